Source: an optimization exercise on an open RTL-to-GDS flow (aim: small area, a short achievable clock period and few clock cycles). Production flows keep margins and buffers that such runs may drop.
At most, simulation tests tie the RTL to the original design; equivalence was not proved.
The runs stand in the order in which they began. Some may have run side by side, so a run need not build on the results above it, and the first need not be the original design.
Not every run is shown, and edits may drop behaviour that the tests do not exercise.
The RTL of run 3 was laid out without a check of its function.

$ cat design.v
package rv_pkg;
  typedef struct packed {
    logic [6:0]                opcode;
    logic [2:0]                funct3;
    logic [6:0]                funct7;
    logic [5-1:0] rs1;
    logic [5-1:0] rs2;
    logic [5-1:0] rd;
    logic [32-1:0]       i_imm;
    logic [32-1:0]       s_imm;
    logic [32-1:0]       u_imm;
  } instr_t;
  typedef enum logic [3:0] {
    ALU_ADD,
    ALU_SUB,
    ALU_SLL,
    ALU_SLT,
    ALU_SLTU,
    ALU_XOR,
    ALU_SRL,
    ALU_SRA,
    ALU_OR,
    ALU_AND
  } alu_op_t;
  typedef enum logic [1:0] {
    OP2_REG,
    OP2_IMM_I,
    OP2_IMM_S
  } op2_sel_t;
  typedef enum logic [1:0] {
    WB_ALU,
    WB_UIMM,
    WB_MEM
  } wb_sel_t;
  typedef struct packed {
    alu_op_t  alu_op;
    op2_sel_t op2_sel;
    wb_sel_t  wb_sel;
    logic     reg_write;
    logic     mem_read;
    logic     mem_write;
  } ctrl_t;
  typedef enum logic [1:0] {
    FWD_NONE,
    FWD_EXMEM,
    FWD_MEMWB
  } fwd_sel_t;
endpackage
`timescale 1ns/1ps
module hazard_ctrl (
  input  logic                      icache_read,
  input  logic                      icache_resp,
  input  logic                      dcache_read,
  input  logic                      dcache_write,
  input  logic                      dcache_resp,
  input  logic [5-1:0] idex_rs1,
  input  logic [5-1:0] idex_rs2,
  input  logic [5-1:0] exmem_rd,
  input  logic [5-1:0] memwb_rd,
  input  logic                      exmem_wr,
  input  logic                      memwb_wr,
  input  logic [5-1:0] exmem_rs2,
  output logic                      advance,
  output rv_pkg::fwd_sel_t          fwd_a_sel,
  output rv_pkg::fwd_sel_t          fwd_b_sel,
  output logic                      fwd_store
);
  logic icache_stall;
  logic dcache_stall;
  function automatic rv_pkg::fwd_sel_t pick_source(
    input logic [5-1:0] rs,
    input logic [5-1:0] ex_rd,
    input logic                      ex_wr,
    input logic [5-1:0] wb_rd,
    input logic                      wb_wr
  );
    if (ex_wr && ex_rd != '0 && ex_rd == rs) begin
      pick_source = rv_pkg::FWD_EXMEM;
    end else if (wb_wr && wb_rd != '0 && wb_rd == rs) begin
      pick_source = rv_pkg::FWD_MEMWB;
    end else begin
      pick_source = rv_pkg::FWD_NONE;
    end
  endfunction
  assign icache_stall = icache_read & ~icache_resp;
  assign dcache_stall = (dcache_read | dcache_write) & ~dcache_resp;
  assign advance      = ~icache_stall & ~dcache_stall;
  assign fwd_a_sel = pick_source(idex_rs1, exmem_rd, exmem_wr, memwb_rd, memwb_wr);
  assign fwd_b_sel = pick_source(idex_rs2, exmem_rd, exmem_wr, memwb_rd, memwb_wr);
  assign fwd_store = dcache_write & memwb_wr & (memwb_rd != '0) & (memwb_rd == exmem_rs2);
endmodule
`timescale 1ns/1ps
module fetch_stage (
  input  logic                clk,
  input  logic                rst_n,
  input  logic                advance,
  input  logic [32-1:0] icache_rdata,
  output logic [32-1:0] icache_address,
  output logic                icache_read,
  output rv_pkg::instr_t      ifid_instr,
  output logic                ifid_valid
);
  logic [32-1:0] pc;
  logic                fetch_en;
  function automatic rv_pkg::instr_t decode_word(input logic [32-1:0] word);
    rv_pkg::instr_t d;
    d.opcode = word[6:0];
    d.funct3 = word[14:12];
    d.funct7 = word[31:25];
    d.rs1    = word[19:15];
    d.rs2    = word[24:20];
    d.rd     = word[11:7];
    d.i_imm  = {{21{word[31]}}, word[30:20]};
    d.s_imm  = {{21{word[31]}}, word[30:25], word[11:7]};
    d.u_imm  = {word[31:12], 12'h000};
    decode_word = d;
  endfunction
  always_ff @(posedge clk) begin
    if (!rst_n) begin
      fetch_en <= 1'b0;
    end else begin
      fetch_en <= 1'b1;
    end
  end
  assign icache_read    = fetch_en;
  assign icache_address = {pc[32-1:2], 2'b00};
  always_ff @(posedge clk) begin
    if (!rst_n) begin
      pc         <= '0;
      ifid_valid <= 1'b0;
    end else if (advance) begin
      if (fetch_en) begin
        pc <= pc + 32'd4;
      end
      ifid_valid <= fetch_en;
    end
  end
  always_ff @(posedge clk) begin
    if (advance) begin
      ifid_instr <= decode_word(icache_rdata);
    end
  end
endmodule
`timescale 1ns/1ps
module decode_stage (
  input  logic                      clk,
  input  logic                      rst_n,
  input  logic                      advance,
  input  rv_pkg::instr_t            ifid_instr,
  input  logic                      ifid_valid,
  input  logic [5-1:0] wb_rd,
  input  logic [32-1:0]       wb_data,
  input  logic                      wb_en,
  output rv_pkg::instr_t            idex_instr,
  output rv_pkg::ctrl_t             idex_ctrl,
  output logic [32-1:0]       idex_rs1_data,
  output logic [32-1:0]       idex_rs2_data,
  output logic                      idex_valid
);
  logic [32-1:0] regs [32];
  rv_pkg::ctrl_t       ctrl;
  logic [32-1:0] rs1_data;
  logic [32-1:0] rs2_data;
  function automatic rv_pkg::alu_op_t alu_from_funct(input logic [2:0] funct3, input logic alt);
    case (funct3)
      3'b000:  alu_from_funct = alt ? rv_pkg::ALU_SUB : rv_pkg::ALU_ADD;
      3'b001:  alu_from_funct = rv_pkg::ALU_SLL;
      3'b010:  alu_from_funct = rv_pkg::ALU_SLT;
      3'b011:  alu_from_funct = rv_pkg::ALU_SLTU;
      3'b100:  alu_from_funct = rv_pkg::ALU_XOR;
      3'b101:  alu_from_funct = alt ? rv_pkg::ALU_SRA : rv_pkg::ALU_SRL;
      3'b110:  alu_from_funct = rv_pkg::ALU_OR;
      default: alu_from_funct = rv_pkg::ALU_AND;
    endcase
  endfunction
  always_comb begin
    ctrl.alu_op    = rv_pkg::ALU_ADD;
    ctrl.op2_sel   = rv_pkg::OP2_REG;
    ctrl.wb_sel    = rv_pkg::WB_ALU;
    ctrl.reg_write = 1'b0;
    ctrl.mem_read  = 1'b0;
    ctrl.mem_write = 1'b0;
    case (ifid_instr.opcode)
      7'b0010011: begin
        ctrl.alu_op    = alu_from_funct(ifid_instr.funct3,
                                        ifid_instr.funct7[5] && ifid_instr.funct3 == 3'b101);
        ctrl.op2_sel   = rv_pkg::OP2_IMM_I;
        ctrl.reg_write = 1'b1;
      end
      7'b0110011: begin
        ctrl.alu_op    = alu_from_funct(ifid_instr.funct3, ifid_instr.funct7[5]);
        ctrl.reg_write = 1'b1;
      end
      7'b0110111: begin
        ctrl.wb_sel    = rv_pkg::WB_UIMM;
        ctrl.reg_write = 1'b1;
      end
      7'b0000011: begin
        ctrl.op2_sel   = rv_pkg::OP2_IMM_I;
        ctrl.wb_sel    = rv_pkg::WB_MEM;
        ctrl.reg_write = 1'b1;
        ctrl.mem_read  = 1'b1;
      end
      7'b0100011: begin
        ctrl.op2_sel   = rv_pkg::OP2_IMM_S;
        ctrl.mem_write = (ifid_instr.funct3 == 3'b000 || ifid_instr.funct3 == 3'b001 ||
                          ifid_instr.funct3 == 3'b010);
      end
      default: begin
      end
    endcase
  end
  always_comb begin
    if (ifid_instr.rs1 == '0) begin
      rs1_data = '0;
    end else if (wb_en && wb_rd == ifid_instr.rs1) begin
      rs1_data = wb_data;
    end else begin
      rs1_data = regs[ifid_instr.rs1];
    end
    if (ifid_instr.rs2 == '0) begin
      rs2_data = '0;
    end else if (wb_en && wb_rd == ifid_instr.rs2) begin
      rs2_data = wb_data;
    end else begin
      rs2_data = regs[ifid_instr.rs2];
    end
  end
  always_ff @(posedge clk) begin
    if (wb_en && wb_rd != '0) begin
      regs[wb_rd] <= wb_data;
    end
  end
  always_ff @(posedge clk) begin
    if (!rst_n) begin
      idex_valid <= 1'b0;
    end else if (advance) begin
      idex_valid <= ifid_valid;
    end
  end
  always_ff @(posedge clk) begin
    if (advance) begin
      idex_instr    <= ifid_instr;
      idex_ctrl     <= ctrl;
      idex_rs1_data <= rs1_data;
      idex_rs2_data <= rs2_data;
    end
  end
endmodule
`timescale 1ns/1ps
module execute_stage (
  input  logic                clk,
  input  logic                rst_n,
  input  logic                advance,
  input  rv_pkg::instr_t      idex_instr,
  input  rv_pkg::ctrl_t       idex_ctrl,
  input  logic [32-1:0] idex_rs1_data,
  input  logic [32-1:0] idex_rs2_data,
  input  logic                idex_valid,
  input  rv_pkg::fwd_sel_t    fwd_a_sel,
  input  rv_pkg::fwd_sel_t    fwd_b_sel,
  input  logic [32-1:0] exmem_fwd_value,
  input  logic [32-1:0] memwb_fwd_value,
  output rv_pkg::instr_t      exmem_instr,
  output rv_pkg::ctrl_t       exmem_ctrl,
  output logic [32-1:0] exmem_result,
  output logic [32-1:0] exmem_store_data,
  output logic                exmem_valid
);
  logic [32-1:0] op_a;
  logic [32-1:0] rs2_val;
  logic [32-1:0] op_b;
  logic [32-1:0] result;
  logic [4:0]          shamt;
  function automatic logic [32-1:0] fwd_pick(
    input rv_pkg::fwd_sel_t    sel,
    input logic [32-1:0] reg_val,
    input logic [32-1:0] ex_val,
    input logic [32-1:0] wb_val
  );
    case (sel)
      rv_pkg::FWD_EXMEM: fwd_pick = ex_val;
      rv_pkg::FWD_MEMWB: fwd_pick = wb_val;
      default:           fwd_pick = reg_val;
    endcase
  endfunction
  assign op_a    = fwd_pick(fwd_a_sel, idex_rs1_data, exmem_fwd_value, memwb_fwd_value);
  assign rs2_val = fwd_pick(fwd_b_sel, idex_rs2_data, exmem_fwd_value, memwb_fwd_value);
  always_comb begin
    case (idex_ctrl.op2_sel)
      rv_pkg::OP2_IMM_I: op_b = idex_instr.i_imm;
      rv_pkg::OP2_IMM_S: op_b = idex_instr.s_imm;
      default:           op_b = rs2_val;
    endcase
  end
  assign shamt = op_b[4:0];
  always_comb begin
    case (idex_ctrl.alu_op)
      rv_pkg::ALU_SUB:  result = op_a - op_b;
      rv_pkg::ALU_SLL:  result = op_a << shamt;
      rv_pkg::ALU_SLT:  result = {{(32-1){1'b0}}, $signed(op_a) < $signed(op_b)};
      rv_pkg::ALU_SLTU: result = {{(32-1){1'b0}}, op_a < op_b};
      rv_pkg::ALU_XOR:  result = op_a ^ op_b;
      rv_pkg::ALU_SRL:  result = op_a >> shamt;
      rv_pkg::ALU_SRA:  result = $unsigned($signed(op_a) >>> shamt);
      rv_pkg::ALU_OR:   result = op_a | op_b;
      rv_pkg::ALU_AND:  result = op_a & op_b;
      default:          result = op_a + op_b;
    endcase
    if (idex_ctrl.wb_sel == rv_pkg::WB_UIMM) begin
      result = idex_instr.u_imm;
    end
  end
  always_ff @(posedge clk) begin
    if (!rst_n) begin
      exmem_valid <= 1'b0;
    end else if (advance) begin
      exmem_valid <= idex_valid;
    end
  end
  always_ff @(posedge clk) begin
    if (advance) begin
      exmem_instr      <= idex_instr;
      exmem_ctrl       <= idex_ctrl;
      exmem_result     <= result;
      exmem_store_data <= rs2_val;
    end
  end
endmodule
`timescale 1ns/1ps
module mem_stage (
  input  logic                      clk,
  input  logic                      rst_n,
  input  logic                      advance,
  input  rv_pkg::instr_t            exmem_instr,
  input  rv_pkg::ctrl_t             exmem_ctrl,
  input  logic [32-1:0]       exmem_result,
  input  logic [32-1:0]       exmem_store_data,
  input  logic                      exmem_valid,
  input  logic                      fwd_store,
  input  logic [32-1:0]       dcache_rdata,
  output logic [32-1:0]       dcache_address,
  output logic                      dcache_read,
  output logic                      dcache_write,
  output logic [32-1:0]       dcache_wdata,
  output logic [4-1:0]      dcache_mbe,
  output logic [32-1:0]       exmem_fwd_value,
  output logic [32-1:0]       memwb_fwd_value,
  output logic [5-1:0] wb_rd,
  output logic [32-1:0]       wb_data,
  output logic                      wb_en
);
  logic [1:0]                byte_off;
  logic [32-1:0]       store_val;
  logic [32-1:0]       load_shifted;
  logic [32-1:0]       load_data;
  logic                      memwb_valid;
  rv_pkg::ctrl_t             memwb_ctrl;
  logic [5-1:0] memwb_rd;
  logic [32-1:0]       memwb_result;
  logic [32-1:0]       memwb_load_data;
  assign byte_off       = exmem_result[1:0];
  assign dcache_address = {exmem_result[32-1:2], 2'b00};
  assign dcache_read    = exmem_valid & exmem_ctrl.mem_read;
  assign dcache_write   = exmem_valid & exmem_ctrl.mem_write;
  assign store_val = fwd_store ? wb_data : exmem_store_data;
  always_comb begin
    dcache_wdata = store_val << {byte_off, 3'b000};
    case (exmem_instr.funct3[1:0])
      2'b00:   dcache_mbe = 4'b0001 << byte_off;
      2'b01:   dcache_mbe = 4'b0011 << byte_off;
      2'b10: begin
        dcache_wdata = store_val;
        dcache_mbe   = 4'b1111;
      end
      default: dcache_mbe = 4'b0000;
    endcase
  end
  always_comb begin
    load_shifted = dcache_rdata >> {byte_off, 3'b000};
    case (exmem_instr.funct3)
      3'b000:  load_data = {{24{load_shifted[7]}}, load_shifted[7:0]};
      3'b001:  load_data = {{16{load_shifted[15]}}, load_shifted[15:0]};
      3'b100:  load_data = {24'b0, load_shifted[7:0]};
      3'b101:  load_data = {16'b0, load_shifted[15:0]};
      default: load_data = dcache_rdata;
    endcase
  end
  always_comb begin
    case (exmem_ctrl.wb_sel)
      rv_pkg::WB_MEM:  exmem_fwd_value = load_data;
      default:         exmem_fwd_value = exmem_result;
    endcase
  end
  always_ff @(posedge clk) begin
    if (!rst_n) begin
      memwb_valid <= 1'b0;
    end else if (advance) begin
      memwb_valid <= exmem_valid;
    end
  end
  always_ff @(posedge clk) begin
    if (advance) begin
      memwb_ctrl      <= exmem_ctrl;
      memwb_rd        <= exmem_instr.rd;
      memwb_result    <= exmem_result;
      memwb_load_data <= load_data;
    end
  end
  always_comb begin
    case (memwb_ctrl.wb_sel)
      rv_pkg::WB_MEM:  wb_data = memwb_load_data;
      default:         wb_data = memwb_result;
    endcase
  end
  assign wb_rd           = memwb_rd;
  assign wb_en           = memwb_valid & memwb_ctrl.reg_write;
  assign memwb_fwd_value = wb_data;
endmodule
`timescale 1ns/1ps
module rv_core (
  input  logic                 clk,
  input  logic                 rst_n,
  input  logic                 icache_resp,
  input  logic [32-1:0]  icache_rdata,
  output logic [32-1:0]  icache_address,
  output logic                 icache_read,
  input  logic                 dcache_resp,
  input  logic [32-1:0]  dcache_rdata,
  output logic [32-1:0]  dcache_address,
  output logic                 dcache_read,
  output logic                 dcache_write,
  output logic [32-1:0]  dcache_wdata,
  output logic [4-1:0] dcache_mbe
);
  logic                      advance;
  rv_pkg::fwd_sel_t          fwd_a_sel;
  rv_pkg::fwd_sel_t          fwd_b_sel;
  logic                      fwd_store;
  rv_pkg::instr_t            ifid_instr;
  logic                      ifid_valid;
  rv_pkg::instr_t            idex_instr;
  rv_pkg::ctrl_t             idex_ctrl;
  logic [32-1:0]       idex_rs1_data;
  logic [32-1:0]       idex_rs2_data;
  logic                      idex_valid;
  rv_pkg::instr_t            exmem_instr;
  rv_pkg::ctrl_t             exmem_ctrl;
  logic [32-1:0]       exmem_result;
  logic [32-1:0]       exmem_store_data;
  logic                      exmem_valid;
  logic [32-1:0]       exmem_fwd_value;
  logic [32-1:0]       memwb_fwd_value;
  logic [5-1:0] wb_rd;
  logic [32-1:0]       wb_data;
  logic                      wb_en;
  hazard_ctrl u_hazard (
    .icache_read  (icache_read),
    .icache_resp  (icache_resp),
    .dcache_read  (dcache_read),
    .dcache_write (dcache_write),
    .dcache_resp  (dcache_resp),
    .idex_rs1     (idex_instr.rs1),
    .idex_rs2     (idex_instr.rs2),
    .exmem_rd     (exmem_instr.rd),
    .memwb_rd     (wb_rd),
    .exmem_wr     (exmem_valid & exmem_ctrl.reg_write),
    .memwb_wr     (wb_en),
    .exmem_rs2    (exmem_instr.rs2),
    .advance      (advance),
    .fwd_a_sel    (fwd_a_sel),
    .fwd_b_sel    (fwd_b_sel),
    .fwd_store    (fwd_store)
  );
  fetch_stage u_fetch (.*);
  decode_stage u_decode (.*);
  execute_stage u_execute (.*);
  mem_stage u_mem (.*);
endmodule
$ cat run.sh
#!/bin/bash
# synth_recipe.tcl (not shown) runs the flow's synth.tcl, then flattens the netlist and writes it again
# the make line also repeats each setting of config.mk as NAME=value (left out here)
make -C /OpenROAD-flow-scripts/flow DESIGN_CONFIG=/design/flow/config.mk WORK_HOME=/design/flow/orfs CLKGATE_MAP_FILE= SYNTH_SCRIPT=/design/flow/synth_recipe.tcl finish
$ cat config.mk
export PLATFORM = sky130hd
export DESIGN_NAME = rv_core
export DESIGN_NICKNAME = rv_core
export VERILOG_FILES = /design/flow/design.v
export SDC_FILE = /design/flow/constraint.sdc
export NUM_CORES = 4
export LEC_CHECK = 0
export CAP_MARGIN = 20
export CORE_MARGIN = 2
export CORE_UTILIZATION = 40
export SLEW_MARGIN = 20
$ cat constraint.sdc
create_clock -name core_clock -period 8.0 [get_ports {clk}]
set_input_delay 1.6000 -clock core_clock [delete_from_list [all_inputs] [get_ports {clk}]]
set_output_delay 1.6000 -clock core_clock [all_outputs]
set_load 0.01 [all_outputs]
==> results of run 1 <==
## metrics by stage
stage	worst slack (ps)	instance area (sq um)	util	hold slack, ps	std cells
floorplan	943	71900	-	400	4830
global placement	869	76600	0.429	401	7141
detailed placement	772	76600	0.429	405	7141
CTS	1350	81600	0.457	381	7414
global route	954	81600	0.457	388	7416
finish	1200	81600	0.457	376	7419
## critical path: cells and delay by family, from the launching register on
family,cells,cell delay [ps]
fa+ha+maj,2,400
simple gates,1,600
buf+inv,4,540
compound gates,11,2770
xor+xnor,1,160
flops,1,400
mux,2,1610
## kinds of logic (layout without fill, tap and decap cells)
| kind of cell | after synthesis | after routing | share of synthesized area |
|---|---|---|---|
| flip-flops | 1345 | 1345 | 0.558 |
| multiplexers | 1055 | 1055 | 0.247 |
| AO/OA/AOI/OAI | 862 | 862 | 0.0817 |
| AND/OR/NAND/NOR | 800 | 800 | 0.0516 |
| buffers and inverters | 534 | 765 | 0.0320 |
| adder cells (fa/ha/maj) | 102 | 102 | 0.0180 |
| XOR/XNOR | 96 | 96 | 0.0117 |
| other | 1 | 39 | 0.0000522 |
## cells in the mapped netlist (29+ instances only)
library cell,count
o221ai_1,34
o211ai_1,35
a221oi_1,54
nor2b_1,30
and2_1,35
buf_4,43
nand2_1,205
nor3_1,40
nand2b_1,33
o21ai_0,120
xnor2_1,67
clkbuf_1,236
nor2_1,319
ha_1,100
nand3_1,46
mux4_2,563
dfxtp_1,35
mux2_2,112
a211oi_1,100
a21oi_1,223
edfxtp_1,1310
o22ai_1,56
buf_2,35
inv_1,139
buf_1,66
xor2_1,29
a21o_1,34
mux2i_1,377
## worst max-delay path by stage
stage	startpoint	end	slack, ps	depth (start not counted)
after floorplan	icache_resp	u_decode.idex_ctrl[0]	940	2
after global placement	dcache_rdata[31]	u_execute.exmem_result[30]	870	17
after detailed placement	dcache_rdata[31]	u_execute.exmem_result[30]	770	17
after CTS	u_mem.memwb_rd[3]	u_execute.exmem_result[28]	1350	19
after global routing	u_mem.memwb_ctrl[3]	u_execute.exmem_result[29]	950	19
final	u_mem.memwb_ctrl[3]	u_execute.exmem_result[30]	1200	21
## per-layer routing
layer / part of all wire / vias up / GRT usage / wire, um
li1: - / 19600 / - / -
met2: 0.46 / 2777 / 0.438 / 120000
met4: 0.048 / 12 / 0.121 / 12600
met1: 0.39 / 25300 / 0.386 / 103000
met3: 0.10 / 534 / 0.0679 / 26800
met5: 0.00067 / - / 0 / 176
## registers in the layout, indices dropped and copies added (netlist names)
| name | cells |
|---|---|
| u_execute.exmem_store_data | 32 |
| u_fetch.fetch_en | 1 |
| u_fetch.pc | 30 |
| u_mem.memwb_ctrl | 3 |
| u_mem.memwb_load_data | 32 |
| u_decode.idex_rs1_data | 32 |
| u_mem.memwb_result | 32 |
| u_decode.regs | 1024 |
| u_fetch.ifid_instr | 32 |
| u_execute.exmem_instr | 13 |
| u_decode.idex_ctrl | 11 |
| u_fetch.ifid_valid | 1 |
| u_mem.memwb_rd | 5 |
| u_mem.memwb_valid | 1 |
| u_decode.idex_valid | 1 |
| u_decode.idex_rs2_data | 32 |
| u_execute.exmem_ctrl | 5 |
| u_execute.exmem_result | 32 |
| u_decode.idex_instr | 25 |
| u_execute.exmem_valid | 1 |
## layout make-up
class,instances,area [sq um],area share
clock inverter,89,1000,0.0123
antenna,3,7.51,0.0000920
tap,2355,2950,0.0361
sequential,1345,40000,0.491
inverter,146,566,0.00693
clock buffer,184,3970,0.0486
timing repair buffer,346,3190,0.0391
multi-input combinational,2951,29900,0.366
==> run_results.csv, run 1 <==
group,metric,value,unit
outcome,status,"no timing/DRC/antenna violations",
routing,via_per_inst,6.50,
global_routing,grt_max_degree,137,
die,start_util,0.402,
die,die_h,428,um
setup_path,cp-end-kind,"flip-flop",
logic_synthesis,syn_area,71800,sq um
logic_synthesis,synth-main-ff-cell,"edfxtp_1",
logic_synthesis,synth_top_area_frac,0.548,
timing,rsz0062_at_grt,"no",
cts,clk_pin_slew,60,ps
die,core,178000,sq um
global_routing,grt_usage,0.284,
timing,fin_crit,6800,ps
timing,setup_viol,0,
timing,finalCritPeriodShare,0.850,
timing,max_freq,147,MHz
setup_path,crit_fanout,14,
setup_path,rrSetupSlack,1200,ps
timing,finalSetupTns,0,ps
global_routing,antenna_found_initial,10,
setup_path,required,8570,ps
final_layout,layout_commonest_cell,"edfxtp_1",
hold_path,min_from,"u_fetch.ifid_instr[97]",
setup_path,crit_path_max_incr_delay,820,ps
routing,antenna_left,0,
timing,max_slew_margin,0.198,
logic_synthesis,synth_area_leader_cell,"edfxtp_1",
place,globalplace.congestion,1.03,
final_layout,final_nets,5110,
logic_synthesis,synth.area.top_cells,"edfxtp_1 (55%), mux4_2 (18%), mux2i_1 (5.3%)",
setup_path,r2r_end,"u_execute.exmem_result[30]",
cts,clock_latency,830,ps
die,die_area,183000,sq um
place,io_buffer_count,166,
routing,dr.pass1.iters,9,
logic_synthesis,netlist_instances,4795,
routing,routed_wl,263000,um
cts,clkSinkCount,1345,
die,die_w,428,um
logic_synthesis,syn_avg_cell_area,15.0,sq um
routing,drc,0,
die,io_pins,171,
cts,cts.path.max_buffers,3,
timing,finalMaxSlewViolations,0,
die,row_count,155,
logic_synthesis,seq_area_frac_synth,0.558,
timing,clock_skew,57.6,ps
logic_synthesis,ys_warn_count,5,
setup_path,worstReg2RegStart,"u_mem.memwb_ctrl[3]",
cts,cts-resized-gates,0,
final_layout,fill_cells,15600,
setup_path,cp-start-kind,"flip-flop",
global_routing,gr-total-overflow,0,
flow_run,maxCapViolCount,0,
cts,cts_tree,"done",
global_routing,grt_pass1_wl,367000,um
cts,numCtsBuffers,150,
routing,drt_iter0_markers,6898,
setup_path,crit_chain,"nor2b_4 -> mux2i_1 -> inv_1 -> mux2i_1 -> a21bo_2 -> inv_12 -> ha_1 -> inv_1 -> fa_1 -> a21o_1 -> a21o_1 -> a31oi_1 -> o21ai_0 -> a211oi_1 -> buf_4 -> o211ai_1 -> o221ai_1 -> o31ai_1 -> xnor2_1 -> o22ai_1 -> o22a_1",
logic_synthesis,synth-edff-count,1310,
setup_path,crit_type,"reg -> reg",
logic_synthesis,ys_types,95,
place,hpwl,169000,um
routing,wl_per_cell,35.4,um
hold_path,hold_class,"reg -> reg",
timing,hold_violations,0,
logic_synthesis,synthArstFlopShare,0,
global_routing,first_global_vias,47200,
final_layout,area_growth,13.7,%
timing,worstMarginPinSlew,1190,ps
hold_path,hold_end,"u_decode.idex_instr[97]",
hold_path,hold_depth,0,
cts,cts_hold_buf,0,
cts,htreeDepth,4,
final_layout,final_cell_mix,"edfxtp_1 (1310), mux4_2 (563), mux2i_1 (376)",
cts,root_buffer,"clkbuf_16",
setup_path,crit_path_top_delay_cell,"mux2i_1",
setup_path,critical_path_arrival,7370,ps
routing,vias,48300,
cts,postCtsSetupBuffers,0,
logic_synthesis,ys_seq_elements,1345,
final_layout,drive_gt1_frac,0.228,
setup_path,reg2regPathDepth,21,
Testbench counts, summed over its fixed seeds: cycles 10,376.
Power of run 1 is not shown: the default activity estimate is doubtful for this run.
==> run 2, diff against run 1 <==
--- a/config.mk
+++ b/config.mk
@@ -5,7 +5,9 @@
 export SDC_FILE = /design/flow/constraint.sdc
 export NUM_CORES = 4
 export LEC_CHECK = 0
+export ABC_CLOCK_PERIOD_IN_PS = 3000
 export CAP_MARGIN = 20
 export CORE_MARGIN = 2
 export CORE_UTILIZATION = 40
+export SETUP_SLACK_MARGIN = 4.5
 export SLEW_MARGIN = 20
==> run 2 against run 1 <==
Synthesized area stayed put. Non-clock buffer count increased by 271. Via count grew 4.1%. Synthesized cell count stayed put. First-iteration DRC count fell by 0.20%. Final area is 7.5% higher.
==> run_results.csv, run 2 <==
group,metric,value,unit
outcome,status,"no timing/DRC/antenna violations",
routing,wl_met1,107000,um
setup_path,required,8550,ps
timing,setup_viol,0,
logic_synthesis,ys_warn_count,5,
place,globalplace.congestion,0.997,
routing,wl_per_cell,35.6,um
die,die_w,428,um
global_routing,antenna_found_initial,9,
setup_path,crit_fanout,11,
timing,max_freq,184,MHz
setup_path,path_delay_family,"compound AO/OA/AOI/OAI gates",
setup_path,crit_path_top_delay_cell,"a2111oi_0",
die,die_area,183000,sq um
routing,antenna_left,0,
logic_synthesis,synth-edff-count,1310,
final_layout,largest_reg_flops,1024,
logic_synthesis,synth_area_leader_cell,"edfxtp_1",
final_layout,final_nets,5393,
final_layout,post-route-util,0.492,
cts,numCtsBuffers,149,
logic_synthesis,ys_top_cells_by_count,"edfxtp_1 (1310), mux4_2 (563), mux2i_1 (377)",
hold_path,min_from,"u_fetch.ifid_instr[98]",
logic_synthesis,seq_area_frac_synth,0.558,
setup_path,crit_chain,"buf_8 -> or3_4 -> o311a_4 -> nand4_4 -> buf_12 -> buf_16 -> buf_4 -> mux2i_2 -> mux2_2 -> inv_1 -> ha_2 -> o31ai_1 -> a2111oi_0 -> o221ai_1 -> a31oi_1 -> a21oi_1",
setup_path,critPathBufInv,5,
timing,hold_violations,0,
timing,finalSetupTns,0,ps
global_routing,gr-total-overflow,0,
cts,cts_tree,"done",
logic_synthesis,synth-main-ff-cell,"edfxtp_1",
logic_synthesis,netlist_instances,4795,
routing,drt_iter0_markers,6884,
logic_synthesis,syn_avg_cell_area,15.0,sq um
routing,wl_met3,28100,um
routing,route.met2.wl,123000,um
final_layout,largest-register,"u_decode.regs",
setup_path,crit_path_max_incr_delay,1010,ps
routing,via_per_inst,6.53,
global_routing,first_global_vias,48700,
final_layout,layout_commonest_cell,"edfxtp_1",
die,io_pins,171,
flow_run,maxCapViolCount,0,
cts,clkSinkCount,1345,
final_layout,final_cells,7694,
final_layout,area_growth,22.2,%
routing,drc,0,
die,row_count,155,
setup_path,cp-start-kind,"flip-flop",
die,start_util,0.402,
timing,max_slew_margin,0.229,
cts,htreeDepth,4,
routing,routed_wl,274000,um
timing,finalCritPeriodShare,0.678,
routing,vias,50200,
place,place_inst,7121,
logic_synthesis,synth_top_area_frac,0.548,
die,core,178000,sq um
final_layout,drive_gt1_frac,0.361,
die,die_h,428,um
routing,topRoutingLayerUsed,"met5",
final_layout,final_cell_mix,"edfxtp_1 (1310), mux4_2 (563), buf_4 (322)",
setup_path,cp-end-kind,"flip-flop",
timing,rsz0062_at_grt,"yes",
logic_synthesis,ys_types,95,
timing,finalMaxSlewViolations,0,
cts,cts_hold_buf,0,
cts,clock_latency,830,ps
logic_synthesis,syn_area,71800,sq um
timing,fin_crit,5420,ps
setup_path,critical_path_arrival,5970,ps
logic_synthesis,ys_seq_elements,1345,
timing,worstMarginPinSlew,1130,ps
timing,clock_skew,56.5,ps
cts,clk_pin_slew,60,ps
hold_path,hold_class,"reg -> reg",
global_routing,grt_max_degree,149,
global_routing,grt_usage,0.293,
logic_synthesis,yosysMostFrequentCell,"edfxtp_1",
routing,dr.pass1.iters,9,
setup_path,crit_type,"reg -> reg",
place,io_buffer_count,166,
setup_path,worstReg2RegStart,"u_mem.memwb_rd[2]",
global_routing,grt_pass1_wl,378000,um
place,hpwl,167000,um
setup_path,crit_start,"u_mem.memwb_rd[2]",
logic_synthesis,synthArstFlopShare,0,
cts,cts.path.max_buffers,3,
cts,root_buffer,"clkbuf_16",
logic_synthesis,synth.area.top_cells,"edfxtp_1 (55%), mux4_2 (18%), mux2i_1 (5.3%)",
## run 2: cell counts after synthesis
No cell type changed its count.
## run 2: repair_timing
item / in CTS / in global routing
gates cloned: 24 / 5
gates resized for setup: 597 / 212
setup buffers: 198 / 78
endpoints found under the setup margin: 152 / 96
pin swaps: 108 / 113
## run 2: worst paths after layout
path,end,slack (ps),cells past startpoint
worst max register to register,u_execute.exmem_result[28],2580,16
worst min-delay path,u_decode.idex_instr[98],400,0
worst max-delay path,u_execute.exmem_result[28],2580,16
worst min register to register,u_decode.idex_instr[98],400,0
## run 2: stage by stage
stage	setup slack, ps	hold WS, ps	area, sq um
final	2580	395	87800
after global routing	2570	423	87800
after CTS	2660	392	86100
after detailed placement	948	405	77500
after global placement	1040	402	77500
after floorplan	1370	400	73200
## run 2: cell families (layout without fill, tap and decap cells)
group	after synthesis	in the layout	synth area share
buf+inv	534	1037	0.0320
fa+ha+maj	102	102	0.0180
compound gates	862	863	0.0817
simple gates	800	801	0.0516
mux	1055	1055	0.247
xor+xnor	96	96	0.0117
other cells	1	40	0.0000522
flops	1345	1345	0.558
## run 2: layer usage
layer / track usage / vias to the layer above
met5: 0 / -
met1: 0.399 / 26300
met3: 0.0609 / 608
met4: 0.139 / 2
li1: - / 20200
met2: 0.450 / 3174
## run 2: area by class of cell
type	instances	area, sq um
tap	2355	2950
multi-input combinational	2953	33000
timing repair inverter	11	58.8
clock inverter	83	961
inverter	146	644
antenna	4	10.0
sequential	1345	40000
timing repair buffer	617	6170
clock buffer	180	3880
fill	15000	90700
Power of run 2 is not shown: the default activity estimate is doubtful for this run.
==> run 3, diff against run 2 <==
==> design.v (replaced) <==
`timescale 1ns/1ps
module rv_core (
  input  logic                 clk,
  input  logic                 rst_n,
  input  logic                 icache_resp,
  input  logic [32-1:0]  icache_rdata,
  output logic [32-1:0]  icache_address,
  output logic                 icache_read,
  input  logic                 dcache_resp,
  input  logic [32-1:0]  dcache_rdata,
  output logic [32-1:0]  dcache_address,
  output logic                 dcache_read,
  output logic                 dcache_write,
  output logic [32-1:0]  dcache_wdata,
  output logic [4-1:0] dcache_mbe
);
  logic        fr;           
  logic        lds;          
  logic [29:0] pc;
  logic        d_wr, d_ld, d_st, d_op, d_opi, d_lui, d_use1, d_use2;
  logic [31:7] d_w;
  logic        e_wr, e_ld, e_st;
  logic [4:0]  e_rd;
  logic [2:0]  e_f3;
  logic [31:0] e_a, e_b;
  logic [11:0] e_imm;
  logic        e_selimm, e_fa, e_fb;
  logic        e_sub, e_uns, e_arith;
  logic        e_radd, e_rcmp, e_rxor, e_ror, e_rand, e_rsl, e_rsr;
  logic        m_we, m_dr, m_dw;
  logic [4:0]  m_rd;
  logic [2:0]  m_f3;
  logic [31:0] m_res;
  logic [31:0] m_wdata;
  logic [3:0]  m_mbe;
  logic [31:0] rf [1:31];
  logic go;
  assign go = ~(fr & ~icache_resp) & ~((m_dr | m_dw) & ~dcache_resp);
  assign icache_read    = fr;
  assign icache_address = {pc, 2'b00};
  assign dcache_read    = m_dr;
  assign dcache_write   = m_dw;
  assign dcache_address = {m_res[31:2], 2'b00};
  assign dcache_wdata   = m_wdata;
  assign dcache_mbe     = m_mbe;
  logic [31:0] ld_sh, ld_val, m_final;
  always_comb begin
    ld_sh = dcache_rdata >> {m_res[1:0], 3'b000};
    case (m_f3)
      3'b000:  ld_val = {{24{ld_sh[7]}}, ld_sh[7:0]};
      3'b001:  ld_val = {{16{ld_sh[15]}}, ld_sh[15:0]};
      3'b100:  ld_val = {24'b0, ld_sh[7:0]};
      3'b101:  ld_val = {16'b0, ld_sh[15:0]};
      default: ld_val = dcache_rdata;
    endcase
    m_final = m_dr ? ld_val : m_res;
  end
  always_ff @(posedge clk) begin
    for (int i = 1; i < 32; i++) begin
      if (go && m_we && m_rd == 5'(i)) rf[i] <= m_final;
    end
  end
  logic [31:0] iw;
  logic        f_op, f_opi, f_lui, f_ld, f_st, f_use1, f_use2, f_wr, ldu;
  always_comb begin
    iw     = icache_rdata;
    f_op   = iw[6:0] == 7'b0110011;
    f_opi  = iw[6:0] == 7'b0010011;
    f_lui  = iw[6:0] == 7'b0110111;
    f_ld   = iw[6:0] == 7'b0000011;
    f_st   = iw[6:0] == 7'b0100011 &&
             (iw[14:12] == 3'b000 || iw[14:12] == 3'b001 || iw[14:12] == 3'b010);
    f_use1 = f_op | f_opi | f_ld | f_st;
    f_use2 = f_op | f_st;
    f_wr   = (f_op | f_opi | f_lui | f_ld) & (iw[11:7] != 5'd0);
    ldu    = d_ld & d_wr & ((f_use1 & (iw[19:15] == d_w[11:7])) |
                            (f_op & (iw[24:20] == d_w[11:7])));
  end
  always_ff @(posedge clk) begin
    if (!rst_n) begin
      fr  <= 1'b0;
      lds <= 1'b0;
    end else if (go) begin
      fr  <= ~(fr & ldu);
      lds <= fr & ldu;
    end
  end
  always_ff @(posedge clk) begin
    if (!rst_n) begin
      pc <= '0;
    end else if (go && fr) begin
      pc <= pc + 30'd1;
    end
  end
  always_ff @(posedge clk) begin
    if (!rst_n) begin
      d_wr <= 1'b0;
      d_ld <= 1'b0;
      d_st <= 1'b0;
    end else if (go && !lds) begin
      d_wr <= fr & f_wr;
      d_ld <= fr & f_ld;
      d_st <= fr & f_st;
    end
  end
  always_ff @(posedge clk) begin
    if (go && !lds) begin
      d_op   <= f_op;
      d_opi  <= f_opi;
      d_lui  <= f_lui;
      d_use1 <= f_use1;
      d_use2 <= f_use2;
      d_w    <= iw[31:7];
    end
  end
  logic [4:0]  d_rs1, d_rs2, d_rd;
  logic [2:0]  d_f3;
  logic [31:1] s1, s2;
  logic [31:0] r1, r2, a_val, b_val;
  logic        byp1, byp2;
  always_comb begin
    d_rs1 = d_w[19:15];
    d_rs2 = d_w[24:20];
    d_rd  = d_w[11:7];
    d_f3  = d_w[14:12];
    for (int i = 1; i < 32; i++) begin
      s1[i] = d_use1 & (d_rs1 == 5'(i));
      s2[i] = d_use2 & (d_rs2 == 5'(i));
    end
    r1 = '0;
    r2 = '0;
    for (int i = 1; i < 32; i++) begin
      r1 = r1 | ({32{s1[i]}} & rf[i]);
      r2 = r2 | ({32{s2[i]}} & rf[i]);
    end
    byp1  = m_we & d_use1 & (m_rd == d_rs1);
    byp2  = m_we & d_use2 & (m_rd == d_rs2);
    a_val = d_lui ? {d_w[31:12], 12'b0} : (byp1 ? m_final : r1);
    b_val = byp2 ? m_final : r2;
  end
  always_ff @(posedge clk) begin
    if (!rst_n) begin
      e_wr <= 1'b0;
      e_ld <= 1'b0;
      e_st <= 1'b0;
    end else if (go) begin
      e_wr <= d_wr & ~lds;
      e_ld <= d_ld & ~lds;
      e_st <= d_st & ~lds;
    end
  end
  always_ff @(posedge clk) begin
    if (go && !lds) begin
      e_rd     <= d_rd;
      e_f3     <= d_f3;
      e_a      <= a_val;
      e_b      <= b_val;
      e_imm    <= d_st ? {d_w[31:25], d_w[11:7]} : (d_lui ? 12'b0 : d_w[31:20]);
      e_selimm <= ~d_op;
      e_fa     <= e_wr & d_use1 & (e_rd == d_rs1);
      e_fb     <= e_wr & d_use2 & (e_rd == d_rs2);
      e_sub    <= (d_op & d_f3 == 3'b000 & d_w[30]) |
                  ((d_op | d_opi) & d_f3[2:1] == 2'b01);
      e_uns    <= d_f3[0];
      e_arith  <= d_w[30];
      e_radd   <= ~(d_op | d_opi) | d_f3 == 3'b000;
      e_rcmp   <= (d_op | d_opi) & d_f3[2:1] == 2'b01;
      e_rxor   <= (d_op | d_opi) & d_f3 == 3'b100;
      e_ror    <= (d_op | d_opi) & d_f3 == 3'b110;
      e_rand   <= (d_op | d_opi) & d_f3 == 3'b111;
      e_rsl    <= (d_op | d_opi) & d_f3 == 3'b001;
      e_rsr    <= (d_op | d_opi) & d_f3 == 3'b101;
    end
  end
  logic [31:0] op_a, rs2v, op_b, stv, bx, sum, sh_in, sh_out, sh_res, res, st_sh;
  logic [32:0] sum33;
  logic        lt, ltu, cmp;
  logic [1:0]  off;
  logic [3:0]  mbe;
  always_comb begin
    op_a  = e_fa ? m_res : e_a;
    rs2v  = e_fb ? m_res : e_b;
    op_b  = e_selimm ? {{20{e_imm[11]}}, e_imm} : rs2v;
    stv   = e_fb ? m_final : e_b;
    bx    = op_b ^ {32{e_sub}};
    sum33 = {1'b0, op_a} + {1'b0, bx} + {32'b0, e_sub};
    sum   = sum33[31:0];
    lt    = (op_a[31] ^ op_b[31]) ? op_a[31] : sum[31];
    ltu   = ~sum33[32];
    cmp   = e_uns ? ltu : lt;
    for (int i = 0; i < 32; i++) sh_in[i] = e_rsl ? op_a[31 - i] : op_a[i];
    sh_out = 32'($signed({e_rsr & e_arith & op_a[31], sh_in}) >>> op_b[4:0]);
    for (int i = 0; i < 32; i++) sh_res[i] = e_rsl ? sh_out[31 - i] : sh_out[i];
    res = ({32{e_radd}} & sum) |
          ({32{e_rcmp}} & {31'b0, cmp}) |
          ({32{e_rxor}} & (op_a ^ op_b)) |
          ({32{e_ror}}  & (op_a | op_b)) |
          ({32{e_rand}} & (op_a & op_b)) |
          ({32{e_rsl | e_rsr}} & sh_res);
    off   = sum[1:0];
    st_sh = stv << {off, 3'b000};
    case (e_f3[1:0])
      2'b00:   mbe = 4'b0001 << off;
      2'b01:   mbe = 4'b0011 << off;
      default: mbe = 4'b1111;
    endcase
  end
  always_ff @(posedge clk) begin
    if (!rst_n) begin
      m_we <= 1'b0;
      m_dr <= 1'b0;
      m_dw <= 1'b0;
    end else if (go) begin
      m_we <= e_wr;
      m_dr <= e_ld;
      m_dw <= e_st;
    end
  end
  always_ff @(posedge clk) begin
    if (go) begin
      m_rd    <= e_rd;
      m_f3    <= e_f3;
      m_res   <= res;
      m_wdata <= (e_f3[1:0] == 2'b10) ? stv : st_sh;
      m_mbe   <= mbe;
    end
  end
endmodule
--- a/config.mk
+++ b/config.mk
@@ -5,9 +5,7 @@
 export SDC_FILE = /design/flow/constraint.sdc
 export NUM_CORES = 4
 export LEC_CHECK = 0
-export ABC_CLOCK_PERIOD_IN_PS = 3000
 export CAP_MARGIN = 20
 export CORE_MARGIN = 2
 export CORE_UTILIZATION = 40
-export SETUP_SLACK_MARGIN = 4.5
 export SLEW_MARGIN = 20
==> run 3 against run 2 <==
Highest routed layer unchanged. Global-route usage up 8.4 points. Count of clock-buffer cells in the layout is 23 lower. Synthesized cell count decreased by 2.3%. Sequential share of layout area increased by 7.2 points.
==> run_results.csv, run 3 <==
group,metric,value,unit
outcome,status,"no timing/DRC/antenna violations",
final_layout,layout_commonest_cell,"edfxtp_1",
timing,hold_violations,0,
setup_path,critical_path_arrival,6260,ps
die,io_pins,171,
global_routing,grt_usage,0.377,
global_routing,first_global_vias,48200,
timing,rsz0062_at_grt,"no",
logic_synthesis,syn_area,60100,sq um
routing,routed_wl,298000,um
final_layout,final_cell_mix,"edfxtp_1 (1194), a22oi_1 (381), a221oi_1 (276)",
logic_synthesis,netlist_instances,4685,
setup_path,crit_fanout,38,
routing,dr.pass1.iters,11,
timing,fin_crit,5710,ps
cts,postCtsSetupBuffers,0,
logic_synthesis,synth.area.top_cells,"edfxtp_1 (60%), a22oi_1 (4.8%), a221oi_1 (4.0%)",
cts,numCtsBuffers,134,
routing,wl_per_cell,43.1,um
cts,clkSinkCount,1235,
timing,finalCritPeriodShare,0.714,
die,die_area,153000,sq um
place,io_buffer_count,166,
logic_synthesis,synth-edff-count,1194,
global_routing,grt_pass1_wl,398000,um
timing,worstMarginPinSlew,1250,ps
cts,clk_pin_slew,60,ps
timing,finalSetupTns,0,ps
cts,cts_hold_buf,0,
cts,htreeDepth,4,
logic_synthesis,ys_warn_count,2,
die,die_h,392,um
logic_synthesis,ys_types,90,
timing,finalMaxSlewViolations,0,
global_routing,gr-total-overflow,0,
setup_path,crit_type,"reg -> reg",
logic_synthesis,syn_avg_cell_area,12.8,sq um
timing,max_freq,175,MHz
routing,drt_iter0_markers,12300,
setup_path,cp-end-kind,"flip-flop",
cts,root_buffer,"clkbuf_16",
setup_path,cp-start-kind,"flip-flop",
routing,vias,52200,
logic_synthesis,ys_top_cells_by_count,"edfxtp_1 (1194), a22oi_1 (381), nor2_1 (277)",
logic_synthesis,synth-main-ff-cell,"edfxtp_1",
timing,max_slew_margin,0.162,
final_layout,final_nets,4957,
hold_path,hold_class,"reg -> reg",
final_layout,largest-register,"rf",
timing,setup_viol,0,
routing,antenna_left,0,
die,start_util,0.402,
logic_synthesis,yosysMostFrequentCell,"edfxtp_1",
cts,cts_tree,"done",
place,hpwl,176000,um
final_layout,area_growth,15.4,%
flow_run,maxCapViolCount,0,
global_routing,antenna_found_initial,15,
place,globalplace.congestion,1.01,
setup_path,reg2regPathDepth,16,
die,row_count,142,
final_layout,largest_reg_flops,992,
logic_synthesis,synth_top_area_frac,0.596,
cts,cts.path.max_buffers,3,
timing,clock_skew,43.4,ps
cts,cts-resized-gates,0,
cts,clock_latency,810,ps
global_routing,grt_max_degree,128,
logic_synthesis,synth_area_leader_cell,"edfxtp_1",
logic_synthesis,ys_seq_elements,1235,
final_layout,post-route-util,0.464,
die,core,150000,sq um
routing,drc,0,
final_layout,drive_gt1_frac,0.125,
routing,via_per_inst,7.54,
logic_synthesis,synthArstFlopShare,0,
die,die_w,392,um
hold_path,hold_depth,2,
setup_path,required,8550,ps
logic_synthesis,seq_area_frac_synth,0.610,
run 3: cell types whose count changed after synthesis, moves of 82 or more:
| cell | change |
|---|---|
| a211oi_1 | -82 |
| a22o_1 | +252 |
| mux4_2 | -532 |
| edfxtp_1 | -116 |
| a22oi_1 | +358 |
| nand4_1 | +132 |
| mux2i_1 | -276 |
| a221oi_1 | +222 |
run 3: path summary, 6_finish.rpt:
path         slack, ps   endpoint  from
max               2290  m_res[14]  e_fb
min                480       m_dw  e_st
max reg2reg       2290  m_res[14]  e_fb
min reg2reg        480       m_dw  e_st
run 3: routing by layer:
| metal | up-vias | GRT usage | routed length, um |
|---|---|---|---|
| li1 | 19400 | - | - |
| met1 | 25000 | 0.459 | 97900 |
| met2 | 5933 | 0.528 | 119000 |
| met3 | 1903 | 0.169 | 51900 |
| met4 | 24 | 0.271 | 29000 |
| met5 | - | 0.00447 | 238 |
run 3: cell type report:
cell class              instances  area (sq um)
repair buffers                354          3150
multi-input cells            2966         22300
flip-flops and latches       1235         36700
fillers                     13300         80200
well taps                    2016          2520
clock inverters                84           912
clock buffers                 157          3490
diodes                          8          20.0
inverters                     101           382
run 3: through the flow:
stage	std cells	area [sq um]	hold WS [ps]	setup WS, ps
after floorplan	4688	60200	400	161
after global placement	6668	64900	473	2470
after detailed placement	6670	64900	473	2450
after CTS	6911	69300	481	2430
after global routing	6913	69400	526	2040
final	6921	69400	479	2290
run 3: kinds of logic after synthesis:
logic type | count (synthesis) | synth area share
multiplexers | 179 | 0.0396
adder cells (fa/ha/maj) | 97 | 0.0203
AO/OA/AOI/OAI | 1566 | 0.199
XOR/XNOR | 113 | 0.0165
buffers and inverters | 487 | 0.0341
other | 1 | 0.0000624
flip-flops | 1235 | 0.610
AND/OR/NAND/NOR | 1007 | 0.0807
run 3: worst max-delay path, cell delays in order (launching register included):
cell and delay (ps):
edfxtp_1 980, mux2i_1 520, o21ai_2 80, buf_4 260, inv_2 650, xnor2_1 240
inv_1 100, fa_1 430, nor2b_1 180, o2111ai_1 170, nand3_1 220, nand2_1 100
and3_1 200, o41ai_1 580, xor2_1 140, a221o_1 320, a211o_1 270
Power of run 3 is not shown: the default activity estimate is doubtful for this run.
==> run 4, diff against run 3 <==
--- a/design.v
+++ b/design.v
@@ -14,6 +14,31 @@
   output logic [32-1:0]  dcache_wdata,
   output logic [4-1:0] dcache_mbe
 );
+  function automatic logic [32:0] ks_add(input logic [31:0] a, input logic [31:0] b,
+                                         input logic cin);
+    logic [31:0] g, p, gg, pp, gn, pn, s;
+    g    = a & b;
+    p    = a ^ b;
+    g[0] = g[0] | (p[0] & cin);
+    gg   = g;
+    pp   = p;
+    for (int d = 1; d < 32; d = d * 2) begin
+      for (int i = 0; i < 32; i++) begin
+        if (i >= d) begin
+          gn[i] = gg[i] | (pp[i] & gg[i-d]);
+          pn[i] = pp[i] & pp[i-d];
+        end else begin
+          gn[i] = gg[i];
+          pn[i] = pp[i];
+        end
+      end
+      gg = gn;
+      pp = pn;
+    end
+    s[0] = p[0] ^ cin;
+    for (int i = 1; i < 32; i++) s[i] = p[i] ^ gg[i-1];
+    ks_add = {gg[31], s};
+  endfunction
   logic        fr;           
   logic        lds;          
   logic [29:0] pc;
@@ -22,10 +47,9 @@
   logic        e_wr, e_ld, e_st;
   logic [4:0]  e_rd;
   logic [2:0]  e_f3;
-  logic [31:0] e_a, e_b;
-  logic [11:0] e_imm;
-  logic        e_selimm, e_fa, e_fb;
-  logic        e_sub, e_uns, e_arith;
+  logic [31:0] e_a, e_b, e_sd;    
+  logic        e_fsl;              
+  logic        e_rsub, e_uns, e_arith;
   logic        e_radd, e_rcmp, e_rxor, e_ror, e_rand, e_rsl, e_rsr;
   logic        m_we, m_dr, m_dw;
   logic [4:0]  m_rd;
@@ -117,7 +141,8 @@
   logic [2:0]  d_f3;
   logic [31:1] s1, s2;
   logic [31:0] r1, r2, a_val, b_val;
-  logic        byp1, byp2;
+  logic        byp1, byp2, fwd_ok, fa_n, fb_n, fs_n;
+  logic [31:0] sd_val, imm, res;
   always_comb begin
     d_rs1 = d_w[19:15];
     d_rs2 = d_w[24:20];
@@ -135,8 +160,16 @@
     end
     byp1  = m_we & d_use1 & (m_rd == d_rs1);
     byp2  = m_we & d_use2 & (m_rd == d_rs2);
-    a_val = d_lui ? {d_w[31:12], 12'b0} : (byp1 ? m_final : r1);
-    b_val = byp2 ? m_final : r2;
+    a_val  = byp1 ? m_final : r1;
+    sd_val = byp2 ? m_final : r2;
+    if (d_lui)     imm = {d_w[31:12], 12'b0};
+    else if (d_st) imm = {{20{d_w[31]}}, d_w[31:25], d_w[11:7]};
+    else           imm = {{20{d_w[31]}}, d_w[31:20]};
+    b_val = d_op ? sd_val : imm;
+    fwd_ok = e_wr & ~e_ld;
+    fa_n   = fwd_ok & d_use1 & (e_rd == d_rs1);
+    fb_n   = fwd_ok & d_op & (e_rd == d_rs2);
+    fs_n   = fwd_ok & d_st & (e_rd == d_rs2);
   end
   always_ff @(posedge clk) begin
     if (!rst_n) begin
@@ -153,17 +186,16 @@
     if (go && !lds) begin
       e_rd     <= d_rd;
       e_f3     <= d_f3;
-      e_a      <= a_val;
-      e_b      <= b_val;
-      e_imm    <= d_st ? {d_w[31:25], d_w[11:7]} : (d_lui ? 12'b0 : d_w[31:20]);
-      e_selimm <= ~d_op;
-      e_fa     <= e_wr & d_use1 & (e_rd == d_rs1);
-      e_fb     <= e_wr & d_use2 & (e_rd == d_rs2);
-      e_sub    <= (d_op & d_f3 == 3'b000 & d_w[30]) |
-                  ((d_op | d_opi) & d_f3[2:1] == 2'b01);
+      e_a      <= ({32{fa_n & e_radd}} & sum) | ({32{fa_n & e_rsub}} & dif) |
+                  ({32{fa_n}} & oth) | ({32{~fa_n}} & a_val);
+      e_b      <= ({32{fb_n & e_radd}} & sum) | ({32{fb_n & e_rsub}} & dif) |
+                  ({32{fb_n}} & oth) | ({32{~fb_n}} & b_val);
+      e_sd     <= fs_n ? res : sd_val;
+      e_fsl    <= e_ld & d_st & (e_rd == d_rs2);
       e_uns    <= d_f3[0];
       e_arith  <= d_w[30];
-      e_radd   <= ~(d_op | d_opi) | d_f3 == 3'b000;
+      e_radd   <= ~(d_op | d_opi) | (d_f3 == 3'b000 & ~(d_op & d_w[30]));
+      e_rsub   <= d_op & d_f3 == 3'b000 & d_w[30];
       e_rcmp   <= (d_op | d_opi) & d_f3[2:1] == 2'b01;
       e_rxor   <= (d_op | d_opi) & d_f3 == 3'b100;
       e_ror    <= (d_op | d_opi) & d_f3 == 3'b110;
@@ -172,31 +204,32 @@
       e_rsr    <= (d_op | d_opi) & d_f3 == 3'b101;
     end
   end
-  logic [31:0] op_a, rs2v, op_b, stv, bx, sum, sh_in, sh_out, sh_res, res, st_sh;
-  logic [32:0] sum33;
+  logic [31:0] op_a, op_b, stv, oth, sum, sh_in, sh_out, sh_res, st_sh;
+  logic [32:0] dif33, sum33;
+  logic [31:0] dif;
   logic        lt, ltu, cmp;
   logic [1:0]  off;
   logic [3:0]  mbe;
   always_comb begin
-    op_a  = e_fa ? m_res : e_a;
-    rs2v  = e_fb ? m_res : e_b;
-    op_b  = e_selimm ? {{20{e_imm[11]}}, e_imm} : rs2v;
-    stv   = e_fb ? m_final : e_b;
-    bx    = op_b ^ {32{e_sub}};
-    sum33 = {1'b0, op_a} + {1'b0, bx} + {32'b0, e_sub};
+    op_a  = e_a;
+    op_b  = e_b;
+    stv   = e_fsl ? m_final : e_sd;
+    sum33 = ks_add(op_a, op_b, 1'b0);
     sum   = sum33[31:0];
-    lt    = (op_a[31] ^ op_b[31]) ? op_a[31] : sum[31];
-    ltu   = ~sum33[32];
+    dif33 = ks_add(op_a, ~op_b, 1'b1);
+    dif   = dif33[31:0];
+    lt    = (op_a[31] ^ op_b[31]) ? op_a[31] : dif[31];
+    ltu   = ~dif33[32];
     cmp   = e_uns ? ltu : lt;
     for (int i = 0; i < 32; i++) sh_in[i] = e_rsl ? op_a[31 - i] : op_a[i];
     sh_out = 32'($signed({e_rsr & e_arith & op_a[31], sh_in}) >>> op_b[4:0]);
     for (int i = 0; i < 32; i++) sh_res[i] = e_rsl ? sh_out[31 - i] : sh_out[i];
-    res = ({32{e_radd}} & sum) |
-          ({32{e_rcmp}} & {31'b0, cmp}) |
+    oth = ({32{e_rcmp}} & {31'b0, cmp}) |
           ({32{e_rxor}} & (op_a ^ op_b)) |
           ({32{e_ror}}  & (op_a | op_b)) |
           ({32{e_rand}} & (op_a & op_b)) |
           ({32{e_rsl | e_rsr}} & sh_res);
+    res = ({32{e_radd}} & sum) | ({32{e_rsub}} & dif) | oth;
     off   = sum[1:0];
     st_sh = stv << {off, 3'b000};
     case (e_f3[1:0])
--- a/config.mk
+++ b/config.mk
@@ -8,4 +8,5 @@
 export CAP_MARGIN = 20
 export CORE_MARGIN = 2
 export CORE_UTILIZATION = 40
+export SETUP_SLACK_MARGIN = 4
 export SLEW_MARGIN = 20
==> run 4 against run 3 <==
Clock skew grew 25 ps. Worst setup slack gained 1100 ps. Final area grew 6.2%. Via count grew 5.6%. Sequential share of layout area shrank 2.3 points. Synthesized cell count grew 8.6%. Global-route usage grew 0.65 points. Critical path depth grew 6. First-iteration DRC count grew 2.2%. Critical endpoint is now e_b[31].
==> run_results.csv, run 4 <==
group,metric,value,unit
global_routing,grt-busiest-layer,"met2",
timing,clock_skew,68.6,ps
setup_path,cp-start-kind,"flip-flop",
logic_synthesis,syn_area,62100,sq um
setup_path,crit_path_max_incr_delay,510,ps
routing,dr.pass1.iters,14,
flow_run,maxCapViolCount,0,
die,core,154000,sq um
final_layout,final_cell_mix,"edfxtp_1 (1212), a22oi_1 (722), nand2_1 (364)",
cts,cts_tree,"done",
cts,htreeDepth,4,
die,start_util,0.403,
global_routing,gr-total-overflow,0,
die,die_h,398,um
timing,hold_violations,0,
global_routing,antenna_found_initial,22,
setup_path,critical_path_arrival,5140,ps
setup_path,cp-endpoint,"e_b[31]",
setup_path,crit_fanout,4,
logic_synthesis,syn_avg_cell_area,12.2,sq um
place,place_inst,7121,
routing,routed_wl,315000,um
cts,cts_hold_buf,0,
setup_path,crit_chain,"buf_12 -> inv_2 -> ha_4 -> or4_4 -> nor2_4 -> and2_4 -> a311oi_2 -> buf_4 -> o21ai_4 -> a21oi_4 -> o31ai_4 -> a21oi_2 -> o21bai_1 -> a21oi_2 -> fa_1 -> o22ai_1 -> nand3b_1 -> a221oi_2 -> o21ai_1 -> a211oi_2 -> buf_4 -> o221ai_1",
outcome,status,"no timing/DRC/antenna violations",
setup_path,cp-end-kind,"flip-flop",
die,io_pins,171,
logic_synthesis,synth_top_area_frac,0.587,
logic_synthesis,netlist_instances,5086,
setup_path,rrSetupSlack,3370,ps
routing,via_per_inst,7.33,
timing,max_slew_margin,0.0820,
logic_synthesis,ys_warn_count,2,
logic_synthesis,synth-edff-count,1212,
final_layout,final_nets,5518,
cts,numCtsBuffers,137,
timing,finalMaxSlewViolations,0,
global_routing,grtUsageMet3,0.186,
timing,finalCritPeriodShare,0.579,
cts,clock_latency,840,ps
place,hpwl,191000,um
setup_path,crit_start,"e_a[8]",
logic_synthesis,synth_area_leader_cell,"edfxtp_1",
logic_synthesis,seq_area_frac_synth,0.600,
routing,wl_per_cell,41.9,um
final_layout,largest-register,"rf",
setup_path,worstReg2RegStart,"e_a[8]",
setup_path,reg2regPathDepth,22,
final_layout,final_cells,7514,
final_layout,area_growth,18.8,%
logic_synthesis,ys_types,96,
global_routing,grt_pass1_wl,420000,um
place,globalplace.congestion,1.00,
setup_path,r2r_end,"e_b[31]",
routing,drt_iter0_markers,12600,
logic_synthesis,ys_top_cells_by_count,"edfxtp_1 (1212), a22oi_1 (723), nand2_1 (373)",
global_routing,first_global_vias,51000,
cts,clkSinkCount,1253,
timing,rsz0062_at_grt,"yes",
cts,root_buffer,"clkbuf_16",
cts,cts.path.max_buffers,3,
global_routing,grt_usage,0.384,
routing,vias,55100,
final_layout,largest_reg_flops,992,
routing,antenna_left,0,
logic_synthesis,synthArstFlopShare,0,
logic_synthesis,synth-main-ff-cell,"edfxtp_1",
timing,finalSetupTns,0,ps
timing,fin_crit,4630,ps
timing,worst_slack,3370,ps
logic_synthesis,ys_seq_elements,1253,
global_routing,grt_util_met1,0.457,
setup_path,crit_path_top_delay_cell,"or4_4",
cts,clk_pin_slew,60,ps
timing,setup_viol,0,
timing,max_freq,216,MHz
setup_path,required,8510,ps
global_routing,use_met2,0.535,
setup_path,crit_type,"reg -> reg",
hold_path,hold_class,"reg -> reg",
routing,drc,0,
final_layout,layout_commonest_cell,"edfxtp_1",
global_routing,grt_max_degree,133,
die,die_area,158000,sq um
logic_synthesis,yosysMostFrequentCell,"edfxtp_1",
final_layout,post-route-util,0.478,
place,pre_cts_slack,2170,ps
place,io_buffer_count,166,
die,die_w,398,um
die,row_count,144,
final_layout,drive_gt1_frac,0.165,
timing,worstMarginPinSlew,1370,ps
logic_synthesis,synth.area.top_cells,"edfxtp_1 (59%), a22oi_1 (8.7%), nand2_1 (2.3%)",
run 4: cell count changes after synthesis, sizes merged, moves of 28 or more:
cell,before,now
a22oi,381,723
inv,100,143
nor2,277,360
a221oi,276,104
xnor2,86,54
nand4,148,118
nor4,14,42
a22o,271,97
nand2,218,373
run 4: metal layers:
metal  wire [um]  share of wire
met1      104000           0.33
met2      125000           0.40
met3       54500           0.17
met4       30900          0.098
met5         643         0.0020
run 4: layout make-up:
class / count / area (sq um)
Fill cell: 13700 / 80300
Sequential cell: 1253 / 37200
Multi-Input combinational cell: 3293 / 24100
Timing Repair Buffer: 517 / 4680
Clock buffer: 166 / 3550
Tap cell: 2044 / 2560
Clock inverter: 86 / 1000
Inverter: 148 / 604
Antenna cell: 7 / 17.5
run 4: cell families (layout without fill, tap and decap cells):
kind of cell	Yosys count	in the layout	share of synthesized area
xor gates and xnor gates	83	83	0.0117
muxes	194	194	0.0410
other	1	11	0.0000604
adders and majority gates	100	100	0.0205
AOI/OAI and AO/OA	1672	1673	0.197
and+or+nand+nor	1239	1239	0.0935
DFF	1253	1253	0.600
buffers and inverters	544	917	0.0361
run 4: worst min-delay path by stage:
stage                  from      end  cells after the start  slack (ps)
finish              e_f3[2]  m_f3[2]                      0         430
global route        e_f3[2]  m_f3[2]                      0         430
global placement    e_f3[2]  m_f3[2]                      0         410
detailed placement  e_f3[2]  m_f3[2]                      0         420
floorplan           e_f3[2]  m_f3[2]                      0         400
CTS                 e_f3[2]  m_f3[2]                      0         430
run 4: repair_timing:
item | 4_1_cts | 5_1_grt
setup buffers | 85 | 42
pin swaps | 50 | 18
endpoints found under the setup margin | 389 | 163
gates cloned | 3 | 4
resized for setup | 109 | 56
run 4: worst max-delay path: cells and delay by family, from the launching register on:
kind	cells	cell delay [ps]
AOI/OAI and AO/OA	12	1620
buffers and inverters	4	580
adders and majority gates	2	690
and+or+nand+nor	4	990
DFF	1	420
run 4: metrics by stage:
step                      hold WS, ps  instance area (sq um)
final                             429                  73700
after global routing              428                  73700
after CTS                         430                  73100
after detailed placement          422                  67200
after global placement            414                  67200
after floorplan                   400                  62400
Testbench counts for the RTL of run 4, summed over its fixed seeds: cycles 10,686.
Power of run 4 is not shown: the default activity estimate is doubtful for this run.
==> run 5, diff against run 4 <==
--- a/design.v
+++ b/design.v
@@ -81,7 +81,7 @@
   end
   always_ff @(posedge clk) begin
     for (int i = 1; i < 32; i++) begin
-      if (go && m_we && m_rd == 5'(i)) rf[i] <= m_final;
+      if (m_we && m_rd == 5'(i)) rf[i] <= m_final;
     end
   end
   logic [31:0] iw;
--- a/config.mk
+++ b/config.mk
@@ -5,8 +5,9 @@
 export SDC_FILE = /design/flow/constraint.sdc
 export NUM_CORES = 4
 export LEC_CHECK = 0
+export ABC_AREA = 1
 export CAP_MARGIN = 20
 export CORE_MARGIN = 2
 export CORE_UTILIZATION = 40
-export SETUP_SLACK_MARGIN = 4
+export SETUP_SLACK_MARGIN = 5
 export SLEW_MARGIN = 20
==> run 5 against run 4 <==
Clock skew fell by 7.4 ps. Worst hold slack got worse by 7.0 ps. Synthesized area rose by 8.9%. Core utilization rose by 2.2 points. Maximum frequency rose by 39%. Die area rose by 8.8%. Final area rose by 14%. Synthesized cell count rose by 53%. Wire length rose by 25%. Via count rose by 29%. Register-to-register slack improved by 1300 ps.
==> run_results.csv, run 5 <==
group,metric,value,unit
setup_path,cp-end-kind,"flip-flop",
flow_run,maxCapViolCount,0,
logic_synthesis,syn_avg_cell_area,8.67,sq um
setup_path,critPathBufInv,3,
logic_synthesis,synth.area.top_cells,"edfxtp_1 (54%), nand2_1 (12%), nand3_1 (5.3%)",
die,row_count,150,
final_layout,largest_reg_flops,992,
global_routing,first_global_vias,62600,
die,core,167000,sq um
place,globalplace.congestion,1.06,
outcome,status,"no timing/DRC/antenna violations",
die,start_util,0.404,
place,io_buffer_count,166,
die,die_h,415,um
setup_path,critical_path_arrival,3920,ps
logic_synthesis,seq_area_frac_synth,0.551,
timing,max_freq,301,MHz
logic_synthesis,synth_area_leader_cell,"edfxtp_1",
die,io_pins,171,
logic_synthesis,syn_area,67600,sq um
setup_path,cp-start-kind,"flip-flop",
final_layout,area_growth,23.9,%
cts,htreeDepth,4,
cts,clkSinkCount,1253,
place,hpwl,231000,um
global_routing,gr-total-overflow,0,
routing,drc,0,
global_routing,grt_max_degree,67,
logic_synthesis,ys_types,60,
setup_path,required,8590,ps
setup_path,crit_chain,"buf_4 -> ha_1 -> o21bai_1 -> nand2_1 -> nand2_2 -> nand2_4 -> nand3_4 -> nand2_4 -> nand3_4 -> a41oi_4 -> fa_2 -> inv_2 -> a221oi_2 -> nand4_1 -> buf_4",
logic_synthesis,ys_seq_elements,1253,
routing,wl_per_cell,36.7,um
final_layout,layout_commonest_cell,"nand2_1",
setup_path,crit_fanout,3,
timing,finalMaxSlewViolations,0,
setup_path,crit_type,"reg -> reg",
logic_synthesis,ys_top_cells_by_count,"nand2_1 (2236), edfxtp_1 (1212), inv_1 (928)",
timing,setup_viol,0,
cts,clk_pin_slew,60,ps
routing,antenna_left,0,
logic_synthesis,ys_warn_count,2,
cts,cts_tree,"done",
global_routing,grt_pass1_wl,516000,um
routing,vias,70800,
timing,fin_crit,3320,ps
timing,max_slew_margin,0.180,
cts,root_buffer,"clkbuf_16",
routing,dr.pass1.iters,11,
final_layout,final_cell_mix,"nand2_1 (2080), edfxtp_1 (1212), inv_1 (832)",
logic_synthesis,synth-main-ff-cell,"edfxtp_1",
cts,cts_hold_buf,0,
timing,hold_violations,0,
hold_path,hold_class,"reg -> reg",
logic_synthesis,netlist_instances,7799,
timing,rsz0062_at_grt,"yes",
die,die_w,415,um
global_routing,grt_usage,0.437,
timing,clock_skew,61.2,ps
timing,finalCritPeriodShare,0.415,
final_layout,largest-register,"rf",
timing,finalSetupTns,0,ps
routing,routed_wl,393000,um
logic_synthesis,yosysMostFrequentCell,"nand2_1",
setup_path,crit_path_top_delay_cell,"fa_2",
setup_path,path_delay_family,"adder cells",
routing,via_per_inst,6.62,
die,die_area,172000,sq um
timing,worstMarginPinSlew,1230,ps
cts,clock_latency,850,ps
final_layout,final_nets,8488,
logic_synthesis,synth_top_area_frac,0.538,
routing,drt_iter0_markers,14700,
cts,cts.path.max_buffers,3,
cts,numCtsBuffers,136,
final_layout,drive_gt1_frac,0.187,
logic_synthesis,synthArstFlopShare,0,
global_routing,antenna_found_initial,40,
logic_synthesis,synth-edff-count,1212,
setup_path,crit_path_max_incr_delay,590,ps
## run 5: cell count changes after synthesis, sizes merged, moves of 47 or more
cell | before | now
xnor2 | 54 | 7
inv | 143 | 972
a22o | 97 | 15
clkbuf | 281 | 105
mux2i | 111 | 0
nand2 | 373 | 2249
o22ai | 28 | 329
nand3 | 111 | 727
buf | 115 | 246
a22oi | 723 | 11
a222oi | 58 | 0
nor2 | 360 | 669
a221oi | 104 | 24
o21ai | 163 | 348
## run 5: worst paths after layout
check        startpoint   endpoint  slack, ps  cells after the start
min reg2reg     e_f3[2]    m_f3[2]        420                      0
min             e_f3[2]    m_f3[2]        420                      0
max reg2reg      e_a[4]  m_res[31]       4680                     15
max              e_a[4]  m_res[31]       4680                     15
## run 5: cell families after synthesis
kind of cell	count (synthesis)	synth area share
other cells	1	0.0000555
compound gates	1094	0.0966
simple gates	3982	0.249
fa+ha+maj	100	0.0188
xor+xnor	37	0.00479
buf+inv	1332	0.0806
flops	1253	0.551
## run 5: repair_timing
item / CTS / global route
gates cloned: 40 / 7
setup buffers: 202 / 141
endpoints found under the setup margin: 1094 / 637
resized for setup: 1003 / 469
pin swaps: 75 / 129
## run 5: layout make-up
type                            instances  area [sq um]
Antenna cell                           65           163
Clock inverter                         82           792
Clock buffer                          165          3540
Timing Repair inverter                 28           215
Timing Repair Buffer                  695          6780
Inverter                              981          4070
Multi-Input combinational cell       5225         28200
Tap cell                             2204          2760
Fill cell                           15600         83600
Sequential cell                      1253         37300
## run 5: per-stage QoR
step	instance area, sq um	instances	hold slack (ps)	utilization	worst slack, ps
floorplan	68000	7802	400	-	3370
global placement	72300	9995	404	0.432	3280
detailed placement	72300	9996	407	0.432	3250
CTS	80600	10500	421	0.481	4770
global route	83600	10600	426	0.499	4590
finish	83800	10700	422	0.500	4680
## run 5: metal layers
layer / global-route usage / vias to the layer above / part of all wire
li1: - / 27700 / -
met1: 0.507 / 33300 / 0.33
met2: 0.605 / 7470 / 0.39
met3: 0.211 / 2308 / 0.17
met4: 0.360 / 44 / 0.11
met5: 0.00111 / - / 0.0019
## run 5: worst register-to-register path, delay by kind of cell, from the launching register on
kind | cells | cell delay (ps)
compound gates | 3 | 520
flops | 1 | 520
simple gates | 7 | 760
fa+ha+maj | 2 | 830
buf+inv | 3 | 470
Testbench counts for the RTL of run 5, summed over its fixed seeds: cycles 10,686.
Power of run 5 is not shown: the default activity estimate is doubtful for this run.
==> run 6, diff against run 5 <==
--- a/design.v
+++ b/design.v
@@ -231,7 +231,10 @@
           ({32{e_rsl | e_rsr}} & sh_res);
     res = ({32{e_radd}} & sum) | ({32{e_rsub}} & dif) | oth;
     off   = sum[1:0];
-    st_sh = stv << {off, 3'b000};
+    st_sh[7:0]   = stv[7:0];
+    st_sh[15:8]  = (e_f3[1] | (e_f3[0] & off == 2'd0)) ? stv[15:8] : stv[7:0];
+    st_sh[23:16] = e_f3[1] ? stv[23:16] : ((e_f3[0] & off == 2'd1) ? stv[15:8] : stv[7:0]);
+    st_sh[31:24] = e_f3[1] ? stv[31:24] : ((e_f3[0] & off == 2'd2) ? stv[15:8] : stv[7:0]);
     case (e_f3[1:0])
       2'b00:   mbe = 4'b0001 << off;
       2'b01:   mbe = 4'b0011 << off;
@@ -254,7 +257,7 @@
       m_rd    <= e_rd;
       m_f3    <= e_f3;
       m_res   <= res;
-      m_wdata <= (e_f3[1:0] == 2'b10) ? stv : st_sh;
+      m_wdata <= st_sh;
       m_mbe   <= mbe;
     end
   end
==> run 6 against run 5 <==
Maximum frequency rose by 0.39%. Synthesized area is 0.90% lower. Critical endpoint is now e_a[18]. Still clean. Critical path type unchanged. Final area up 0.74%. Wire length is 3.4% higher.
==> run_results.csv, run 6 <==
group,metric,value,unit
hold_path,hold_class,"reg -> reg",
timing,clock_skew,45.1,ps
cts,htreeDepth,4,
cts,clk_pin_slew,60,ps
final_layout,seqCellArea,37300,sq um
setup_path,required,8590,ps
routing,routed_wl,407000,um
setup_path,critical_path_arrival,3900,ps
cts,root_buffer,"clkbuf_16",
die,die_h,413,um
timing,finalSetupTns,0,ps
logic_synthesis,ys_types,58,
cts,clock_latency,840,ps
timing,finalCritPeriodShare,0.414,
place,hpwl,240000,um
cts,clkSinkCount,1253,
final_layout,layout_commonest_cell,"nand2_1",
routing,antenna_left,0,
die,die_w,413,um
place,io_buffer_count,166,
setup_path,cp-end-kind,"flip-flop",
global_routing,grt_pass1_wl,527000,um
cts,numCtsBuffers,139,
global_routing,antenna_found_initial,38,
timing,max_slew_margin,0.170,
logic_synthesis,synth-edff-count,1212,
timing,worstMarginPinSlew,1240,ps
logic_synthesis,synth.area.top_cells,"edfxtp_1 (54%), nand2_1 (11%), inv_1 (5.3%)",
die,row_count,150,
place,globalplace.congestion,1.05,
routing,dr.pass1.iters,9,
global_routing,grt_max_degree,64,
logic_synthesis,ys_seq_elements,1253,
logic_synthesis,synthArstFlopShare,0,
die,core,167000,sq um
die,io_pins,171,
logic_synthesis,synth_top_area_frac,0.543,
routing,drc,0,
setup_path,rrSetupSlack,4690,ps
logic_synthesis,syn_avg_cell_area,8.77,sq um
routing,drt_iter0_markers,15300,
cts,cts_hold_buf,0,
global_routing,first_global_vias,62300,
die,start_util,0.402,
final_layout,largest-register,"rf",
final_layout,largest_reg_flops,992,
final_layout,area_growth,26.0,%
timing,finalMaxSlewViolations,0,
global_routing,gr-total-overflow,0,
timing,rsz0062_at_grt,"yes",
routing,vias,71400,
final_layout,drive_gt1_frac,0.199,
setup_path,crit_type,"reg -> reg",
final_layout,final_cell_mix,"nand2_1 (1889), edfxtp_1 (1212), inv_1 (837)",
timing,fin_crit,3310,ps
setup_path,cp-start-kind,"flip-flop",
setup_path,crit_fanout,9,
logic_synthesis,ys_warn_count,2,
final_layout,final_nets,8418,
die,die_area,171000,sq um
cts,cts_tree,"done",
logic_synthesis,netlist_instances,7636,
logic_synthesis,syn_area,67000,sq um
logic_synthesis,seq_area_frac_synth,0.556,
logic_synthesis,synth_area_leader_cell,"edfxtp_1",
cts,cts.path.max_buffers,3,
timing,hold_violations,0,
logic_synthesis,ys_top_cells_by_count,"nand2_1 (2046), edfxtp_1 (1212), inv_1 (947)",
timing,setup_viol,0,
global_routing,grt_usage,0.457,
logic_synthesis,yosysMostFrequentCell,"nand2_1",
outcome,status,"no timing/DRC/antenna violations",
timing,max_freq,302,MHz
routing,via_per_inst,6.72,
final_layout,multi_input_area,27500,sq um
logic_synthesis,synth-main-ff-cell,"edfxtp_1",
routing,wl_per_cell,38.3,um
final_layout,fill_cells,15400,
flow_run,maxCapViolCount,0,
[run 6: changes by cell type after synthesis, moves of 22 or more]
cell,change
o22ai_1,+29
clkbuf_1,+25
nand3_1,-39
nand2_1,-190
o21ai_0,+36
o211ai_1,+22
[run 6: area by class of cell]
| cell class | count | area share |
|---|---|---|
| well taps | 2204 | 0.0327 |
| clock inverters | 80 | 0.0104 |
| multi-input cells | 5051 | 0.325 |
| flip-flops and latches | 1253 | 0.442 |
| diodes | 64 | 0.00190 |
| inverters | 994 | 0.0495 |
| clock buffers | 169 | 0.0436 |
| repair inverters | 27 | 0.00236 |
| repair buffers | 784 | 0.0927 |
[run 6: worst max-delay path: stages (launching register included)]
cell and delay [ps]:
edfxtp_1 500, buf_4 200, buf_6 100, nor2_4 60, nand3_1 130, buf_12 180, buf_4 360, o22ai_1 160
nor4_1 390, nand4_1 620, nand2_1 240, nand2_1 80
[run 6: cell families after synthesis]
group / share of synthesized area
and+or+nand+nor: 0.235
buffers and inverters: 0.0803
DFF: 0.556
AOI/OAI and AO/OA: 0.105
adders and majority gates: 0.0190
xor gates and xnor gates: 0.00536
other: 0.0000560
[run 6: final timing paths]
kind                               from      end  depth (start not counted)
worst min register to register  e_f3[2]  m_f3[2]                          0
worst max register to register  d_w[16]  e_a[18]                         11
worst max-delay path            d_w[16]  e_a[18]                         11
worst min-delay path            e_f3[2]  m_f3[2]                          0
[run 6: timing repair]
| item | in CTS | in global routing |
|---|---|---|
| cloned | 34 | 9 |
| setup buffers | 274 | 153 |
| pin swaps | 74 | 131 |
| gates resized for setup | 1127 | 496 |
| endpoints found under the setup margin | 1175 | 704 |
[run 6: stage by stage]
stage / worst slack, ps / util / area (sq um) / instances / hold slack, ps
floorplan: 3260 / - / 67200 / 7639 / 400
global placement: 3300 / 0.429 / 71600 / 9842 / 410
detailed placement: 3210 / 0.430 / 71600 / 9843 / 411
CTS: 4590 / 0.486 / 81000 / 10400 / 423
global route: 4740 / 0.505 / 84200 / 10600 / 438
finish: 4690 / 0.506 / 84400 / 10600 / 426
[run 6: layer usage]
metal,up-vias,GRT usage,routed length [um]
met2,7800,0.632,159000
met5,-,0.0271,1090
li1,27500,-,-
met1,33600,0.527,131000
met4,34,0.380,46600
met3,2519,0.223,69000
Testbench counts for the RTL of run 6, summed over its fixed seeds: cycles 10,686.
Power of run 6 is not shown: the default activity estimate is doubtful for this run.
==> run 7, diff against run 6 <==
--- a/config.mk
+++ b/config.mk
@@ -11,3 +11,4 @@
 export CORE_UTILIZATION = 40
 export SETUP_SLACK_MARGIN = 5
 export SLEW_MARGIN = 20
+export TNS_END_PERCENT = 0
==> run 7 against run 6 <==
First-iteration DRC count shrank 5.4%. Sequential cell count is the same. Critical path depth is the same. Clock skew grew 24 ps. Via count shrank 4.8%. Synthesized cell count is the same. Non-clock buffer count shrank 290. Worst hold slack gained 1.5 ps. Final cell count shrank 2.7%. Sequential share of layout area grew 3.1 points. Register-to-register slack lost 430 ps. Critical path type unchanged.
==> run_results.csv, run 7 <==
group,metric,value,unit
cts,numCtsBuffers,139,
cts,root_buffer,"clkbuf_16",
setup_path,critical_path_arrival,4320,ps
global_routing,antenna_found_initial,33,
logic_synthesis,syn_avg_cell_area,8.77,sq um
timing,finalMaxSlewViolations,0,
final_layout,final_cell_mix,"nand2_1 (1997), edfxtp_1 (1212), inv_1 (885)",
logic_synthesis,synth-edff-count,1212,
final_layout,drive_gt1_frac,0.113,
timing,max_slew_margin,0.113,
cts,clk_pin_slew,60,ps
logic_synthesis,ys_top_cells_by_count,"nand2_1 (2046), edfxtp_1 (1212), inv_1 (947)",
setup_path,crit_fanout,18,
setup_path,crit_type,"reg -> reg",
global_routing,gr-total-overflow,0,
logic_synthesis,ys_seq_elements,1253,
logic_synthesis,yosysMostFrequentCell,"nand2_1",
place,hpwl,237000,um
global_routing,grt_max_degree,124,
timing,finalSetupTns,0,ps
hold_path,min_from,"e_f3[2]",
place,io_buffer_count,166,
timing,fin_crit,3740,ps
final_layout,largest_reg_flops,992,
cts,clock_latency,860,ps
timing,max_freq,267,MHz
routing,dr.pass1.iters,11,
logic_synthesis,syn_area,67000,sq um
timing,hold_ws,427,ps
routing,via_per_inst,6.58,
die,start_util,0.402,
logic_synthesis,synth.area.top_cells,"edfxtp_1 (54%), nand2_1 (11%), inv_1 (5.3%)",
hold_path,hold_end,"m_f3[2]",
logic_synthesis,synth-main-ff-cell,"edfxtp_1",
die,core,167000,sq um
flow_run,maxCapViolCount,0,
final_layout,area_growth,17.7,%
logic_synthesis,seq_area_frac_synth,0.556,
final_layout,final_nets,8119,
cts,cts.path.max_buffers,3,
die,row_count,150,
routing,antenna_left,0,
setup_path,reg2regPathDepth,11,
setup_path,worstReg2RegStart,"d_w[18]",
timing,rsz0062_at_grt,"yes",
routing,wl_per_cell,37.4,um
setup_path,required,8580,ps
final_layout,largest-register,"rf",
logic_synthesis,ys_warn_count,2,
global_routing,grt_pass1_wl,506000,um
global_routing,first_global_vias,60200,
die,die_w,413,um
hold_path,hold_class,"reg -> reg",
setup_path,cp-start-kind,"flip-flop",
setup_path,r2r_end,"e_a[12]",
final_layout,post-route-util,0.473,
setup_path,cp-end-kind,"flip-flop",
cts,clkSinkCount,1253,
setup_path,rrSetupSlack,4260,ps
timing,worstMarginPinSlew,1330,ps
routing,drc,0,
logic_synthesis,ys_types,58,
die,die_h,413,um
cts,htreeDepth,4,
timing,hold_violations,0,
routing,routed_wl,387000,um
timing,clock_skew,68.8,ps
timing,setup_viol,0,
logic_synthesis,synth_area_leader_cell,"edfxtp_1",
logic_synthesis,synthArstFlopShare,0,
die,die_area,171000,sq um
routing,drt_iter0_markers,14400,
outcome,status,"no timing/DRC/antenna violations",
logic_synthesis,synth_top_area_frac,0.543,
place,globalplace.congestion,1.04,
timing,finalCritPeriodShare,0.467,
cts,cts_tree,"done",
routing,vias,68000,
hold_path,hold_depth,0,
die,io_pins,171,
logic_synthesis,netlist_instances,7636,
global_routing,grt_usage,0.439,
final_layout,layout_commonest_cell,"nand2_1",
run 7: cell counts after synthesis:
No cell type changed its count.
run 7: critical path, stage by stage (launching register included):
cell      delay (ps)
edfxtp_1         560
inv_1            140
nand2_1          180
nor2_1           100
nand2_2          270
buf_4            660
o22ai_1          160
nor2_1           150
and3_1           180
nand4_1          660
nand3_1          320
nand2_1           90
run 7: cell families after synthesis:
group / count (synthesis) / share of synthesized area
DFF: 1253 / 0.556
adders and majority gates: 100 / 0.0190
other: 1 / 0.0000560
buffers and inverters: 1338 / 0.0803
xor gates and xnor gates: 41 / 0.00536
and+or+nand+nor: 3722 / 0.235
AOI/OAI and AO/OA: 1181 / 0.105
run 7: worst max-delay path by stage:
stage | start | to | cells past startpoint
global placement | dcache_rdata[23] | e_a[14] | 13
detailed placement | dcache_rdata[31] | e_a[14] | 13
floorplan | dcache_resp | d_wr | 7
global route | d_w[19] | e_a[12] | 13
CTS | m_wdata[11] | dcache_wdata[11] | 1
finish | d_w[18] | e_a[12] | 11
run 7: layer usage:
| layer | up-vias | global-route usage | part of all wire |
|---|---|---|---|
| met4 | 18 | 0.364 | 0.11 |
| met1 | 31900 | 0.517 | 0.33 |
| li1 | 26800 | - | - |
| met5 | - | 0.00650 | 0.0014 |
| met3 | 2127 | 0.200 | 0.17 |
| met2 | 7119 | 0.608 | 0.39 |
run 7: layout make-up:
type,count,area (sq um)
tap,2204,2760
multi-input combinational,5049,25600
clock inverter,92,892
sequential,1253,37200
timing repair buffer,494,4520
inverter,994,3890
antenna,69,173
fill,15900,87800
timing repair inverter,20,148
clock buffer,162,3610
run 7: repair_timing:
action / in CTS / in global routing
pin swaps: 16 / 20
endpoints found under the hold margin: 0 / 0
gates resized for setup: 371 / 57
gates cloned: 28 / 0
setup buffers: 103 / 30
setup endpoints to repair: 1365 / 1319
hold buffers: 0 / 0
run 7: stage by stage:
stage | area [sq um] | cells | setup WS (ps)
6_report | 78800 | 10300 | 4260
4_1_cts | 78200 | 10200 | 4620
3_5_place_dp | 71500 | 9852 | 2620
3_3_place_gp | 71500 | 9852 | 2510
5_1_grt | 78700 | 10300 | 4410
2_1_floorplan | 67000 | 7639 | 3220
Power of run 7 is not shown: the default activity estimate is doubtful for this run.
==> run 8, diff against run 7 <==
--- a/config.mk
+++ b/config.mk
@@ -9,6 +9,7 @@
 export CAP_MARGIN = 20
 export CORE_MARGIN = 2
 export CORE_UTILIZATION = 40
+export CTS_CLUSTER_DIAMETER = 80
+export CTS_CLUSTER_SIZE = 30
 export SETUP_SLACK_MARGIN = 5
 export SLEW_MARGIN = 20
-export TNS_END_PERCENT = 0
==> run 8 against run 7 <==
Sequential cell count unchanged. Wire length rose by 5.1%. Final cell count is 2.1% higher. Critical path depth increased by 1. Via count rose by 3.6%. Worst setup slack better by 440 ps. Global-route usage up 1.8 points. Worst hold slack improved by 29 ps. Synthesized cell count is the same. Register-to-register slack better by 440 ps. Clock skew shrank 12 ps. Critical endpoint unchanged. Largest cell class unchanged.
==> run_results.csv, run 8 <==
group,metric,value,unit
global_routing,antenna_found_initial,45,
die,core,167000,sq um
die,row_count,150,
global_routing,gr-total-overflow,0,
final_layout,post-route-util,0.501,
place,globalplace.congestion,1.05,
final_layout,multi_input_area,27600,sq um
die,die_area,171000,sq um
final_layout,largest_reg_flops,992,
die,die_w,413,um
place,pre_cts_slack,3210,ps
global_routing,grt_max_degree,64,
routing,via_per_inst,6.68,
timing,finalCritPeriodShare,0.413,
final_layout,drive_gt1_frac,0.201,
logic_synthesis,ys_top_cells_by_count,"nand2_1 (2046), edfxtp_1 (1212), inv_1 (947)",
hold_path,hold_class,"reg -> reg",
final_layout,largest-register,"rf",
timing,rsz0062_at_grt,"yes",
routing,wl_per_cell,38.5,um
setup_path,cp-start-kind,"flip-flop",
logic_synthesis,synth-edff-count,1212,
cts,clock_latency,760,ps
routing,antenna_left,0,
timing,fin_crit,3300,ps
final_layout,fill_cells,15500,
setup_path,required,8500,ps
final_layout,final_cell_mix,"nand2_1 (1886), edfxtp_1 (1212), inv_1 (837)",
flow_run,maxCapViolCount,0,
routing,drt_iter0_markers,14800,
timing,finalSetupTns,0,ps
setup_path,critical_path_arrival,3800,ps
routing,wl_met3,69600,um
final_layout,seqCellArea,37300,sq um
routing,routed_wl,406000,um
timing,max_slew_margin,0.157,
place,io_buffer_count,166,
routing,dr.pass1.iters,13,
timing,setup_viol,0,
logic_synthesis,synthArstFlopShare,0,
cts,root_buffer,"clkbuf_16",
logic_synthesis,ys_seq_elements,1253,
logic_synthesis,synth.area.top_cells,"edfxtp_1 (54%), nand2_1 (11%), inv_1 (5.3%)",
logic_synthesis,syn_area,67000,sq um
timing,finalMaxSlewViolations,0,
routing,vias,70500,
final_layout,final_nets,8402,
timing,hold_violations,0,
timing,worstMarginPinSlew,1260,ps
routing,drc,0,
cts,cts.path.max_buffers,3,
logic_synthesis,syn_avg_cell_area,8.77,sq um
setup_path,crit_fanout,6,
routing,topRoutingLayerUsed,"met5",
logic_synthesis,ys_warn_count,2,
setup_path,crit_type,"reg -> reg",
place,hpwl,240000,um
logic_synthesis,yosysMostFrequentCell,"nand2_1",
cts,clkSinkCount,1253,
timing,max_freq,303,MHz
global_routing,grt_usage,0.457,
cts,clk_pin_slew,110,ps
logic_synthesis,synth_area_leader_cell,"edfxtp_1",
cts,numCtsBuffers,72,
logic_synthesis,synth-main-ff-cell,"edfxtp_1",
logic_synthesis,synth_top_area_frac,0.543,
global_routing,first_global_vias,61700,
cts,cts_tree,"done",
die,die_h,413,um
setup_path,cp-end-kind,"flip-flop",
routing,route.met2.wl,159000,um
outcome,status,"no timing/DRC/antenna violations",
logic_synthesis,seq_area_frac_synth,0.556,
timing,clock_skew,57.1,ps
logic_synthesis,ys_types,58,
die,start_util,0.402,
global_routing,grt_pass1_wl,526000,um
cts,htreeDepth,3,
routing,wl_met1,130000,um
die,io_pins,171,
timing,worst_slack,4700,ps
cts,cts_hold_buf,0,
logic_synthesis,netlist_instances,7636,
final_layout,layout_commonest_cell,"nand2_1",
final_layout,area_growth,24.6,%
## run 8: cell counts after synthesis
Identical to the previous run, type by type.
## run 8: logic make-up (layout without fill, tap and decap cells)
group,Yosys count,in the layout,synth area share
and+or+nand+nor,3722,3724,0.235
buffers and inverters,1338,1988,0.0803
DFF,1253,1253,0.556
AOI/OAI and AO/OA,1181,1182,0.105
adders and majority gates,100,100,0.0190
xor gates and xnor gates,41,41,0.00536
other,1,60,0.0000560
## run 8: cell type report
class                           count  area share
Sequential cell                  1253       0.447
Multi-Input combinational cell   5051       0.330
Timing Repair Buffer              833       0.103
Inverter                          994      0.0508
Tap cell                         2204      0.0330
Clock buffer                       76      0.0223
Clock inverter                     56     0.00958
Timing Repair inverter             29     0.00261
Antenna cell                       56     0.00168
## run 8: final timing paths
check / slack [ps] / start / endpoint / cells past startpoint
worst min register to register: 460 / e_f3[2] / m_f3[2] / 0
worst max-delay path: 4700 / d_w[16] / e_a[12] / 12
worst max register to register: 4700 / d_w[16] / e_a[12] / 12
worst min-delay path: 460 / e_f3[2] / m_f3[2] / 0
## run 8: critical path, cell delays in order, from the launching register on
cell and delay [ps]:
edfxtp_1 470, buf_4 190, nand2_4 90, nor2_2 60, nand2_2 80, buf_12 130, buf_4 180, buf_8 250
o22ai_1 150, nor4_2 270, nand4_1 730, nand3_1 320, nand2_1 70
## run 8: repair_timing
item	CTS	global route
cloned	38	11
pin swaps	84	125
setup endpoints to repair	1214	580
gates resized for setup	1120	545
setup buffers	278	194
## run 8: metal layers
| layer | vias to the layer above | global-route usage |
|---|---|---|
| met5 | - | 0.0243 |
| met4 | 42 | 0.379 |
| met3 | 2465 | 0.225 |
| met2 | 7536 | 0.635 |
| met1 | 33100 | 0.525 |
| li1 | 27400 | - |
## run 8: per-stage QoR
step	hold slack, ps	instance area (sq um)	cells
floorplan	400	67200	7639
global placement	410	71600	9842
detailed placement	411	71600	9843
CTS	453	79500	10300
global route	471	83300	10500
finish	456	83500	10600
Power of run 8 is not shown: the default activity estimate is doubtful for this run.
==> run 9, diff against run 8 <==
--- a/config.mk
+++ b/config.mk
@@ -9,7 +9,7 @@
 export CAP_MARGIN = 20
 export CORE_MARGIN = 2
 export CORE_UTILIZATION = 40
-export CTS_CLUSTER_DIAMETER = 80
-export CTS_CLUSTER_SIZE = 30
+export CTS_CLUSTER_DIAMETER = 70
+export CTS_CLUSTER_SIZE = 26
 export SETUP_SLACK_MARGIN = 5
 export SLEW_MARGIN = 20
==> run 9 against run 8 <==
Maximum frequency rose by 2.1%. Die area did not move. Final cell count fell by 0.95%. Critical path type unchanged. Synthesized cell count did not move. Clock skew rose by 25 ps. Register-to-register slack improved by 70 ps. Worst setup slack improved by 66 ps.
==> run_results.csv, run 9 <==
group,metric,value,unit
routing,wl_per_cell,38.5,um
cts,clk_pin_slew,100,ps
setup_path,cp-end-kind,"flip-flop",
cts,clock_latency,820,ps
global_routing,gr-total-overflow,0,
logic_synthesis,yosysMostFrequentCell,"nand2_1",
logic_synthesis,ys_warn_count,2,
final_layout,seqCellArea,37300,sq um
routing,routed_wl,402000,um
logic_synthesis,synthArstFlopShare,0,
cts,numCtsBuffers,88,
die,row_count,150,
cts,root_buffer,"clkbuf_16",
logic_synthesis,syn_avg_cell_area,8.77,sq um
timing,setup_viol,0,
cts,clkSinkCount,1253,
timing,hold_violations,0,
logic_synthesis,synth-main-ff-cell,"edfxtp_1",
routing,dr.pass1.iters,13,
final_layout,fill_cells,15700,
logic_synthesis,synth_top_area_frac,0.543,
timing,fin_crit,3230,ps
final_layout,largest-register,"rf",
setup_path,crit_type,"reg -> reg",
logic_synthesis,syn_area,67000,sq um
final_layout,area_growth,22.4,%
logic_synthesis,synth-edff-count,1212,
logic_synthesis,synth.area.top_cells,"edfxtp_1 (54%), nand2_1 (11%), inv_1 (5.3%)",
final_layout,final_cell_mix,"nand2_1 (1890), edfxtp_1 (1212), inv_1 (850)",
die,die_area,171000,sq um
timing,clock_skew,81.8,ps
setup_path,critical_path_arrival,3780,ps
logic_synthesis,netlist_instances,7636,
die,core,167000,sq um
logic_synthesis,ys_top_cells_by_count,"nand2_1 (2046), edfxtp_1 (1212), inv_1 (947)",
final_layout,layout_commonest_cell,"nand2_1",
timing,rsz0062_at_grt,"yes",
routing,via_per_inst,6.69,
setup_path,required,8550,ps
final_layout,multi_input_area,27300,sq um
timing,finalCritPeriodShare,0.404,
setup_path,crit_fanout,7,
global_routing,antenna_found_initial,45,
die,die_h,413,um
logic_synthesis,ys_types,58,
flow_run,maxCapViolCount,0,
cts,cts_hold_buf,0,
place,globalplace.congestion,1.05,
routing,antenna_left,0,
logic_synthesis,synth_area_leader_cell,"edfxtp_1",
cts,cts_tree,"done",
final_layout,drive_gt1_frac,0.184,
routing,drc,0,
place,io_buffer_count,166,
cts,cts.path.max_buffers,3,
cts,htreeDepth,3,
logic_synthesis,seq_area_frac_synth,0.556,
outcome,status,"no timing/DRC/antenna violations",
global_routing,grt_usage,0.456,
routing,drt_iter0_markers,15200,
global_routing,grt_max_degree,64,
place,hpwl,240000,um
die,start_util,0.402,
timing,worstMarginPinSlew,1190,ps
die,die_w,413,um
routing,vias,70000,
timing,finalMaxSlewViolations,0,
logic_synthesis,ys_seq_elements,1253,
setup_path,cp-start-kind,"flip-flop",
final_layout,final_nets,8276,
hold_path,hold_class,"reg -> reg",
global_routing,grt_pass1_wl,525000,um
timing,finalSetupTns,0,ps
final_layout,largest_reg_flops,992,
timing,max_slew_margin,0.208,
final_layout,post-route-util,0.492,
die,io_pins,171,
timing,max_freq,309,MHz
global_routing,first_global_vias,61600,
run 9: changes by cell type in the layout (fill, tap and decap cells not counted), moves of 9 or more:
cell,change
a21oi_1,+9
buf_12,-32
buf_4,-82
buf_6,-11
clkbuf_16,+11
diode_2,+12
inv_1,+13
run 9: cells by family after synthesis:
family                   share of synthesized area
AND/OR/NAND/NOR                              0.235
flip-flops                                   0.556
XOR/XNOR                                   0.00536
AO/OA/AOI/OAI                                0.105
other                                    0.0000560
buffers and inverters                       0.0803
adder cells (fa/ha/maj)                     0.0190
run 9: timing repair:
item,CTS,global route
pin swaps,73,93
endpoints found under the hold margin,0,0
setup buffers,228,111
endpoints found under the setup margin,1209,667
gates resized for setup,1056,421
cloned,36,4
run 9: layout make-up:
| cell class | count | area share |
|---|---|---|
| antenna | 68 | 0.00208 |
| clock buffer | 90 | 0.0272 |
| clock inverter | 72 | 0.0114 |
| inverter | 994 | 0.0510 |
| multi-input combinational | 5051 | 0.333 |
| sequential | 1253 | 0.454 |
| tap | 2204 | 0.0336 |
| timing repair buffer | 693 | 0.0845 |
| timing repair inverter | 27 | 0.00244 |
run 9: worst paths after layout:
path | from | to | slack (ps) | cells past startpoint
min reg2reg | e_f3[2] | m_f3[2] | 450 | 0
min | e_f3[2] | m_f3[2] | 450 | 0
max | e_b[5] | e_sd[31] | 4770 | 17
max reg2reg | e_b[5] | e_sd[31] | 4770 | 17
run 9: critical path, cell delays in order (launching register included):
cell      delay [ps]
edfxtp_1         560
inv_2            140
ha_4             240
inv_4             80
nand2_4           70
nor3_4           180
nand3_4          120
nand3_4          120
nand2_4           70
nand3_4           80
a41oi_4          110
fa_2             540
nor2_1            40
a211oi_1         200
nand4_1          120
buf_6            160
nand2_4           50
nand2_2           50
run 9: metrics by stage:
step | hold WS, ps | instances | setup WS [ps] | instance area [sq um]
4_1_cts | 435 | 10300 | 4700 | 79400
6_report | 446 | 10500 | 4770 | 82000
3_3_place_gp | 410 | 9842 | 3300 | 71600
2_1_floorplan | 400 | 7639 | 3260 | 67200
5_1_grt | 454 | 10400 | 4730 | 81800
3_5_place_dp | 411 | 9843 | 3210 | 71600
run 9: metal layers:
metal	global-route usage	vias up	wire length [um]	part of all wire
met5	0.0266	-	1010	0.0025
met4	0.379	35	43100	0.11
met3	0.223	2274	68300	0.17
met2	0.628	7460	159000	0.40
met1	0.529	33000	131000	0.33
li1	-	27200	-	-
Power of run 9 is not shown: the default activity estimate is doubtful for this run.

[separate check: timing with driven ports]
The flow's constraints put no driver on any port. The routed layouts listed below were extracted and timed again, unchanged, in two steps.
Step 1: set_driving_cell puts a clkbuf_16 on clk and a buf_2 on each other input, an assumption about the parent block.
Step 2 times the ports against the registers' clock, not the clock port: input delays grow and output delays shrink by t, the midpoint of the rising clock arrivals with the driver on.
Three values: no drivers, after step 1, after step 2; two values: the first two.
| run | shift t [ns] | setup WS [ns] | hold WS [ns] | clock arrival spread, ns |
|---|---|---|---|---|
| run 1 | 0.883 | 1.203 / 1.203 / 0.601 | 0.376 / 0.376 / 0.376 | 0.058 / 0.058 |
| run 2 | 0.883 | 2.576 / 2.576 / 1.773 | 0.395 / 0.395 / 0.395 | 0.058 / 0.057 |
| run 3 | 0.873 | 2.289 / 2.289 / 2.289 | 0.479 / 0.479 / 0.479 | 0.044 / 0.044 |
| run 4 | 0.883 | 3.366 / 3.366 / 3.096 | 0.429 / 0.429 / 0.429 | 0.079 / 0.079 |
| run 5 | 0.899 | 4.677 / 4.677 / 4.211 | 0.422 / 0.422 / 0.422 | 0.068 / 0.068 |
| run 6 | 0.899 | 4.690 / 4.690 / 4.096 | 0.426 / 0.426 / 0.426 | 0.048 / 0.048 |
| run 7 | 0.907 | 4.261 / 4.261 / 3.593 | 0.427 / 0.427 / 0.427 | 0.072 / 0.072 |
| run 8 | 0.827 | 4.700 / 4.700 / 4.159 | 0.456 / 0.456 / 0.456 | 0.076 / 0.076 |
| run 9 | 0.859 | 4.766 / 4.750 / 4.197 | 0.446 / 0.446 / 0.446 | 0.083 / 0.083 |
After both steps every run listed still meets setup and hold. For run 2, which loses most, drivers alone change the setup slack by 0.000 ns; drivers and shift together by -0.803 ns.
